Context: an optimization exercise on an open-source flow, tuned for a short achievable clock period and few clock cycles per item. The choices shown serve that exercise and are no tape-out recipe. Only simulation tests tie the RTL to the original design; equivalence was not proved. The runs stand in the order in which they began. Some may have run side by side, so a run need not build on the results above it, and the first need not be the original design. Not every run is shown, and edits may drop behaviour that the tests do not exercise.

==> flow/design.v <==
`default_nettype none
package rdc_pkg;
   localparam int FIELD_BITS = 32;
   localparam int MAX_DIGITS     = 32;
   localparam int DEPTH_BITS     = $clog2(MAX_DIGITS + 1);
   localparam int STACK_IDX_BITS = $clog2(MAX_DIGITS);
   localparam int RADIX_BITS          = 5;
   localparam logic [4:0] RADIX_MIN   = 5'd2;
   localparam logic [4:0] RADIX_MAX   = 5'd16;
   localparam logic [4:0] RADIX_RESET = 5'd2;
   localparam int DIGIT_BITS = 4;
   localparam int RECIP_BITS = 32;
   localparam int REM_BITS   = 6;
   typedef logic [DIGIT_BITS-1:0] digit_type;
endpackage
`default_nettype wire
`default_nettype none
import rdc_pkg::*;
module radix_digit_converter_unit #(
   parameter int VALUE_BITS = 32
) (
   input  wire logic        clock,
   input  wire logic        reset,
   input  wire logic        req_tvalid,
   output logic             req_tready,
   input  wire logic [31:0] req_tdata,    
   output logic             rsp_tvalid,
   input  wire logic        rsp_tready,
   output logic [7:0]       rsp_tdata,    
   output logic             rsp_tlast,    
   input  wire logic        csr_wr_en,
   input  wire logic [4:0]  csr_wr_data   
);
   localparam int W = (VALUE_BITS < FIELD_BITS) ? VALUE_BITS : FIELD_BITS;
   localparam int PROD_BITS = W + RECIP_BITS;
   typedef enum logic [1:0] {
      ST_IDLE,
      ST_MUL,
      ST_FIX,
      ST_EMIT
   } state_type;
   function automatic logic [4:0] clamp_radix(input logic [4:0] raw);
      logic [4:0] r;
      r = raw;
      if (r < RADIX_MIN) begin
         r = RADIX_MIN;
      end
      if (r > RADIX_MAX) begin
         r = RADIX_MAX;
      end
      clamp_radix = r;
   endfunction
   function automatic logic [RECIP_BITS-1:0] radix_recip(input logic [4:0] r);
      logic [RECIP_BITS-1:0] m;
      case (r)
         5'd2:    m = 32'h8000_0000;
         5'd3:    m = 32'h5555_5555;
         5'd4:    m = 32'h4000_0000;
         5'd5:    m = 32'h3333_3333;
         5'd6:    m = 32'h2AAA_AAAA;
         5'd7:    m = 32'h2492_4924;
         5'd8:    m = 32'h2000_0000;
         5'd9:    m = 32'h1C71_C71C;
         5'd10:   m = 32'h1999_9999;
         5'd11:   m = 32'h1745_D174;
         5'd12:   m = 32'h1555_5555;
         5'd13:   m = 32'h13B1_3B13;
         5'd14:   m = 32'h1249_2492;
         5'd15:   m = 32'h1111_1111;
         5'd16:   m = 32'h1000_0000;
         default: m = 32'h8000_0000;
      endcase
      radix_recip = m;
   endfunction
   state_type                 state_ff, state_in;
   logic [4:0]                radix_ff, radix_in;
   logic [4:0]                rad_ff, rad_in;
   logic [W-1:0]              value_ff, value_in;
   logic [W-1:0]              prod_ff, prod_in;
   logic [PROD_BITS-1:0]      prod_full;
   logic [DEPTH_BITS-1:0]     depth_ff, depth_in;
   logic [MAX_DIGITS-1:0][DIGIT_BITS-1:0] stack_ff, stack_in;
   logic                      rsp_tvalid_ff, rsp_tvalid_in;
   logic [DIGIT_BITS-1:0]     rsp_digit_ff, rsp_digit_in;
   logic                      rsp_tlast_ff, rsp_tlast_in;
   logic [W-1:0]              q_est;
   logic [REM_BITS-1:0]       q_times_r;
   logic [REM_BITS-1:0]       diff;
   logic [REM_BITS-1:0]       rem_est;
   logic                      corr;
   logic [DIGIT_BITS-1:0]     fix_digit;
   logic [W-1:0]              q_fixed;
   logic [DEPTH_BITS-1:0]     depth_inc;
   logic [DEPTH_BITS-1:0]     depth_dec;
   logic                      out_free;
   assign req_tready = (state_ff == ST_IDLE);
   assign rsp_tvalid = rsp_tvalid_ff;
   assign rsp_tdata  = {{(8 - DIGIT_BITS){1'b0}}, rsp_digit_ff};
   assign rsp_tlast  = rsp_tlast_ff;
   always_comb begin
      q_est     = prod_ff;
      q_times_r = REM_BITS'(q_est[REM_BITS-1:0] * rad_ff);
      diff      = value_ff[REM_BITS-1:0] - q_times_r;
      rem_est   = diff;
      corr      = (rem_est >= REM_BITS'(rad_ff));
      fix_digit = corr ? DIGIT_BITS'(rem_est - REM_BITS'(rad_ff)) : DIGIT_BITS'(rem_est);
      q_fixed   = q_est + W'(corr);
      depth_inc = depth_ff + DEPTH_BITS'(1);
      depth_dec = depth_ff - DEPTH_BITS'(1);
      out_free  = !rsp_tvalid_ff || rsp_tready;
   end
   always_comb begin
      state_in      = state_ff;
      radix_in      = radix_ff;
      rad_in        = rad_ff;
      value_in      = value_ff;
      prod_in       = prod_ff;
      prod_full     = value_ff * radix_recip(rad_ff);
      depth_in      = depth_ff;
      stack_in      = stack_ff;
      rsp_tvalid_in = rsp_tvalid_ff;
      rsp_digit_in  = rsp_digit_ff;
      rsp_tlast_in  = rsp_tlast_ff;
      if (rsp_tvalid_ff && rsp_tready) begin
         rsp_tvalid_in = 1'b0;
      end
      if (csr_wr_en) begin
         radix_in = csr_wr_data;
      end
      case (state_ff)
         ST_IDLE: begin
            if (req_tvalid) begin
               value_in = req_tdata[W-1:0];
               rad_in   = clamp_radix(radix_ff);
               depth_in = '0;
               state_in = ST_MUL;
            end
         end
         ST_MUL: begin
            prod_in  = prod_full[PROD_BITS-1:RECIP_BITS];
            state_in = ST_FIX;
         end
         ST_FIX: begin
            stack_in[depth_ff[STACK_IDX_BITS-1:0]] = fix_digit;
            depth_in = depth_inc;
            value_in = q_fixed;
            if ((q_fixed == '0) || (depth_inc == DEPTH_BITS'(MAX_DIGITS))) begin
               state_in = ST_EMIT;
            end else begin
               state_in = ST_MUL;
            end
         end
         ST_EMIT: begin
            if (out_free) begin
               rsp_tvalid_in = 1'b1;
               rsp_digit_in  = stack_ff[depth_dec[STACK_IDX_BITS-1:0]];
               rsp_tlast_in  = (depth_ff == DEPTH_BITS'(1));
               depth_in      = depth_dec;
               if (depth_ff == DEPTH_BITS'(1)) begin
                  state_in = ST_IDLE;
               end
            end
         end
         default: begin
            state_in = ST_IDLE;
         end
      endcase
   end
   always_ff @(posedge clock) begin
      if (reset) begin
         state_ff      <= ST_IDLE;
         radix_ff      <= RADIX_RESET;
         depth_ff      <= '0;
         rsp_tvalid_ff <= 1'b0;
      end else begin
         state_ff      <= state_in;
         radix_ff      <= radix_in;
         depth_ff      <= depth_in;
         rsp_tvalid_ff <= rsp_tvalid_in;
      end
      rad_ff       <= rad_in;
      value_ff     <= value_in;
      prod_ff      <= prod_in;
      stack_ff     <= stack_in;
      rsp_digit_ff <= rsp_digit_in;
      rsp_tlast_ff <= rsp_tlast_in;
   end
endmodule
`default_nettype wire
==> flow/run.sh <==
#!/bin/bash
# synth_recipe.tcl (not shown) runs the flow's synth.tcl, then flattens the netlist and writes it again
# the make line also repeats each setting of config.mk as NAME=value (left out here)
make -C /OpenROAD-flow-scripts/flow DESIGN_CONFIG=/design/flow/config.mk WORK_HOME=/design/flow/orfs CLKGATE_MAP_FILE= SYNTH_SCRIPT=/design/flow/synth_recipe.tcl finish
==> flow/config.mk <==
export PLATFORM = sky130hd
export DESIGN_NAME = radix_digit_converter_unit
export DESIGN_NICKNAME = radix_digit_converter_unit
export VERILOG_FILES = /design/flow/design.v
export SDC_FILE = /design/flow/constraint.sdc
export NUM_CORES = 4
export LEC_CHECK = 0
export CAP_MARGIN = 20
export CORE_MARGIN = 2
export CORE_UTILIZATION = 40
export SLEW_MARGIN = 20
==> flow/constraint.sdc <==
create_clock -name core_clock -period 10.5 [get_ports {clock}]
set_input_delay 2.1000 -clock core_clock [delete_from_list [all_inputs] [get_ports {clock}]]
set_output_delay 2.1000 -clock core_clock [all_outputs]
set_load 0.01 [all_outputs]
==> results of run 1 <==
## placed cells by master, fill, tap and decap left out, types with 7 or more instances in the layout
master and count:
mux4_2 40, clkbuf_16 25, edfxtp_1 202, nor3_1 24, o21ai_0 93, and3_1 14
or3_1 11, dfxtp_1 31, nand2_1 469, nor2_1 110, nand2b_1 12, mux2i_1 7
a21o_1 14, xnor2_1 61, a21oi_1 115, and2_1 423, nor2b_1 12, inv_1 963
nand4_1 11, a211oi_1 10, nor3b_1 7, o21bai_1 7, ha_1 285, a31oi_1 14
clkdlybuf4s50_1 48, xor2_1 36, nand3_1 42, fa_1 901, mux2_2 72, buf_4 68
## path summary, 6_finish.rpt
| kind | end | slack (ns) |
|---|---|---|
| setup / recovery | prod_ff[25] | 1.38 |
| hold / removal | radix_ff[0] | 0.52 |
| setup reg to reg | prod_ff[25] | 1.38 |
| hold reg to reg | radix_ff[0] | 0.52 |
## kinds of logic (layout without fill, tap and decap cells)
logic type,after synthesis,in the layout,synth area share
adder cells (fa/ha/maj),1186,1186,0.5007
AND/OR/NAND/NOR,1168,1168,0.1352
buffers and inverters,1160,1127,0.1022
AO/OA/AOI/OAI,310,310,0.04281
flip-flops,238,238,0.1573
multiplexers,122,122,0.04199
XOR/XNOR,97,97,0.01969
other,1,5,0.00008692
## routing by layer
layer	GRT usage	vias up	share of wire
met2	0.3721	1048	0.46
met3	0.05416	179	0.088
met4	0.06015	0	0.027
met5	0	-	0
li1	-	12929	-
met1	0.3279	15034	0.43
## critical path: stages (launching register included)
cell and delay [ns]:
edfxtp_1 1.04, and2_1 0.35, fa_1 0.49, fa_1 0.53, inv_1 0.05, fa_1 0.48
fa_1 0.55, inv_1 0.05, fa_1 0.50, inv_1 0.06, fa_1 0.53, inv_1 0.05
fa_1 0.47, inv_1 0.05, fa_1 0.49, inv_1 0.07, ha_1 0.34, nand2_1 0.12
nor4_1 0.69, o21ai_1 0.52, a2111oi_2 0.70, o21ai_1 0.14, nor2b_1 0.18, o31ai_1 0.28
xnor2_1 0.09
## through the flow
| stage | setup WS [ns] | utilization | hold slack (ns) |
|---|---|---|---|
| 3_5_place_dp | 1.428 | 0.4220 | 0.5006 |
| 4_1_cts | 1.409 | 0.4299 | 0.5272 |
| 5_1_grt | 1.182 | 0.4302 | 0.5549 |
| 6_report | 1.384 | 0.4302 | 0.5231 |
| 3_3_place_gp | 1.469 | 0.4218 | 0.4896 |
| 2_1_floorplan | 3.159 | - | 0.4517 |
## cell type report
class	instances	share of cell area
antenna	1	0.00005433
tap	1403	0.03812
clock inverter	13	0.004021
sequential	238	0.1475
multi-input combinational	2887	0.6946
clock buffer	31	0.01451
timing repair buffer	118	0.02255
inverter	965	0.07870
## state kept, by name (all words and copies together), names as in the netlist, named ones only
signal,cells
rsp_tlast_ff,1
prod_ff,32
value_ff,32
rsp_tvalid_ff,1
depth_ff,6
stack_ff,128
rsp_digit_ff,4
rad_ff,5
state_ff,2
radix_ff,5
==> results.yml, run 1 <==
status:
  outcome: "timing/DRC/antenna clean"
sta:
  relSlewSlack: 0.2130
  rsz0062_at_grt: "no"
  finalHoldViolations: 0
  clock-skew-final_ns: 0.02382
  slew_violations: 0
  post-route-period-util: 0.8682
  min_period_ns: 9.116
  fmax_ghz: 0.1097
  finalSetupViolations: 0
  setup-tns-final_ns: 0
  worst_pin_slew_ns: 1.179
placement:
  gp_congestion: 0.9530
  placed_cells: 5610
  place_hpwl_um: 102600
  portBuffers: 48
  placed_area_mm2: 0.04517
routing:
  postRouteWirelength_um: 126700
  first_pass_iters: 6
  num_vias: 29190
  via_per_inst: 5.161
  avgRoutedWirePerCell_um: 22.40
  post-route-drc-count: 0
  drt_iter0_markers: 2124
  ant_nets: 0
grt:
  grt_pass1_vias: 31605
  grt_max_degree: 70
  grt_pass1_wl_um: 196500
  antenna_found_initial: 2
  groute.usage.overall: 0.2357
  overflow: 0
final_layout:
  drive_gt1_frac: 0.06068
  nets: 5462
  n_fill_cell: 10278
  area_delta_synth_final_pct: 6.748
  seq_area_mm2: 0.006793
  layout.cells.non_filler: 5656
  multi_input_area_mm2: 0.03199
  fin_area_mm2: 0.04606
floorplanning:
  rows: 120
  die_w_um: 332.4
  ioPinCount: 53
  start_util: 0.4030
  die_h_um: 332.4
  die_area_mm2: 0.1105
  core_area_mm2: 0.1071
yosys:
  avgSynthCellArea_um2: 10.08
  yosys.area.top_type: "fa_1"
  synthArstFlopShare: 0
  synth_top_area_frac: 0.4181
  ys_top_cells_by_area: "fa_1 (42%), edfxtp_1 (14%), inv_1 (8.4%), ha_1 (8.3%), and2_1 (6.1%)"
  synth_edf_count: 202
  ys_types: 76
  ys.flop_type: "edfxtp_1"
  synthTopCellsByCount: "inv_1 (964), fa_1 (901), nand2_1 (470), and2_1 (423), ha_1 (285)"
  yosys_warnings: 1
  ys_seq_area_frac: 0.1573
  syn_inst: 4282
  synth_area_mm2: 0.04314
  synth-seq-cells: 238
  yosysMostFrequentCell: "inv_1"
clock_tree:
  h-tree-depth: 1
  cts_sinks: 238
  ctsHoldBuffers: 0
  cts_tree: "done"
  clk_latency_ns: 0.57
  cts.clk_slew.worst_paths_ns: 0.08
  ctsLongestPathBuffers: 3
  ctsResizeCount: 0
  numCtsBuffers: 24
  cts_setup_buffers: 0
  clockRootBuffer: "clkbuf_16"
worst_setup_path:
  critical_path.startpoint_type: "register"
  path_max_fanout: 22
  r2r_start: "value_ff[16]"
  arrival_ns: 9.44
  required_ns: 10.82
  critPathKind: "reg2reg"
  startpoint: "value_ff[16]"
  cp-end-kind: "register"
  ff2ff_path_depth: 24
min_path:
  min_path_type: "reg2reg"
  hp-start: "radix_ff[0]"
  holdPathStages: 2
job:
  max_cap_viol_count: 0
Testbench counts, summed over its fixed seeds: cycles 66,334, digits 21,042.
Power of run 1 is not shown: default switching activity piles up to over one toggle a cycle in this logic, so the estimate is an artifact.
==> run 2, diff against run 1 <==
==> flow/design.v (replaced) <==
`default_nettype none
package rdc_pkg;
   localparam int FIELD_BITS = 32;
   localparam int MAX_DIGITS     = 32;
   localparam int DEPTH_BITS     = $clog2(MAX_DIGITS + 1);
   localparam int STACK_IDX_BITS = $clog2(MAX_DIGITS);
   localparam int RADIX_BITS          = 5;
   localparam logic [4:0] RADIX_MIN   = 5'd2;
   localparam logic [4:0] RADIX_MAX   = 5'd16;
   localparam logic [4:0] RADIX_RESET = 5'd2;
   localparam int DIGIT_BITS = 4;
   localparam int RECIP_BITS = 32;
   localparam int REM_BITS   = 6;
   typedef logic [DIGIT_BITS-1:0] digit_type;
endpackage
`default_nettype wire
`default_nettype none
import rdc_pkg::*;
module radix_digit_converter_unit #(
   parameter int VALUE_BITS = 32
) (
   input  wire logic        clock,
   input  wire logic        reset,
   input  wire logic        req_tvalid,
   output logic             req_tready,
   input  wire logic [31:0] req_tdata,    
   output logic             rsp_tvalid,
   input  wire logic        rsp_tready,
   output logic [7:0]       rsp_tdata,    
   output logic             rsp_tlast,    
   input  wire logic        csr_wr_en,
   input  wire logic [4:0]  csr_wr_data   
);
   localparam int VQ = 4;    
   localparam int OD = 8;    
   function automatic logic [4:0] clamp_radix(input logic [4:0] raw);
      logic [4:0] r;
      r = raw;
      if (r < RADIX_MIN) begin
         r = RADIX_MIN;
      end
      if (r > RADIX_MAX) begin
         r = RADIX_MAX;
      end
      clamp_radix = r;
   endfunction
   function automatic logic [16:2] radix_onehot(input logic [4:0] r);
      logic [16:2] oh;
      for (int i = 2; i <= 16; i++) begin
         oh[i] = (r == 5'(i));
      end
      radix_onehot = oh;
   endfunction
   function automatic logic ge32(input logic [31:0] a, input logic [31:0] b);
      logic [31:0] g, e;
      logic [31:0] g2, e2;
      g = a & ~b;
      e = ~(~a & b) & ~g;
      for (int w = 1; w < 32; w = w * 2) begin
         for (int i = 0; i < 32; i++) begin
            if ((i % (2 * w)) == (2 * w - 1)) begin
               g2[i] = g[i] | (e[i] & g[i - w]);
               e2[i] = e[i] & e[i - w];
            end else begin
               g2[i] = g[i];
               e2[i] = e[i];
            end
         end
         g = g2;
         e = e2;
      end
      ge32 = g[31] | e[31];
   endfunction
   function automatic logic [31:0] pow_oh(input logic [16:2] oh, input logic [4:0] k);
      logic [31:0] p;
      logic [31:0] t;
      p = 32'd0;
      case (k)
         5'd0: t = 32'h00000001;
         5'd1: t = 32'h00000002;
         5'd2: t = 32'h00000004;
         5'd3: t = 32'h00000008;
         5'd4: t = 32'h00000010;
         5'd5: t = 32'h00000020;
         5'd6: t = 32'h00000040;
         5'd7: t = 32'h00000080;
         5'd8: t = 32'h00000100;
         5'd9: t = 32'h00000200;
         5'd10: t = 32'h00000400;
         5'd11: t = 32'h00000800;
         5'd12: t = 32'h00001000;
         5'd13: t = 32'h00002000;
         5'd14: t = 32'h00004000;
         5'd15: t = 32'h00008000;
         5'd16: t = 32'h00010000;
         5'd17: t = 32'h00020000;
         5'd18: t = 32'h00040000;
         5'd19: t = 32'h00080000;
         5'd20: t = 32'h00100000;
         5'd21: t = 32'h00200000;
         5'd22: t = 32'h00400000;
         5'd23: t = 32'h00800000;
         5'd24: t = 32'h01000000;
         5'd25: t = 32'h02000000;
         5'd26: t = 32'h04000000;
         5'd27: t = 32'h08000000;
         5'd28: t = 32'h10000000;
         5'd29: t = 32'h20000000;
         5'd30: t = 32'h40000000;
         5'd31: t = 32'h80000000;
         default: t = 32'd0;
      endcase
      if (oh[2]) p = p | t;
      case (k)
         5'd0: t = 32'h00000001;
         5'd1: t = 32'h00000003;
         5'd2: t = 32'h00000009;
         5'd3: t = 32'h0000001b;
         5'd4: t = 32'h00000051;
         5'd5: t = 32'h000000f3;
         5'd6: t = 32'h000002d9;
         5'd7: t = 32'h0000088b;
         5'd8: t = 32'h000019a1;
         5'd9: t = 32'h00004ce3;
         5'd10: t = 32'h0000e6a9;
         5'd11: t = 32'h0002b3fb;
         5'd12: t = 32'h00081bf1;
         5'd13: t = 32'h001853d3;
         5'd14: t = 32'h0048fb79;
         5'd15: t = 32'h00daf26b;
         5'd16: t = 32'h0290d741;
         5'd17: t = 32'h07b285c3;
         5'd18: t = 32'h17179149;
         5'd19: t = 32'h4546b3db;
         5'd20: t = 32'hcfd41b91;
         default: t = 32'd0;
      endcase
      if (oh[3]) p = p | t;
      case (k)
         5'd0: t = 32'h00000001;
         5'd1: t = 32'h00000004;
         5'd2: t = 32'h00000010;
         5'd3: t = 32'h00000040;
         5'd4: t = 32'h00000100;
         5'd5: t = 32'h00000400;
         5'd6: t = 32'h00001000;
         5'd7: t = 32'h00004000;
         5'd8: t = 32'h00010000;
         5'd9: t = 32'h00040000;
         5'd10: t = 32'h00100000;
         5'd11: t = 32'h00400000;
         5'd12: t = 32'h01000000;
         5'd13: t = 32'h04000000;
         5'd14: t = 32'h10000000;
         5'd15: t = 32'h40000000;
         default: t = 32'd0;
      endcase
      if (oh[4]) p = p | t;
      case (k)
         5'd0: t = 32'h00000001;
         5'd1: t = 32'h00000005;
         5'd2: t = 32'h00000019;
         5'd3: t = 32'h0000007d;
         5'd4: t = 32'h00000271;
         5'd5: t = 32'h00000c35;
         5'd6: t = 32'h00003d09;
         5'd7: t = 32'h0001312d;
         5'd8: t = 32'h0005f5e1;
         5'd9: t = 32'h001dcd65;
         5'd10: t = 32'h009502f9;
         5'd11: t = 32'h02e90edd;
         5'd12: t = 32'h0e8d4a51;
         5'd13: t = 32'h48c27395;
         default: t = 32'd0;
      endcase
      if (oh[5]) p = p | t;
      case (k)
         5'd0: t = 32'h00000001;
         5'd1: t = 32'h00000006;
         5'd2: t = 32'h00000024;
         5'd3: t = 32'h000000d8;
         5'd4: t = 32'h00000510;
         5'd5: t = 32'h00001e60;
         5'd6: t = 32'h0000b640;
         5'd7: t = 32'h00044580;
         5'd8: t = 32'h0019a100;
         5'd9: t = 32'h0099c600;
         5'd10: t = 32'h039aa400;
         5'd11: t = 32'h159fd800;
         5'd12: t = 32'h81bf1000;
         default: t = 32'd0;
      endcase
      if (oh[6]) p = p | t;
      case (k)
         5'd0: t = 32'h00000001;
         5'd1: t = 32'h00000007;
         5'd2: t = 32'h00000031;
         5'd3: t = 32'h00000157;
         5'd4: t = 32'h00000961;
         5'd5: t = 32'h000041a7;
         5'd6: t = 32'h0001cb91;
         5'd7: t = 32'h000c90f7;
         5'd8: t = 32'h0057f6c1;
         5'd9: t = 32'h0267bf47;
         5'd10: t = 32'h10d63af1;
         5'd11: t = 32'h75db9c97;
         default: t = 32'd0;
      endcase
      if (oh[7]) p = p | t;
      case (k)
         5'd0: t = 32'h00000001;
         5'd1: t = 32'h00000008;
         5'd2: t = 32'h00000040;
         5'd3: t = 32'h00000200;
         5'd4: t = 32'h00001000;
         5'd5: t = 32'h00008000;
         5'd6: t = 32'h00040000;
         5'd7: t = 32'h00200000;
         5'd8: t = 32'h01000000;
         5'd9: t = 32'h08000000;
         5'd10: t = 32'h40000000;
         default: t = 32'd0;
      endcase
      if (oh[8]) p = p | t;
      case (k)
         5'd0: t = 32'h00000001;
         5'd1: t = 32'h00000009;
         5'd2: t = 32'h00000051;
         5'd3: t = 32'h000002d9;
         5'd4: t = 32'h000019a1;
         5'd5: t = 32'h0000e6a9;
         5'd6: t = 32'h00081bf1;
         5'd7: t = 32'h0048fb79;
         5'd8: t = 32'h0290d741;
         5'd9: t = 32'h17179149;
         5'd10: t = 32'hcfd41b91;
         default: t = 32'd0;
      endcase
      if (oh[9]) p = p | t;
      case (k)
         5'd0: t = 32'h00000001;
         5'd1: t = 32'h0000000a;
         5'd2: t = 32'h00000064;
         5'd3: t = 32'h000003e8;
         5'd4: t = 32'h00002710;
         5'd5: t = 32'h000186a0;
         5'd6: t = 32'h000f4240;
         5'd7: t = 32'h00989680;
         5'd8: t = 32'h05f5e100;
         5'd9: t = 32'h3b9aca00;
         default: t = 32'd0;
      endcase
      if (oh[10]) p = p | t;
      case (k)
         5'd0: t = 32'h00000001;
         5'd1: t = 32'h0000000b;
         5'd2: t = 32'h00000079;
         5'd3: t = 32'h00000533;
         5'd4: t = 32'h00003931;
         5'd5: t = 32'h0002751b;
         5'd6: t = 32'h001b0829;
         5'd7: t = 32'h012959c3;
         5'd8: t = 32'h0cc6db61;
         5'd9: t = 32'h8c8b6d2b;
         default: t = 32'd0;
      endcase
      if (oh[11]) p = p | t;
      case (k)
         5'd0: t = 32'h00000001;
         5'd1: t = 32'h0000000c;
         5'd2: t = 32'h00000090;
         5'd3: t = 32'h000006c0;
         5'd4: t = 32'h00005100;
         5'd5: t = 32'h0003cc00;
         5'd6: t = 32'h002d9000;
         5'd7: t = 32'h0222c000;
         5'd8: t = 32'h19a10000;
         default: t = 32'd0;
      endcase
      if (oh[12]) p = p | t;
      case (k)
         5'd0: t = 32'h00000001;
         5'd1: t = 32'h0000000d;
         5'd2: t = 32'h000000a9;
         5'd3: t = 32'h00000895;
         5'd4: t = 32'h00006f91;
         5'd5: t = 32'h0005aa5d;
         5'd6: t = 32'h0049a6b9;
         5'd7: t = 32'h03bd7765;
         5'd8: t = 32'h309f1021;
         default: t = 32'd0;
      endcase
      if (oh[13]) p = p | t;
      case (k)
         5'd0: t = 32'h00000001;
         5'd1: t = 32'h0000000e;
         5'd2: t = 32'h000000c4;
         5'd3: t = 32'h00000ab8;
         5'd4: t = 32'h00009610;
         5'd5: t = 32'h000834e0;
         5'd6: t = 32'h0072e440;
         5'd7: t = 32'h06487b80;
         5'd8: t = 32'h57f6c100;
         default: t = 32'd0;
      endcase
      if (oh[14]) p = p | t;
      case (k)
         5'd0: t = 32'h00000001;
         5'd1: t = 32'h0000000f;
         5'd2: t = 32'h000000e1;
         5'd3: t = 32'h00000d2f;
         5'd4: t = 32'h0000c5c1;
         5'd5: t = 32'h000b964f;
         5'd6: t = 32'h00adcea1;
         5'd7: t = 32'h0a2f1b6f;
         5'd8: t = 32'h98c29b81;
         default: t = 32'd0;
      endcase
      if (oh[15]) p = p | t;
      case (k)
         5'd0: t = 32'h00000001;
         5'd1: t = 32'h00000010;
         5'd2: t = 32'h00000100;
         5'd3: t = 32'h00001000;
         5'd4: t = 32'h00010000;
         5'd5: t = 32'h00100000;
         5'd6: t = 32'h01000000;
         5'd7: t = 32'h10000000;
         default: t = 32'd0;
      endcase
      if (oh[16]) p = p | t;
      pow_oh = p;
   endfunction
   function automatic logic [31:0] pow3_oh(input logic [16:2] oh, input logic [4:0] k);
      logic [31:0] p;
      logic [31:0] t;
      p = 32'd0;
      case (k)
         5'd0: t = 32'h00000003;
         5'd1: t = 32'h00000006;
         5'd2: t = 32'h0000000c;
         5'd3: t = 32'h00000018;
         5'd4: t = 32'h00000030;
         5'd5: t = 32'h00000060;
         5'd6: t = 32'h000000c0;
         5'd7: t = 32'h00000180;
         5'd8: t = 32'h00000300;
         5'd9: t = 32'h00000600;
         5'd10: t = 32'h00000c00;
         5'd11: t = 32'h00001800;
         5'd12: t = 32'h00003000;
         5'd13: t = 32'h00006000;
         5'd14: t = 32'h0000c000;
         5'd15: t = 32'h00018000;
         5'd16: t = 32'h00030000;
         5'd17: t = 32'h00060000;
         5'd18: t = 32'h000c0000;
         5'd19: t = 32'h00180000;
         5'd20: t = 32'h00300000;
         5'd21: t = 32'h00600000;
         5'd22: t = 32'h00c00000;
         5'd23: t = 32'h01800000;
         5'd24: t = 32'h03000000;
         5'd25: t = 32'h06000000;
         5'd26: t = 32'h0c000000;
         5'd27: t = 32'h18000000;
         5'd28: t = 32'h30000000;
         5'd29: t = 32'h60000000;
         5'd30: t = 32'hc0000000;
         5'd31: t = 32'h80000000;
         default: t = 32'd0;
      endcase
      if (oh[2]) p = p | t;
      case (k)
         5'd0: t = 32'h00000003;
         5'd1: t = 32'h00000009;
         5'd2: t = 32'h0000001b;
         5'd3: t = 32'h00000051;
         5'd4: t = 32'h000000f3;
         5'd5: t = 32'h000002d9;
         5'd6: t = 32'h0000088b;
         5'd7: t = 32'h000019a1;
         5'd8: t = 32'h00004ce3;
         5'd9: t = 32'h0000e6a9;
         5'd10: t = 32'h0002b3fb;
         5'd11: t = 32'h00081bf1;
         5'd12: t = 32'h001853d3;
         5'd13: t = 32'h0048fb79;
         5'd14: t = 32'h00daf26b;
         5'd15: t = 32'h0290d741;
         5'd16: t = 32'h07b285c3;
         5'd17: t = 32'h17179149;
         5'd18: t = 32'h4546b3db;
         5'd19: t = 32'hcfd41b91;
         5'd20: t = 32'h6f7c52b3;
         default: t = 32'd0;
      endcase
      if (oh[3]) p = p | t;
      case (k)
         5'd0: t = 32'h00000003;
         5'd1: t = 32'h0000000c;
         5'd2: t = 32'h00000030;
         5'd3: t = 32'h000000c0;
         5'd4: t = 32'h00000300;
         5'd5: t = 32'h00000c00;
         5'd6: t = 32'h00003000;
         5'd7: t = 32'h0000c000;
         5'd8: t = 32'h00030000;
         5'd9: t = 32'h000c0000;
         5'd10: t = 32'h00300000;
         5'd11: t = 32'h00c00000;
         5'd12: t = 32'h03000000;
         5'd13: t = 32'h0c000000;
         5'd14: t = 32'h30000000;
         5'd15: t = 32'hc0000000;
         default: t = 32'd0;
      endcase
      if (oh[4]) p = p | t;
      case (k)
         5'd0: t = 32'h00000003;
         5'd1: t = 32'h0000000f;
         5'd2: t = 32'h0000004b;
         5'd3: t = 32'h00000177;
         5'd4: t = 32'h00000753;
         5'd5: t = 32'h0000249f;
         5'd6: t = 32'h0000b71b;
         5'd7: t = 32'h00039387;
         5'd8: t = 32'h0011e1a3;
         5'd9: t = 32'h0059682f;
         5'd10: t = 32'h01bf08eb;
         5'd11: t = 32'h08bb2c97;
         5'd12: t = 32'h2ba7def3;
         5'd13: t = 32'hda475abf;
         default: t = 32'd0;
      endcase
      if (oh[5]) p = p | t;
      case (k)
         5'd0: t = 32'h00000003;
         5'd1: t = 32'h00000012;
         5'd2: t = 32'h0000006c;
         5'd3: t = 32'h00000288;
         5'd4: t = 32'h00000f30;
         5'd5: t = 32'h00005b20;
         5'd6: t = 32'h000222c0;
         5'd7: t = 32'h000cd080;
         5'd8: t = 32'h004ce300;
         5'd9: t = 32'h01cd5200;
         5'd10: t = 32'h0acfec00;
         5'd11: t = 32'h40df8800;
         5'd12: t = 32'h853d3000;
         default: t = 32'd0;
      endcase
      if (oh[6]) p = p | t;
      case (k)
         5'd0: t = 32'h00000003;
         5'd1: t = 32'h00000015;
         5'd2: t = 32'h00000093;
         5'd3: t = 32'h00000405;
         5'd4: t = 32'h00001c23;
         5'd5: t = 32'h0000c4f5;
         5'd6: t = 32'h000562b3;
         5'd7: t = 32'h0025b2e5;
         5'd8: t = 32'h0107e443;
         5'd9: t = 32'h07373dd5;
         5'd10: t = 32'h3282b0d3;
         5'd11: t = 32'h6192d5c5;
         default: t = 32'd0;
      endcase
      if (oh[7]) p = p | t;
      case (k)
         5'd0: t = 32'h00000003;
         5'd1: t = 32'h00000018;
         5'd2: t = 32'h000000c0;
         5'd3: t = 32'h00000600;
         5'd4: t = 32'h00003000;
         5'd5: t = 32'h00018000;
         5'd6: t = 32'h000c0000;
         5'd7: t = 32'h00600000;
         5'd8: t = 32'h03000000;
         5'd9: t = 32'h18000000;
         5'd10: t = 32'hc0000000;
         default: t = 32'd0;
      endcase
      if (oh[8]) p = p | t;
      case (k)
         5'd0: t = 32'h00000003;
         5'd1: t = 32'h0000001b;
         5'd2: t = 32'h000000f3;
         5'd3: t = 32'h0000088b;
         5'd4: t = 32'h00004ce3;
         5'd5: t = 32'h0002b3fb;
         5'd6: t = 32'h001853d3;
         5'd7: t = 32'h00daf26b;
         5'd8: t = 32'h07b285c3;
         5'd9: t = 32'h4546b3db;
         5'd10: t = 32'h6f7c52b3;
         default: t = 32'd0;
      endcase
      if (oh[9]) p = p | t;
      case (k)
         5'd0: t = 32'h00000003;
         5'd1: t = 32'h0000001e;
         5'd2: t = 32'h0000012c;
         5'd3: t = 32'h00000bb8;
         5'd4: t = 32'h00007530;
         5'd5: t = 32'h000493e0;
         5'd6: t = 32'h002dc6c0;
         5'd7: t = 32'h01c9c380;
         5'd8: t = 32'h11e1a300;
         5'd9: t = 32'hb2d05e00;
         default: t = 32'd0;
      endcase
      if (oh[10]) p = p | t;
      case (k)
         5'd0: t = 32'h00000003;
         5'd1: t = 32'h00000021;
         5'd2: t = 32'h0000016b;
         5'd3: t = 32'h00000f99;
         5'd4: t = 32'h0000ab93;
         5'd5: t = 32'h00075f51;
         5'd6: t = 32'h0051187b;
         5'd7: t = 32'h037c0d49;
         5'd8: t = 32'h26549223;
         5'd9: t = 32'ha5a24781;
         default: t = 32'd0;
      endcase
      if (oh[11]) p = p | t;
      case (k)
         5'd0: t = 32'h00000003;
         5'd1: t = 32'h00000024;
         5'd2: t = 32'h000001b0;
         5'd3: t = 32'h00001440;
         5'd4: t = 32'h0000f300;
         5'd5: t = 32'h000b6400;
         5'd6: t = 32'h0088b000;
         5'd7: t = 32'h06684000;
         5'd8: t = 32'h4ce30000;
         default: t = 32'd0;
      endcase
      if (oh[12]) p = p | t;
      case (k)
         5'd0: t = 32'h00000003;
         5'd1: t = 32'h00000027;
         5'd2: t = 32'h000001fb;
         5'd3: t = 32'h000019bf;
         5'd4: t = 32'h00014eb3;
         5'd5: t = 32'h0010ff17;
         5'd6: t = 32'h00dcf42b;
         5'd7: t = 32'h0b38662f;
         5'd8: t = 32'h91dd3063;
         default: t = 32'd0;
      endcase
      if (oh[13]) p = p | t;
      case (k)
         5'd0: t = 32'h00000003;
         5'd1: t = 32'h0000002a;
         5'd2: t = 32'h0000024c;
         5'd3: t = 32'h00002028;
         5'd4: t = 32'h0001c230;
         5'd5: t = 32'h00189ea0;
         5'd6: t = 32'h0158acc0;
         5'd7: t = 32'h12d97280;
         5'd8: t = 32'h07e44300;
         default: t = 32'd0;
      endcase
      if (oh[14]) p = p | t;
      case (k)
         5'd0: t = 32'h00000003;
         5'd1: t = 32'h0000002d;
         5'd2: t = 32'h000002a3;
         5'd3: t = 32'h0000278d;
         5'd4: t = 32'h00025143;
         5'd5: t = 32'h0022c2ed;
         5'd6: t = 32'h02096be3;
         5'd7: t = 32'h1e8d524d;
         5'd8: t = 32'hca47d283;
         default: t = 32'd0;
      endcase
      if (oh[15]) p = p | t;
      case (k)
         5'd0: t = 32'h00000003;
         5'd1: t = 32'h00000030;
         5'd2: t = 32'h00000300;
         5'd3: t = 32'h00003000;
         5'd4: t = 32'h00030000;
         5'd5: t = 32'h00300000;
         5'd6: t = 32'h03000000;
         5'd7: t = 32'h30000000;
         default: t = 32'd0;
      endcase
      if (oh[16]) p = p | t;
      pow3_oh = p;
   endfunction
   function automatic logic [31:1] count_therm(input logic [16:2] oh, input logic [31:0] v);
      logic [31:1] t;
      t = '0;
      t[1] = (oh[2] && (v >= 32'h00000002)) ||
               (oh[3] && (v >= 32'h00000003)) ||
               (oh[4] && (v >= 32'h00000004)) ||
               (oh[5] && (v >= 32'h00000005)) ||
               (oh[6] && (v >= 32'h00000006)) ||
               (oh[7] && (v >= 32'h00000007)) ||
               (oh[8] && (v >= 32'h00000008)) ||
               (oh[9] && (v >= 32'h00000009)) ||
               (oh[10] && (v >= 32'h0000000a)) ||
               (oh[11] && (v >= 32'h0000000b)) ||
               (oh[12] && (v >= 32'h0000000c)) ||
               (oh[13] && (v >= 32'h0000000d)) ||
               (oh[14] && (v >= 32'h0000000e)) ||
               (oh[15] && (v >= 32'h0000000f)) ||
               (oh[16] && (v >= 32'h00000010));
      t[2] = (oh[2] && (v >= 32'h00000004)) ||
               (oh[3] && (v >= 32'h00000009)) ||
               (oh[4] && (v >= 32'h00000010)) ||
               (oh[5] && (v >= 32'h00000019)) ||
               (oh[6] && (v >= 32'h00000024)) ||
               (oh[7] && (v >= 32'h00000031)) ||
               (oh[8] && (v >= 32'h00000040)) ||
               (oh[9] && (v >= 32'h00000051)) ||
               (oh[10] && (v >= 32'h00000064)) ||
               (oh[11] && (v >= 32'h00000079)) ||
               (oh[12] && (v >= 32'h00000090)) ||
               (oh[13] && (v >= 32'h000000a9)) ||
               (oh[14] && (v >= 32'h000000c4)) ||
               (oh[15] && (v >= 32'h000000e1)) ||
               (oh[16] && (v >= 32'h00000100));
      t[3] = (oh[2] && (v >= 32'h00000008)) ||
               (oh[3] && (v >= 32'h0000001b)) ||
               (oh[4] && (v >= 32'h00000040)) ||
               (oh[5] && (v >= 32'h0000007d)) ||
               (oh[6] && (v >= 32'h000000d8)) ||
               (oh[7] && (v >= 32'h00000157)) ||
               (oh[8] && (v >= 32'h00000200)) ||
               (oh[9] && (v >= 32'h000002d9)) ||
               (oh[10] && (v >= 32'h000003e8)) ||
               (oh[11] && (v >= 32'h00000533)) ||
               (oh[12] && (v >= 32'h000006c0)) ||
               (oh[13] && (v >= 32'h00000895)) ||
               (oh[14] && (v >= 32'h00000ab8)) ||
               (oh[15] && (v >= 32'h00000d2f)) ||
               (oh[16] && (v >= 32'h00001000));
      t[4] = (oh[2] && (v >= 32'h00000010)) ||
               (oh[3] && (v >= 32'h00000051)) ||
               (oh[4] && (v >= 32'h00000100)) ||
               (oh[5] && (v >= 32'h00000271)) ||
               (oh[6] && (v >= 32'h00000510)) ||
               (oh[7] && (v >= 32'h00000961)) ||
               (oh[8] && (v >= 32'h00001000)) ||
               (oh[9] && (v >= 32'h000019a1)) ||
               (oh[10] && (v >= 32'h00002710)) ||
               (oh[11] && (v >= 32'h00003931)) ||
               (oh[12] && (v >= 32'h00005100)) ||
               (oh[13] && (v >= 32'h00006f91)) ||
               (oh[14] && (v >= 32'h00009610)) ||
               (oh[15] && (v >= 32'h0000c5c1)) ||
               (oh[16] && (v >= 32'h00010000));
      t[5] = (oh[2] && (v >= 32'h00000020)) ||
               (oh[3] && (v >= 32'h000000f3)) ||
               (oh[4] && (v >= 32'h00000400)) ||
               (oh[5] && (v >= 32'h00000c35)) ||
               (oh[6] && (v >= 32'h00001e60)) ||
               (oh[7] && (v >= 32'h000041a7)) ||
               (oh[8] && (v >= 32'h00008000)) ||
               (oh[9] && (v >= 32'h0000e6a9)) ||
               (oh[10] && (v >= 32'h000186a0)) ||
               (oh[11] && (v >= 32'h0002751b)) ||
               (oh[12] && (v >= 32'h0003cc00)) ||
               (oh[13] && (v >= 32'h0005aa5d)) ||
               (oh[14] && (v >= 32'h000834e0)) ||
               (oh[15] && (v >= 32'h000b964f)) ||
               (oh[16] && (v >= 32'h00100000));
      t[6] = (oh[2] && (v >= 32'h00000040)) ||
               (oh[3] && (v >= 32'h000002d9)) ||
               (oh[4] && (v >= 32'h00001000)) ||
               (oh[5] && (v >= 32'h00003d09)) ||
               (oh[6] && (v >= 32'h0000b640)) ||
               (oh[7] && (v >= 32'h0001cb91)) ||
               (oh[8] && (v >= 32'h00040000)) ||
               (oh[9] && (v >= 32'h00081bf1)) ||
               (oh[10] && (v >= 32'h000f4240)) ||
               (oh[11] && (v >= 32'h001b0829)) ||
               (oh[12] && (v >= 32'h002d9000)) ||
               (oh[13] && (v >= 32'h0049a6b9)) ||
               (oh[14] && (v >= 32'h0072e440)) ||
               (oh[15] && (v >= 32'h00adcea1)) ||
               (oh[16] && (v >= 32'h01000000));
      t[7] = (oh[2] && (v >= 32'h00000080)) ||
               (oh[3] && (v >= 32'h0000088b)) ||
               (oh[4] && (v >= 32'h00004000)) ||
               (oh[5] && (v >= 32'h0001312d)) ||
               (oh[6] && (v >= 32'h00044580)) ||
               (oh[7] && (v >= 32'h000c90f7)) ||
               (oh[8] && (v >= 32'h00200000)) ||
               (oh[9] && (v >= 32'h0048fb79)) ||
               (oh[10] && (v >= 32'h00989680)) ||
               (oh[11] && (v >= 32'h012959c3)) ||
               (oh[12] && (v >= 32'h0222c000)) ||
               (oh[13] && (v >= 32'h03bd7765)) ||
               (oh[14] && (v >= 32'h06487b80)) ||
               (oh[15] && (v >= 32'h0a2f1b6f)) ||
               (oh[16] && (v >= 32'h10000000));
      t[8] = (oh[2] && (v >= 32'h00000100)) ||
               (oh[3] && (v >= 32'h000019a1)) ||
               (oh[4] && (v >= 32'h00010000)) ||
               (oh[5] && (v >= 32'h0005f5e1)) ||
               (oh[6] && (v >= 32'h0019a100)) ||
               (oh[7] && (v >= 32'h0057f6c1)) ||
               (oh[8] && (v >= 32'h01000000)) ||
               (oh[9] && (v >= 32'h0290d741)) ||
               (oh[10] && (v >= 32'h05f5e100)) ||
               (oh[11] && (v >= 32'h0cc6db61)) ||
               (oh[12] && (v >= 32'h19a10000)) ||
               (oh[13] && (v >= 32'h309f1021)) ||
               (oh[14] && (v >= 32'h57f6c100)) ||
               (oh[15] && (v >= 32'h98c29b81));
      t[9] = (oh[2] && (v >= 32'h00000200)) ||
               (oh[3] && (v >= 32'h00004ce3)) ||
               (oh[4] && (v >= 32'h00040000)) ||
               (oh[5] && (v >= 32'h001dcd65)) ||
               (oh[6] && (v >= 32'h0099c600)) ||
               (oh[7] && (v >= 32'h0267bf47)) ||
               (oh[8] && (v >= 32'h08000000)) ||
               (oh[9] && (v >= 32'h17179149)) ||
               (oh[10] && (v >= 32'h3b9aca00)) ||
               (oh[11] && (v >= 32'h8c8b6d2b));
      t[10] = (oh[2] && (v >= 32'h00000400)) ||
               (oh[3] && (v >= 32'h0000e6a9)) ||
               (oh[4] && (v >= 32'h00100000)) ||
               (oh[5] && (v >= 32'h009502f9)) ||
               (oh[6] && (v >= 32'h039aa400)) ||
               (oh[7] && (v >= 32'h10d63af1)) ||
               (oh[8] && (v >= 32'h40000000)) ||
               (oh[9] && (v >= 32'hcfd41b91));
      t[11] = (oh[2] && (v >= 32'h00000800)) ||
               (oh[3] && (v >= 32'h0002b3fb)) ||
               (oh[4] && (v >= 32'h00400000)) ||
               (oh[5] && (v >= 32'h02e90edd)) ||
               (oh[6] && (v >= 32'h159fd800)) ||
               (oh[7] && (v >= 32'h75db9c97));
      t[12] = (oh[2] && (v >= 32'h00001000)) ||
               (oh[3] && (v >= 32'h00081bf1)) ||
               (oh[4] && (v >= 32'h01000000)) ||
               (oh[5] && (v >= 32'h0e8d4a51)) ||
               (oh[6] && (v >= 32'h81bf1000));
      t[13] = (oh[2] && (v >= 32'h00002000)) ||
               (oh[3] && (v >= 32'h001853d3)) ||
               (oh[4] && (v >= 32'h04000000)) ||
               (oh[5] && (v >= 32'h48c27395));
      t[14] = (oh[2] && (v >= 32'h00004000)) ||
               (oh[3] && (v >= 32'h0048fb79)) ||
               (oh[4] && (v >= 32'h10000000));
      t[15] = (oh[2] && (v >= 32'h00008000)) ||
               (oh[3] && (v >= 32'h00daf26b)) ||
               (oh[4] && (v >= 32'h40000000));
      t[16] = (oh[2] && (v >= 32'h00010000)) ||
               (oh[3] && (v >= 32'h0290d741));
      t[17] = (oh[2] && (v >= 32'h00020000)) ||
               (oh[3] && (v >= 32'h07b285c3));
      t[18] = (oh[2] && (v >= 32'h00040000)) ||
               (oh[3] && (v >= 32'h17179149));
      t[19] = (oh[2] && (v >= 32'h00080000)) ||
               (oh[3] && (v >= 32'h4546b3db));
      t[20] = (oh[2] && (v >= 32'h00100000)) ||
               (oh[3] && (v >= 32'hcfd41b91));
      t[21] = (oh[2] && (v >= 32'h00200000));
      t[22] = (oh[2] && (v >= 32'h00400000));
      t[23] = (oh[2] && (v >= 32'h00800000));
      t[24] = (oh[2] && (v >= 32'h01000000));
      t[25] = (oh[2] && (v >= 32'h02000000));
      t[26] = (oh[2] && (v >= 32'h04000000));
      t[27] = (oh[2] && (v >= 32'h08000000));
      t[28] = (oh[2] && (v >= 32'h10000000));
      t[29] = (oh[2] && (v >= 32'h20000000));
      t[30] = (oh[2] && (v >= 32'h40000000));
      t[31] = (oh[2] && (v >= 32'h80000000));
      count_therm = t;
   endfunction
   logic [4:0]            radix_q;
   logic                  ready_ff;
   logic [2:0]            cred;
   logic                  in_valid;
   logic [31:0]           in_v;
   logic [16:2]           in_oh;
   logic [4:0]            in_r;
   logic                  p2_valid;
   logic [31:0]           p2_v;
   logic [4:0]            p2_r;
   logic [31:1]           p2_t;
   logic [VQ-1:0][31:0]   vq_v;
   logic [VQ-1:0][4:0]    vq_r;
   logic [VQ-1:0][4:0]    vq_k;
   logic [1:0]            vq_wp, vq_rp;
   logic [2:0]            vq_occ;
   logic                  g_valid;
   logic                  g_first;
   logic                  g_last;
   logic [31:0]           g_v;
   logic [16:2]           g_oh;
   logic [4:0]            g_k;
   logic                  r1_valid, r1_first, r1_last;
   logic [31:0]           r1_p;
   logic [31:0]           r1_p3;
   logic [31:0]           r1_v;
   logic                  e_valid, e_last;
   logic [15:1][31:0]     e_m;
   logic [15:1]           e_mok;
   logic [31:0]           rem_ff;
   logic                  ok_ff;
   logic [3:0]            ocred;
   logic [OD-1:0][4:0]    of_d;
   logic [2:0]            of_wp, of_rp;
   logic [3:0]            of_occ;
   logic                  of_ne;
   logic                  rsp_tvalid_ff;
   logic [3:0]            rsp_digit_ff;
   logic                  rsp_tlast_ff;
   assign req_tready = ready_ff;
   assign rsp_tvalid = rsp_tvalid_ff;
   assign rsp_tdata  = {4'd0, rsp_digit_ff};
   assign rsp_tlast  = rsp_tlast_ff;
   logic                  accept;
   logic [4:0]            radix_c;
   logic [4:0]            p2_k;
   logic                  vq_pop;
   logic [31:0]           head_v;
   logic [4:0]            head_r;
   logic [4:0]            head_k;
   logic                  g_issue;
   logic                  g_load;
   logic [31:0]           g_pow;
   logic [31:0]           g_pow3;
   logic [15:1][31:0]     mult;
   logic [15:1]           mult_ok;
   logic [15:1][31:0]     diff;
   logic [15:1]           ge;
   logic [15:0]           sel;
   logic [3:0]            digit;
   logic [31:0]           new_rem;
   logic [4:0]            of_head;
   logic                  push, pop, out_free;
   logic [3:0]            of_occ_n;
   logic [3:0]            ocred_n;
   logic [2:0]            cred_n;
   assign accept  = req_tvalid && ready_ff;
   assign radix_c = clamp_radix(radix_q);
   always_comb begin
      logic [32:1] t;
      t = {1'b0, p2_t};
      p2_k = '0;
      for (int k = 1; k < 32; k++) begin
         if (t[k] && !t[k + 1]) p2_k = p2_k | 5'(k);
      end
   end
   assign head_v = vq_v[vq_rp];
   assign head_r = vq_r[vq_rp];
   assign head_k = vq_k[vq_rp];
   assign g_issue = g_valid && ok_ff;
   assign g_load  = !g_valid || (ok_ff && g_last);
   assign vq_pop  = g_load && (vq_occ != 3'd0);
   assign cred_n  = cred - 3'(accept) + 3'(vq_pop);
   assign g_pow   = pow_oh(g_oh, g_k);
   assign g_pow3  = pow3_oh(g_oh, g_k);
   always_comb begin
      mult[1]  = r1_p;
      mult[2]  = r1_p << 1;
      mult[3]  = r1_p3;
      mult[4]  = r1_p << 2;
      mult[5]  = (r1_p << 2) + r1_p;
      mult[6]  = r1_p3 << 1;
      mult[7]  = (r1_p << 3) - r1_p;
      mult[8]  = r1_p << 3;
      mult[9]  = (r1_p << 3) + r1_p;
      mult[10] = (r1_p << 3) + (r1_p << 1);
      mult[11] = (r1_p << 3) + r1_p3;
      mult[12] = r1_p3 << 2;
      mult[13] = (r1_p << 4) - r1_p3;
      mult[14] = (r1_p << 4) - (r1_p << 1);
      mult[15] = (r1_p << 4) - r1_p;
      for (int d = 1; d < 16; d++) begin
         mult_ok[d] = r1_valid && (r1_p <= 32'(32'hFFFF_FFFF / 32'(d)));
      end
   end
   always_comb begin
      logic [32:0] df;
      for (int d = 1; d < 16; d++) begin
         df      = {1'b0, rem_ff} - {1'b0, e_m[d]};
         diff[d] = df[31:0];
         ge[d]   = e_mok[d] && ge32(rem_ff, e_m[d]);
      end
      sel[0] = !ge[1] && !r1_first;
      for (int d = 1; d < 15; d++) begin
         sel[d] = ge[d] && !ge[d + 1] && !r1_first;
      end
      sel[15] = ge[15] && !r1_first;
      new_rem = ({32{sel[0]}} & rem_ff) | ({32{r1_first}} & r1_v);
      for (int d = 1; d < 16; d++) begin
         new_rem = new_rem | ({32{sel[d]}} & diff[d]);
      end
      digit = 4'd0;
      for (int d = 1; d < 16; d++) begin
         digit = digit | ((ge[d] && ((d == 15) || !ge[(d == 15) ? d : d + 1])) ? 4'(d) : 4'd0);
      end
   end
   assign of_head  = of_d[of_rp];
   assign push     = e_valid;
   assign out_free = !rsp_tvalid_ff || rsp_tready;
   assign pop      = out_free && of_ne;
   assign of_occ_n = of_occ + 4'(push) - 4'(pop);
   assign ocred_n  = ocred - 4'(g_issue) + 4'(pop);
   always_ff @(posedge clock) begin
      if (reset) begin
         radix_q       <= RADIX_RESET;
         ready_ff      <= 1'b1;
         cred          <= 3'(VQ);
         in_valid      <= 1'b0;
         p2_valid      <= 1'b0;
         vq_wp         <= '0;
         vq_rp         <= '0;
         vq_occ        <= '0;
         g_valid       <= 1'b0;
         r1_valid      <= 1'b0;
         e_valid       <= 1'b0;
         ok_ff         <= 1'b1;
         ocred         <= 4'(OD);
         of_ne         <= 1'b0;
         of_wp         <= '0;
         of_rp         <= '0;
         of_occ        <= '0;
         rsp_tvalid_ff <= 1'b0;
      end else begin
         if (csr_wr_en) begin
            radix_q <= csr_wr_data;
         end
         in_valid <= accept;
         p2_valid <= in_valid;
         cred     <= cred_n;
         ready_ff <= (cred_n != 3'd0);
         if (p2_valid) begin
            vq_wp <= vq_wp + 2'd1;
         end
         if (vq_pop) begin
            vq_rp <= vq_rp + 2'd1;
         end
         vq_occ <= vq_occ + 3'(p2_valid) - 3'(vq_pop);
         if (g_load) begin
            g_valid <= (vq_occ != 3'd0);
         end
         r1_valid <= g_issue;
         e_valid  <= r1_valid;
         if (push) begin
            of_wp <= of_wp + 3'd1;
         end
         if (pop) begin
            of_rp <= of_rp + 3'd1;
         end
         of_occ <= of_occ_n;
         of_ne  <= (of_occ_n != 4'd0);
         ocred  <= ocred_n;
         ok_ff  <= (ocred_n != 4'd0);
         if (out_free) begin
            rsp_tvalid_ff <= of_ne;
         end
      end
   end
   always_ff @(posedge clock) begin
      in_v  <= req_tdata;
      in_r  <= radix_c;
      in_oh <= radix_onehot(radix_c);
      p2_v  <= in_v;
      p2_r  <= in_r;
      p2_t  <= count_therm(in_oh, in_v);
      if (p2_valid) begin
         vq_v[vq_wp] <= p2_v;
         vq_r[vq_wp] <= p2_r;
         vq_k[vq_wp] <= p2_k;
      end
      if (g_load) begin
         g_v     <= head_v;
         g_oh    <= radix_onehot(head_r);
         g_k     <= head_k;
         g_last  <= (head_k == 5'd0);
         g_first <= 1'b1;
      end else if (g_issue) begin
         g_k     <= g_k - 5'd1;
         g_last  <= (g_k == 5'd1);
         g_first <= 1'b0;
      end
      r1_first <= g_first && g_issue;
      r1_last  <= g_last;
      r1_p     <= g_pow;
      r1_p3    <= g_pow3;
      r1_v     <= g_v;
      e_last   <= r1_last;
      e_m      <= mult;
      e_mok    <= mult_ok;
      rem_ff   <= new_rem;
      if (push) begin
         of_d[of_wp] <= {e_last, digit};
      end
      if (out_free) begin
         rsp_digit_ff <= of_head[3:0];
         rsp_tlast_ff <= of_head[4];
      end
   end
endmodule
`default_nettype wire
--- a/flow/config.mk
+++ b/flow/config.mk
@@ -5,7 +5,10 @@
 export SDC_FILE = /design/flow/constraint.sdc
 export NUM_CORES = 4
 export LEC_CHECK = 0
+export ABC_CLOCK_PERIOD_IN_PS = 2500
 export CAP_MARGIN = 20
 export CORE_MARGIN = 2
 export CORE_UTILIZATION = 40
+export SETUP_SLACK_MARGIN = 5
 export SLEW_MARGIN = 20
+export SYNTH_MEMORY_MAX_BITS = 65536
==> run 2 against run 1 <==
- maximum frequency increased by 69%
- clock skew increased by 0.037 ns
- setup slack improved by 3.7 ns
- critical path type unchanged
- largest cell class unchanged
==> results.yml, run 2 <==
final_layout:
  multi_input_area_mm2: 0.04921
  n_fill_cell: 19821
  final_common_cell: "nand2_1"
  final_cell_mix: "nand2_1 (938), dfxtp_1 (913), a21oi_1 (785), inv_1 (731), ha_1 (668)"
  layout.cells.non_filler: 12293
  area_delta_synth_final_pct: 10.42
  nets: 10247
  drive_gt1_frac: 0.06791
  seq_area_mm2: 0.02644
grt:
  groute.usage.overall: 0.3561
  antenna_found_initial: 23
  overflow: 0
  grt_pass1_wl_um: 533800
  grt_max_degree: 73
  grt_pass1_vias: 76191
worst_setup_path:
  startpoint: "rem_ff[2]"
  arrival_ns: 6.08
  path_max_fanout: 15
  path_cells: "ha_1, a21oi_1, a211oi_1, nor4b_2, o211ai_1, a21o_1, buf_4, nand2_1, buf_4, or4_1, nand4_1, a2111o_1, a2111oi_2, nand4_1, a2111o_1"
  cpPeakStageDelay_ns: 0.84
  r2r_start: "rem_ff[2]"
  required_ns: 11.19
  cp-end-kind: "register"
  ff2ff_path_depth: 15
  critical_path.startpoint_type: "register"
  cp_slowest_cell: "dfxtp_1"
  r2r-end: "rem_ff[31]"
  r2r_slack_ns: 5.11
  critPathKind: "reg2reg"
min_path:
  hp-start: "g_v[14]"
  min_path_type: "reg2reg"
  holdPathStages: 0
  holdPathEnd: "r1_v[14]"
yosys:
  ys.flop_type: "dfxtp_1"
  synth_area_mm2: 0.07987
  synth-seq-cells: 1187
  synth_edf_count: 266
  yosys_warnings: 1
  ys_seq_area_frac: 0.3308
  synthTopCellsByCount: "nand2_1 (938), dfxtp_1 (921), a21oi_1 (785), inv_1 (731)"
  synth_top_area_frac: 0.2308
  avgSynthCellArea_um2: 8.341
  yosysMostFrequentCell: "nand2_1"
  syn_inst: 9576
  synthArstFlopShare: 0
  yosys.area.top_type: "dfxtp_1"
  ys_top_cells_by_area: "dfxtp_1 (23%), ha_1 (10%), edfxtp_1 (10%), a21oi_1 (4.9%), nand2_1 (4.4%)"
  ys_types: 116
job:
  max_cap_viol_count: 0
sta:
  hold_ws_ns: 0.3263
  setup-tns-final_ns: 0
  worst_pin_slew_ns: 1.222
  min_period_ns: 5.394
  post-route-period-util: 0.5137
  finalSetupViolations: 0
  rsz0062_at_grt: "no"
  slew_violations: 0
  relSlewSlack: 0.1853
  clock-skew-final_ns: 0.06095
  fmax_ghz: 0.1854
  finalHoldViolations: 0
floorplanning:
  die_w_um: 450.9
  start_util: 0.4013
  die_area_mm2: 0.2033
  die_h_um: 450.9
  rows: 164
  core_area_mm2: 0.1990
  ioPinCount: 53
routing:
  avgRoutedWirePerCell_um: 30.63
  first_pass_iters: 10
  ant_nets: 0
  drt_iter0_markers: 11135
  postRouteWirelength_um: 376500
  post-route-drc-count: 0
  via_per_inst: 6.428
  num_vias: 79015
clock_tree:
  numCtsBuffers: 134
  cts.clk_slew.worst_paths_ns: 0.07
  ctsLongestPathBuffers: 3
  cts_sinks: 1187
  clockRootBuffer: "clkbuf_16"
  ctsHoldBuffers: 0
  cts_setup_buffers: 0
  clk_latency_ns: 0.84
  cts_tree: "done"
  h-tree-depth: 4
placement:
  portBuffers: 48
  placed_cells: 12040
  place_hpwl_um: 289700
  gp_congestion: 1.062
status:
  outcome: "timing/DRC/antenna clean"
-- run 2: cells by family after synthesis --
family	count (synthesis)	synth area share
AOI/OAI and AO/OA	3040	0.2544
and+or+nand+nor	2853	0.1700
DFF	1187	0.3308
buffers and inverters	1170	0.05577
adders and majority gates	685	0.1089
xor gates and xnor gates	548	0.06009
muxes	92	0.02000
other	1	0.00004695
-- run 2: worst max-delay path by stage --
stage                     slack, ns    endpoint
after floorplan                5.02   vq_occ[2]
after global placement         5.06  rem_ff[19]
after detailed placement       5.12  rem_ff[19]
after CTS                      5.09  rem_ff[19]
after global routing           5.04  rem_ff[31]
final                          5.11  rem_ff[31]
-- run 2: final cells by class --
type                            instances  area share
Clock inverter                         66    0.008484
Sequential cell                      1187      0.2998
Inverter                              736     0.03132
Timing Repair Buffer                  239     0.02165
Multi-Input combinational cell       7222      0.5580
Clock buffer                          181     0.04291
Antenna cell                            6   0.0001702
Tap cell                             2656     0.03768
-- run 2: per-layer routing --
layer  vias to the layer above  part of all wire  global-route usage
met1                     38289              0.40              0.4583
met3                      1014             0.099             0.06676
met4                         8             0.058              0.1772
met5                         -           0.00016                   0
met2                      4794              0.45              0.5700
li1                      34910                 -                   -
-- run 2: worst max-delay path: cells and delay by family, from the launching register on --
family	cells	cell delay (ns)
DFF	1	0.84
buffers and inverters	2	0.58
AOI/OAI and AO/OA	7	1.95
adders and majority gates	1	0.46
and+or+nand+nor	5	1.39
-- run 2: timing repair --
item / CTS / global route
gates resized for setup: 0 / 3
hold endpoints to repair: 0 / 0
endpoints found under the setup margin: 0 / 6
-- run 2: metrics by stage --
stage / utilization / setup WS, ns / cell area [µm²]
CTS: 0.4429 / 5.092 / 88150
global placement: 0.4200 / 5.062 / 83610
finish: 0.4431 / 5.106 / 88200
global route: 0.4430 / 5.039 / 88180
floorplan: - / 5.017 / 79880
detailed placement: 0.4201 / 5.119 / 83620
Testbench counts for the RTL of run 2, summed over its fixed seeds: cycles 21,106, digits 21,042.
Power of run 2 is not shown: the default activity estimate is doubtful for this run.
--- run 3: outline of the changes from run 2 ---
flow/design.v: 1006 -> 4053 lines; modules unchanged: 0
  radix_digit_converter_unit: edited, 987 -> 4034 lines, shown in part
==> module radix_digit_converter_unit as of run 3, first 53 of 4034 lines <==
module radix_digit_converter_unit #(
   parameter int VALUE_BITS = 32
) (
   input  wire logic        clock,
   input  wire logic        reset,
   input  wire logic        req_tvalid,
   output logic             req_tready,
   input  wire logic [31:0] req_tdata,    
   output logic             rsp_tvalid,
   input  wire logic        rsp_tready,
   output logic [7:0]       rsp_tdata,    
   output logic             rsp_tlast,    
   input  wire logic        csr_wr_en,
   input  wire logic [4:0]  csr_wr_data   
);
   localparam int VQ = 4;    
   localparam int OD = 8;    
   function automatic logic [4:0] clamp_radix(input logic [4:0] raw);
      logic [4:0] r;
      r = raw;
      if (r < RADIX_MIN) begin
         r = RADIX_MIN;
      end
      if (r > RADIX_MAX) begin
         r = RADIX_MAX;
      end
      clamp_radix = r;
   endfunction
   function automatic logic [16:2] radix_onehot(input logic [4:0] r);
      logic [16:2] oh;
      for (int i = 2; i <= 16; i++) begin
         oh[i] = (r == 5'(i));
      end
      radix_onehot = oh;
   endfunction
   function automatic logic [38:0] magic_oh(input logic [16:2] oh, input logic [4:0] k);
      logic [38:0] p;
      logic [38:0] t;
      p = '0;
      case (k)
         5'd0: t = {6'd0, 33'h100000000};
         5'd1: t = {6'd1, 33'h100000000};
         5'd2: t = {6'd2, 33'h100000000};
         5'd3: t = {6'd3, 33'h100000000};
         5'd4: t = {6'd4, 33'h100000000};
         5'd5: t = {6'd5, 33'h100000000};
         5'd6: t = {6'd6, 33'h100000000};
         5'd7: t = {6'd7, 33'h100000000};
         5'd8: t = {6'd8, 33'h100000000};
         5'd9: t = {6'd9, 33'h100000000};
         5'd10: t = {6'd10, 33'h100000000};
         5'd11: t = {6'd11, 33'h100000000};
         5'd12: t = {6'd12, 33'h100000000};
removed: flow/run.sh
==> flow/flow/run.sh (new file) <==
#!/bin/bash
set -euo pipefail
echo "export SETUP_SLACK_MARGIN = 7.5" >> config.mk
bash standard.sh > flow_make.log 2>&1
==> flow/standard.sh (new file) <==
#!/bin/bash
# synth_recipe.tcl (not shown) runs the flow's synth.tcl, then flattens the netlist and writes it again
# the make line also repeats each setting of config.mk as NAME=value (left out here)
make -C /OpenROAD-flow-scripts/flow DESIGN_CONFIG=/design/flow/config.mk WORK_HOME=/design/flow/orfs CLKGATE_MAP_FILE= SYNTH_SCRIPT=/design/flow/synth_recipe.tcl "${@:-finish}"
--- a/flow/config.mk
+++ b/flow/config.mk
@@ -9,6 +9,6 @@
 export CAP_MARGIN = 20
 export CORE_MARGIN = 2
 export CORE_UTILIZATION = 40
-export SETUP_SLACK_MARGIN = 5
 export SLEW_MARGIN = 20
 export SYNTH_MEMORY_MAX_BITS = 65536
+export SETUP_SLACK_MARGIN = 7.5
==> run 3 against run 2 <==
- register-to-register slack improved by 2.1 ns
- area after synthesis up 9.5%
- clock skew shrank 0.0050 ns
- design area up 18%
==> results.yml, run 3 <==
clock_tree:
  h-tree-depth: 4
  numCtsBuffers: 158
  clockRootBuffer: "clkbuf_16"
  cts_tree: "done"
  ctsLongestPathBuffers: 3
  cts_sinks: 1481
  cts.clk_slew.worst_paths_ns: 0.08
  clk_latency_ns: 0.89
final_layout:
  area_delta_synth_final_pct: 18.57
  n_fill_cell: 19956
  layout.cells.non_filler: 12747
  drive_gt1_frac: 0.1563
  nets: 10492
  multi_input_area_mm2: 0.05118
  seq_area_mm2: 0.03265
  final_common_cell: "dfxtp_1"
  final_cell_mix: "dfxtp_1 (1111), nand2_1 (1052), a21oi_1 (917), nor2_1 (776), o21ai_0 (683)"
  final_util: 0.4774
routing:
  avgRoutedWirePerCell_um: 29.54
  ant_nets: 0
  post-route-drc-count: 0
  drt_iter0_markers: 12245
  postRouteWirelength_um: 376500
  num_vias: 82036
  first_pass_iters: 13
  via_per_inst: 6.436
sta:
  min_period_ns: 3.431
  slew_violations: 0
  post-route-period-util: 0.3267
  clock-skew-final_ns: 0.05600
  worst_pin_slew_ns: 1.232
  relSlewSlack: 0.1788
  setup-tns-final_ns: 0
  finalSetupViolations: 0
  finalHoldViolations: 0
  rsz0062_at_grt: "yes"
  fmax_ghz: 0.2915
status:
  outcome: "timing/DRC/antenna clean"
worst_setup_path:
  path_max_fanout: 2
  cpPeakStageDelay_ns: 0.35
  cp_top_family: "flip-flops"
  worst-path-buf-inv: 1
  critPathKind: "reg2out"
  required_ns: 8.40
  path_cells: "buf_6"
  arrival_ns: 1.33
  cp_slowest_cell: "dfxtp_4"
  cp-end-kind: "primary output"
  critical_path.startpoint_type: "register"
floorplanning:
  die_w_um: 471.6
  start_util: 0.4027
  ioPinCount: 53
  die_area_mm2: 0.2224
  core_area_mm2: 0.2172
  die_h_um: 471.6
  rows: 171
grt:
  grt_max_degree: 87
  grt_pass1_wl_um: 533700
  groute.usage.overall: 0.3215
  overflow: 0
  antenna_found_initial: 18
  grt_pass1_vias: 76942
yosys:
  ys_top_cells_by_area: "dfxtp_1 (28%), fa_1 (11%), edfxtp_1 (9.4%), a21oi_1 (5.4%), nand2_1 (4.7%)"
  synth-seq-cells: 1481
  ys_types: 95
  yosys_warnings: 1
  synthTopCellsByCount: "dfxtp_1 (1207), nand2_1 (1087), a21oi_1 (948), nor2_1 (825), o21ai_0 (793)"
  ys.flop_type: "dfxtp_1"
  syn_inst: 9992
  avgSynthCellArea_um2: 8.751
  synth_area_mm2: 0.08744
  ys_seq_area_frac: 0.3704
  yosys.area.top_type: "dfxtp_1"
  synth_top_area_frac: 0.2763
  synthArstFlopShare: 0
  yosysMostFrequentCell: "dfxtp_1"
  synth_edf_count: 274
min_path:
  min_path_type: "reg2reg"
placement:
  placed_cells: 12074
  portBuffers: 48
  gp_congestion: 0.9933
  place_hpwl_um: 226300
job:
  max_cap_viol_count: 0
==> run 3: changes by cell type after synthesis, moves of 149 or more <==
cell      previous run  this run
fa_1                17       481
ha_1               668       229
clkbuf_1           375       789
dfxtp_1            921      1207
xnor2_1            361        83
o22ai_1             45       302
inv_1              731       538
buf_1               36       205
a21oi_1            785       948
o21ai_0            635       793
nor2_1             668       825
a21o_1             237        88
maj3_1               0       149
nand2_1            938      1087
==> run 3: area by class of cell <==
type,instances,area share
timing repair inverter,1,0.00007241
inverter,563,0.02224
multi-input combinational,6922,0.4936
antenna,20,0.0004827
clock buffer,221,0.04536
tap,2854,0.03444
clock inverter,72,0.008411
timing repair buffer,613,0.08053
sequential,1481,0.3149
==> run 3: logic make-up after synthesis <==
kind of cell | synth area share
flip-flops | 0.3704
AO/OA/AOI/OAI | 0.2371
other | 0.00004289
adder cells (fa/ha/maj) | 0.1599
multiplexers | 0.02885
AND/OR/NAND/NOR | 0.1208
XOR/XNOR | 0.01322
buffers and inverters | 0.06961
==> run 3: repair_timing <==
action                     CTS  global route
gates cloned                59            18
hold buffers                 0             0
gates resized for setup    728           392
pin swaps                  107           157
setup endpoints to repair  692           376
setup buffers              171           112
==> run 3: metrics by stage <==
step	hold WS (ns)	area [µm²]	setup WS, ns
after global placement	0.3105	89410	5.915
after CTS	0.3041	100900	7.019
after floorplan	0.3096	87790	7.445
final	0.3025	103700	7.069
after detailed placement	0.3121	89410	6.029
after global routing	0.3153	103700	7.035
==> run 3: final timing paths <==
kind | startpoint | end | slack [ns] | cells past startpoint
min | p2_v[18] | p3_v[18] | 0.30 | 0
max reg2reg | mv_v[11] | mr798 | 7.21 | 11
min reg2reg | p2_v[18] | p3_v[18] | 0.30 | 0
max | rsp_tvalid_ff | rsp_tvalid | 7.07 | 1
==> run 3: routing by layer <==
metal | vias up | GRT usage | part of all wire
li1 | 34817 | - | -
met1 | 39517 | 0.4074 | 0.37
met2 | 6101 | 0.4769 | 0.42
met3 | 1591 | 0.09548 | 0.13
met4 | 10 | 0.2040 | 0.083
met5 | - | 0.005840 | 0.00019
==> run 3: worst register-to-register path, stage by stage, from the launching register on <==
cell and delay, ns:
dfxtp_4 0.42, clkinvlp_4 0.17, buf_12 0.17, buf_6 0.13, or3_1 0.38, o211ai_1 0.11, o21ai_1 0.10, o21ai_1 0.15
fa_2 0.49, inv_1 0.09, fa_2 0.47, fa_2 0.54
Testbench counts for the RTL of run 3, summed over its fixed seeds: cycles 21,138, digits 21,042.
Power of run 3 is not shown: the default activity estimate is doubtful for this run.
## Run 4: large edit since run 3, in outline
flow/design.v: 4053 -> 5584 lines; modules unchanged: 0
  radix_digit_converter_unit: edited, 4034 -> 5565 lines, shown in part
==> module radix_digit_converter_unit as of run 4, first 53 of 5565 lines <==
module radix_digit_converter_unit #(
   parameter int VALUE_BITS = 32
) (
   input  wire logic        clock,
   input  wire logic        reset,
   input  wire logic        req_tvalid,
   output logic             req_tready,
   input  wire logic [31:0] req_tdata,    
   output logic             rsp_tvalid,
   input  wire logic        rsp_tready,
   output logic [7:0]       rsp_tdata,    
   output logic             rsp_tlast,    
   input  wire logic        csr_wr_en,
   input  wire logic [4:0]  csr_wr_data   
);
   localparam int VQ = 4;    
   localparam int OD = 16;   
   function automatic logic [4:0] clamp_radix(input logic [4:0] raw);
      logic [4:0] r;
      r = raw;
      if (r < RADIX_MIN) begin
         r = RADIX_MIN;
      end
      if (r > RADIX_MAX) begin
         r = RADIX_MAX;
      end
      clamp_radix = r;
   endfunction
   function automatic logic [16:2] radix_onehot(input logic [4:0] r);
      logic [16:2] oh;
      for (int i = 2; i <= 16; i++) begin
         oh[i] = (r == 5'(i));
      end
      radix_onehot = oh;
   endfunction
   function automatic logic [38:0] magic_oh(input logic [16:2] oh, input logic [4:0] k);
      logic [38:0] p;
      logic [38:0] t;
      p = '0;
      case (k)
         5'd0: t = {6'd0, 33'h100000000};
         5'd1: t = {6'd1, 33'h100000000};
         5'd2: t = {6'd2, 33'h100000000};
         5'd3: t = {6'd3, 33'h100000000};
         5'd4: t = {6'd4, 33'h100000000};
         5'd5: t = {6'd5, 33'h100000000};
         5'd6: t = {6'd6, 33'h100000000};
         5'd7: t = {6'd7, 33'h100000000};
         5'd8: t = {6'd8, 33'h100000000};
         5'd9: t = {6'd9, 33'h100000000};
         5'd10: t = {6'd10, 33'h100000000};
         5'd11: t = {6'd11, 33'h100000000};
         5'd12: t = {6'd12, 33'h100000000};
==> run 4 against run 3 <==
- critical path depth unchanged
- sequential share of layout area up 4.5 points
- via count down 23%
- routed wire length down 20%
- cell count down 11%
- first-iteration DRC count down 43%
- global-route usage down 4.7 points
- worst hold slack better by 0.019 ns
- area after synthesis down 2.6%
- critical path type unchanged
- highest routed layer unchanged
==> results.yml, run 4 <==
status:
  outcome: "timing/DRC/antenna clean"
sta:
  post-route-period-util: 0.3318
  finalSetupViolations: 0
  slew_violations: 0
  relSlewSlack: 0.2898
  clock-skew-final_ns: 0.07313
  fmax_ghz: 0.2870
  min_period_ns: 3.484
  rsz0062_at_grt: "yes"
  worst_pin_slew_ns: 1.065
  setup-tns-final_ns: 0
  finalHoldViolations: 0
  hold_ws_ns: 0.3220
placement:
  place_hpwl_um: 184300
  gp_congestion: 0.9831
  portBuffers: 48
yosys:
  yosys.area.top_type: "dfxtp_1"
  avgSynthCellArea_um2: 10.21
  yosysMostFrequentCell: "dfxtp_1"
  yosys_warnings: 1
  synth_top_area_frac: 0.3049
  ys.flop_type: "dfxtp_1"
  syn_inst: 8338
  ys_seq_area_frac: 0.4156
  synth-seq-cells: 1611
  ys_top_cells_by_area: "dfxtp_1 (30%), fa_1 (22%), edfxtp_1 (11%), inv_1 (5.7%), nand2_1 (4.7%)"
  synthArstFlopShare: 0
  ys_types: 86
  synth_area_mm2: 0.08516
  synthTopCellsByCount: "dfxtp_1 (1297), inv_1 (1293), nand2_1 (1074), fa_1 (933), and2_1 (644)"
  synth_edf_count: 314
worst_setup_path:
  ff2ff_path_depth: 10
  arrival_ns: 1.38
  worst-path-buf-inv: 1
  cp_top_family: "flip-flops"
  path_cells: "buf_6"
  required_ns: 8.40
  critical_path.startpoint_type: "register"
  r2r_slack_ns: 7.35
  critPathKind: "reg2out"
  cp-end-kind: "primary output"
  path_max_fanout: 1
  r2r-end: "p2_t[9]"
  r2r_start: "in_v[31]"
  cpPeakStageDelay_ns: 0.39
  cp_slowest_cell: "edfxtp_1"
final_layout:
  area_delta_synth_final_pct: 16.02
  drive_gt1_frac: 0.1197
  n_fill_cell: 19654
  final_cell_mix: "inv_1 (1279), dfxtp_1 (1256), nand2_1 (1049), fa_1 (932), and2_1 (620)"
  final_common_cell: "inv_1"
  nets: 9530
routing:
  num_vias: 63432
  postRouteWirelength_um: 303100
  via_per_inst: 5.572
  drt_iter0_markers: 6958
  ant_nets: 0
  avgRoutedWirePerCell_um: 26.62
  first_pass_iters: 7
  post-route-drc-count: 0
floorplanning:
  ioPinCount: 53
  start_util: 0.4019
  die_w_um: 465.4
  rows: 169
  die_h_um: 465.4
  core_area_mm2: 0.2119
  die_area_mm2: 0.2166
grt:
  overflow: 0
  antenna_found_initial: 18
  grt_pass1_vias: 65517
  groute.usage.overall: 0.2745
  grt_max_degree: 73
  grt_pass1_wl_um: 439700
min_path:
  holdPathEnd: "sh_last"
  hp-start: "m3_last"
  holdPathStages: 0
  min_path_type: "reg2reg"
clock_tree:
  clk_latency_ns: 0.86
  cts.clk_slew.worst_paths_ns: 0.06
  cts_sinks: 1611
  ctsLongestPathBuffers: 3
  h-tree-depth: 4
  numCtsBuffers: 174
  ctsHoldBuffers: 0
  cts_tree: "done"
  clockRootBuffer: "clkbuf_16"
job:
  max_cap_viol_count: 0
## run 4: timing repair
| action | in CTS | in global routing |
|---|---|---|
| endpoints found under the setup margin | 513 | 228 |
| pin swaps | 53 | 67 |
| setup buffers | 84 | 56 |
| gates resized for setup | 384 | 203 |
| hold endpoints to repair | 0 | 0 |
| gates cloned | 19 | 14 |
## run 4: worst max path at each step
stage / startpoint / end / slack [ns] / cells after the start
6_report: rsp_digit_ff[0] / rsp_tdata[0] / 7.02 / 1
5_1_grt: rsp_digit_ff[3] / rsp_tdata[3] / 6.96 / 1
4_1_cts: rsp_digit_ff[3] / rsp_tdata[3] / 6.95 / 1
3_5_place_dp: vq_rp[1] / register / 5.41 / 13
3_3_place_gp: vq_rp[1] / register / 5.35 / 13
2_1_floorplan: in_v[30] / p2_t[9] / 7.29 / 14
## run 4: final cells by class
type,count,area [µm²],share of cell area
inverters,1298,4921,0.04981
multi-input cells,4953,44450,0.4499
clock inverters,86,1164,0.01178
diodes,7,17.52,0.0001773
clock buffers,239,4996,0.05057
well taps,2821,3530,0.03573
flip-flops and latches,1611,35520,0.3595
repair inverters,2,17.52,0.0001773
repair buffers,368,4188,0.04239
## run 4: per-layer routing
metal / vias to the layer above / share of wire / global-route usage
met4: 18 / 0.057 / 0.1359
met3: 955 / 0.11 / 0.07521
met2: 3743 / 0.44 / 0.4211
met5: - / 0.00037 / 0
met1: 31910 / 0.39 / 0.3574
li1: 26806 / - / -
## run 4: logic make-up (layout without fill, tap and decap cells)
| logic type | after synthesis | after routing | share of synthesized area |
|---|---|---|---|
| AND/OR/NAND/NOR | 2336 | 2337 | 0.1314 |
| buffers and inverters | 1778 | 1993 | 0.07877 |
| flip-flops | 1611 | 1611 | 0.4156 |
| AO/OA/AOI/OAI | 1332 | 1332 | 0.09913 |
| adder cells (fa/ha/maj) | 1081 | 1081 | 0.2411 |
| multiplexers | 125 | 125 | 0.02639 |
| XOR/XNOR | 74 | 74 | 0.007611 |
| other | 1 | 11 | 0.00004404 |
## run 4: through the flow
stage | instance area [µm²] | utilization | worst slack (ns) | std cells
after floorplan | 85300 | - | 7.285 | 8341
after global placement | 88590 | 0.4181 | 5.350 | 10879
after detailed placement | 88590 | 0.4181 | 5.409 | 10879
after CTS | 97300 | 0.4592 | 6.950 | 11307
after global routing | 98780 | 0.4662 | 6.964 | 11381
final | 98790 | 0.4663 | 7.016 | 11385
Testbench counts for the RTL of run 4, summed over its fixed seeds: cycles 21,130, digits 21,042.
Power of run 4 is not shown: the default activity estimate is doubtful for this run.

-- re-timing with driven ports --
No port has a modelled driver above. Below, the same layouts with a new extraction and two added sets of constraints. Step 1 assumes that a clkbuf_16 drives the clock port and a buf_2 every other input. Step 2 adds t to the input delays and takes it off the output delays; t is the mean of the earliest and latest rising clock arrival at the registers after step 1. Input paths then give back, and output paths get back, about the clock's delay inside the block. Three values: no drivers, after step 1, after step 2; two values: the first two.
| run | shift t [ns] | setup slack, ns | hold WS [ns] |
|---|---|---|---|
| run 1 | 0.616 | 1.384 / 1.384 / 1.384 | 0.523 / 0.523 / 0.523 |
| run 2 | 0.885 | 5.106 / 5.106 / 5.106 | 0.326 / 0.326 / 0.326 |
| run 3 | 0.954 | 7.069 / 6.974 / 6.842 | 0.302 / 0.302 / 0.302 |
| run 4 | 0.911 | 7.016 / 6.926 / 6.765 | 0.322 / 0.322 / 0.322 |
After both steps setup and hold are still met in every run listed. The setup slack of run 4, which loses most, moves by -0.090 ns with the drivers and by -0.251 ns with both steps.
